What follows belongs to an exercise in optimizing a design on an open flow for small area and a short achievable clock period; a production flow would make more cautious choices. RTL that was checked went through simulation tests only; none was proved equivalent to the original. Runs are listed by start time; runs that overlapped did not see each other's results, and the first one shown may already differ from the original design. Some runs may be left out. An edit can pass the tests and still lose a function that they never use. The RTL of runs 2 and 3 was laid out without a check of its function. Power and IR drop assume default switching activity.

==> design/flow/design.v <==
`default_nettype none
module lq_violation_select #(
    parameter int NUM_PORTS = 2,
    parameter int SQN_W     = 6,
    parameter int PORT_W    = (NUM_PORTS > 1) ? $clog2(NUM_PORTS) : 1
) (
    input  wire logic [NUM_PORTS-1:0]       i_flag,
    input  wire logic [NUM_PORTS*SQN_W-1:0] i_sqn,
    output logic      [PORT_W-1:0]          o_idx,
    output logic                            o_valid
);
    logic             found;
    logic [SQN_W-1:0] best;
    logic [SQN_W-1:0] cur;
    logic [SQN_W-1:0] diff;
    always_comb begin
        found = 1'b0;
        best  = '0;
        o_idx = '0;
        for (int i = 0; i < NUM_PORTS; i++) begin
            cur  = i_sqn[i*SQN_W +: SQN_W];
            diff = cur - best;
            if (i_flag[i] && (!found || diff[SQN_W-1])) begin
                found = 1'b1;
                best  = cur;
                o_idx = PORT_W'(i);
            end
        end
        o_valid = found;
    end
endmodule
`default_nettype wire
`default_nettype none
module load_order_queue #(
    parameter int NUM_PORTS   = 2,
    parameter int NUM_ENTRIES = 16,
    parameter int COMMIT_W    = 2
) (
    input  wire logic                       clk,
    input  wire logic                       rst,
    input  wire logic [5:0]                 IN_commitSqN,
    input  wire logic [NUM_PORTS-1:0]       IN_valid,
    input  wire logic [NUM_PORTS-1:0]       IN_isLoad,
    input  wire logic [NUM_PORTS*32-1:0]    IN_pc,
    input  wire logic [NUM_PORTS*32-1:0]    IN_addr,
    input  wire logic [NUM_PORTS*2-1:0]     IN_size,
    input  wire logic [NUM_PORTS*6-1:0]     IN_sqN,
    input  wire logic [NUM_PORTS*6-1:0]     IN_loadSqN,
    input  wire logic [NUM_PORTS*6-1:0]     IN_storeSqN,
    input  wire logic                       IN_branch_taken,
    input  wire logic [5:0]                 IN_branch_sqN,
    input  wire logic [5:0]                 IN_branch_loadSqN,
    input  wire logic                       IN_branch_flush,
    output logic                            OUT_branch_taken,
    output logic [31:0]                     OUT_branch_dstPC,
    output logic [5:0]                      OUT_branch_sqN,
    output logic [5:0]                      OUT_branch_storeSqN,
    output logic [5:0]                      OUT_branch_loadSqN,
    output logic                            OUT_branch_flush,
    output logic [5:0]                      OUT_maxLoadSqN
);
    localparam int SQN_W  = 6;
    localparam int IDX_W  = $clog2(NUM_ENTRIES);
    function automatic logic is_older(input logic [SQN_W-1:0] a, input logic [SQN_W-1:0] b);
        logic [SQN_W-1:0] d;
        d = a - b;
        is_older = d[SQN_W-1];
    endfunction
    function automatic logic [3:0] size_to_mask(input logic [1:0] size, input logic [1:0] off);
        case (size)
            2'd0:    size_to_mask = 4'b0001 << off;
            2'd1:    size_to_mask = off[1] ? 4'b1100 : 4'b0011;
            default: size_to_mask = 4'b1111;
        endcase
    endfunction
    localparam int PORT_W = (NUM_PORTS > 1) ? $clog2(NUM_PORTS) : 1;
    logic [NUM_ENTRIES-1:0]            ent_valid_q, ent_valid_d;
    logic [NUM_ENTRIES-1:0][SQN_W-1:0] ent_sqn_q,   ent_sqn_d;
    logic [NUM_ENTRIES-1:0][29:0]      ent_addr_q,  ent_addr_d;
    logic [NUM_ENTRIES-1:0][3:0]       ent_mask_q,  ent_mask_d;
    logic [SQN_W-1:0]                  head_q, head_d;
    logic [SQN_W-1:0]                  max_load_sqn_q, max_load_sqn_d;
    logic              br_taken_q, br_taken_d;
    logic [31:0]       br_pc_q,    br_pc_d;
    logic [SQN_W-1:0]  br_sqn_q,   br_sqn_d;
    logic [SQN_W-1:0]  br_ssqn_q,  br_ssqn_d;
    logic [SQN_W-1:0]  br_lsqn_q,  br_lsqn_d;
    logic [NUM_PORTS-1:0]            op_valid;
    logic [NUM_PORTS-1:0][SQN_W-1:0] op_sqn;
    logic [NUM_PORTS-1:0][29:0]      op_addr;
    logic [NUM_PORTS-1:0][3:0]       op_mask;
    logic [NUM_PORTS-1:0][IDX_W-1:0] op_idx;
    logic [NUM_PORTS-1:0] w_viol;
    logic [PORT_W-1:0]    w_sel_idx;
    logic                 w_sel_valid;
    always_comb begin
        for (int p = 0; p < NUM_PORTS; p++) begin
            op_sqn[p]   = IN_sqN[p*SQN_W +: SQN_W];
            op_valid[p] = IN_valid[p] &&
                          !(IN_branch_taken && is_older(IN_branch_sqN, op_sqn[p]));
            op_addr[p]  = IN_addr[p*32+2 +: 30];
            op_mask[p]  = size_to_mask(IN_size[p*2 +: 2], IN_addr[p*32 +: 2]);
            op_idx[p]   = IN_loadSqN[p*SQN_W +: IDX_W];
        end
    end
    always_comb begin
        for (int p = 0; p < NUM_PORTS; p++) begin
            w_viol[p] = 1'b0;
            if (op_valid[p] && !IN_isLoad[p]) begin
                for (int e = 0; e < NUM_ENTRIES; e++) begin
                    if (ent_valid_q[e] && (ent_addr_q[e] == op_addr[p]) &&
                        is_older(op_sqn[p], ent_sqn_q[e]) && (|(ent_mask_q[e] & op_mask[p])))
                        w_viol[p] = 1'b1;
                end
                for (int q = 0; q < NUM_PORTS; q++) begin
                    if (q != p && IN_isLoad[q] && op_valid[q] && (op_addr[q] == op_addr[p]) &&
                        is_older(op_sqn[p], op_sqn[q]) && (|(op_mask[q] & op_mask[p])))
                        w_viol[p] = 1'b1;
                end
            end
        end
    end
    lq_violation_select #(
        .NUM_PORTS (NUM_PORTS),
        .SQN_W     (SQN_W),
        .PORT_W    (PORT_W)
    ) u_sel (
        .i_flag  (w_viol),
        .i_sqn   (IN_sqN),
        .o_idx   (w_sel_idx),
        .o_valid (w_sel_valid)
    );
    always_comb begin
        br_taken_d = 1'b0;
        br_pc_d    = '0;
        br_sqn_d   = '0;
        br_lsqn_d  = '0;
        br_ssqn_d  = '0;
        if (w_sel_valid) begin
            br_taken_d = 1'b1;
            br_pc_d    = IN_pc[w_sel_idx*32 +: 32];
            br_sqn_d   = IN_sqN[w_sel_idx*SQN_W +: SQN_W];
            br_lsqn_d  = IN_loadSqN[w_sel_idx*SQN_W +: SQN_W];
            br_ssqn_d  = IN_storeSqN[w_sel_idx*SQN_W +: SQN_W];
        end
    end
    logic             go;
    logic [SQN_W-1:0] n;
    logic [IDX_W-1:0] idx;
    always_comb begin
        ent_valid_d = ent_valid_q;
        ent_sqn_d   = ent_sqn_q;
        ent_addr_d  = ent_addr_q;
        ent_mask_d  = ent_mask_q;
        head_d      = head_q;
        go          = 1'b1;
        n           = '0;
        idx         = '0;
        if (IN_branch_taken) begin
            for (int e = 0; e < NUM_ENTRIES; e++) begin
                if (is_older(IN_branch_sqN, ent_sqn_q[e])) ent_valid_d[e] = 1'b0;
            end
            if (IN_branch_flush) head_d = IN_branch_loadSqN;
        end else begin
            for (int i = 0; i < COMMIT_W; i++) begin
                idx = head_q[IDX_W-1:0] + IDX_W'(i);
                if (go && ent_valid_q[idx] && is_older(ent_sqn_q[idx], IN_commitSqN)) begin
                    ent_valid_d[idx] = 1'b0;
                    n = n + 1'b1;
                end else begin
                    go = 1'b0;
                end
            end
            head_d = head_q + n;
        end
        for (int p = 0; p < NUM_PORTS; p++) begin
            if (op_valid[p] && IN_isLoad[p]) begin
                ent_valid_d[op_idx[p]] = 1'b1;
                ent_sqn_d[op_idx[p]]   = op_sqn[p];
                ent_addr_d[op_idx[p]]  = op_addr[p];
                ent_mask_d[op_idx[p]]  = op_mask[p];
            end
        end
        max_load_sqn_d = head_d + SQN_W'(NUM_ENTRIES - 1);
    end
    always_ff @(posedge clk or posedge rst) begin
        if (rst) begin
            ent_valid_q    <= '0;
            ent_sqn_q      <= '0;
            ent_addr_q     <= '0;
            ent_mask_q     <= '0;
            head_q         <= '0;
            max_load_sqn_q <= SQN_W'(NUM_ENTRIES - 1);
            br_taken_q     <= 1'b0;
            br_pc_q        <= '0;
            br_sqn_q       <= '0;
            br_ssqn_q      <= '0;
            br_lsqn_q      <= '0;
        end else begin
            ent_valid_q    <= ent_valid_d;
            ent_sqn_q      <= ent_sqn_d;
            ent_addr_q     <= ent_addr_d;
            ent_mask_q     <= ent_mask_d;
            head_q         <= head_d;
            max_load_sqn_q <= max_load_sqn_d;
            br_taken_q     <= br_taken_d;
            br_pc_q        <= br_pc_d;
            br_sqn_q       <= br_sqn_d;
            br_ssqn_q      <= br_ssqn_d;
            br_lsqn_q      <= br_lsqn_d;
        end
    end
    assign OUT_branch_taken    = br_taken_q;
    assign OUT_branch_dstPC    = br_pc_q;
    assign OUT_branch_sqN      = br_sqn_q;
    assign OUT_branch_storeSqN = br_ssqn_q;
    assign OUT_branch_loadSqN  = br_lsqn_q;
    assign OUT_branch_flush    = 1'b0;
    assign OUT_maxLoadSqN      = max_load_sqn_q;
endmodule
`default_nettype wire
==> design/flow/run.sh <==
#!/bin/bash
# synth_recipe.tcl (not shown) runs the flow's synth.tcl, then flattens the netlist and writes it again
# the make line also repeats each setting of config.mk as NAME=value (left out here)
make -C /OpenROAD-flow-scripts/flow DESIGN_CONFIG=/design/flow/config.mk WORK_HOME=/design/flow/orfs CLKGATE_MAP_FILE= SYNTH_SCRIPT=/design/flow/synth_recipe.tcl finish
==> design/flow/config.mk <==
export PLATFORM = sky130hd
export DESIGN_NAME = load_order_queue
export DESIGN_NICKNAME = load_order_queue
export VERILOG_FILES = /design/flow/design.v
export SDC_FILE = /design/flow/constraint.sdc
export NUM_CORES = 4
export LEC_CHECK = 0
export CAP_MARGIN = 20
export CORE_MARGIN = 2
export CORE_UTILIZATION = 25
export PLACE_DENSITY = 0.45
export SETUP_SLACK_MARGIN = 0.4
export SLEW_MARGIN = 20
==> design/flow/constraint.sdc <==
create_clock -name core_clock -period 6.0 [get_ports {clk}]
set_input_delay 1.2000 -clock core_clock [delete_from_list [all_inputs] [get_ports {clk}]]
set_output_delay 1.2000 -clock core_clock [all_outputs]
set_load 0.01 [all_outputs]
==> summary.txt, run 1 <==
outcome complete, no violations; most instantiated library cell after synthesis nand2_1; RSZ-0062 raised after global routing false; Gate power share 64.0%; Hold WS 0.562 ns; largest net degree at the start of global routing 103; sequential element share of the synthesized area 25.7%; endpoint type of the worst setup path flip-flop; clk root buf clkbuf_16; final net count 10866; Synth Cell Area 0.0701 mm2; Finished Layout Cells 14207; worst vdd ir 0.000282 V; Die X 534 um; area delta synth->final 42.2%; design area 0.0997 mm2; top post-synthesis cells by area dfrtp_1, xnor2_1, ha_1; worst-path fanout max 9; WP data arrival 6.36 ns; Clock Power Share 14.0%; Post-CTS Hold Fix Bufs 0; die area 0.285 mm2; Flop pwr share 22.0%; Starting Density 25.1%; final antenna-violating net count 0; area leader, netlist dfrtp_1; vias per inst 6.27; fraction of layout cells with a size suffix above 1 27.1%; PD cells 515 mW/mm2; initial antenna violation count 50; First-pass DRT Iterations 8; Num CTS Buffers 106; drc violations 0; H-tree levels 3; vias 89054; Rows 194; CTS max path bufs 4; Synth top cells by count nand2_1, xnor2_1, dfrtp_1; number of cells after detailed placement 13958; IO Port Bufs 250; dpl cell area 0.0949 mm2; clock sinks 719; HPWL after detailed placement 541 mm; Post-synth EDFFs 0; crit path kind in -> reg; Worst Hold Class reg -> reg; NetSw 27.4 mW; total negative slack 0 ns; Mapped Nets 8980; Mean Syn Cell Area 8.26 um2; # fillers 29035; dpl ws -1.32 ns; CP Launch Type primary input; Core Area 0.279 mm2; Final Hold Fails 0; post-synthesis async set-or-reset flop share 100%; max-cap viol count 0; Yosys top cell area share 25.5%; DR WL/cell 47.4 um; switching fraction of total power 53.5%; register area 0.0180 mm2; Cells after Synth 8491; main flop type after synthesis dfrtp_1; 1st-iter DRT viols 12337; vias in the first global route 85190; Final Skew 0.0946 ns; WL final 673 mm; Clock Pin Slew Worst Setup and Hold Paths 0.06 ns; YS warnings 2; I/O Pins 252; multi-input logic area 0.0496 mm2; total global routing overflow 0; Cell Int Power 23.9 mW; die height 534 um; Worst slew margin 21.4%; data required time of the worst path 6.71 ns; final setup violation count 0; Placer Congestion 1.08; FF+latch count, synth 719; fmax 0.177 GHz; Synth cell types 119; CTS tree done; all-layer global routing usage 45.5%; worst setup margin 0.352 ns; min cycle time layout 5.65 ns; P_leak 40.9 nW; Worst-Skew Late Latency 0.92 ns; pin slew with the least headroom to its limit 1.17 ns; first-pass GRT wire length 863 mm; ratio of final minimum period to clock period 94.1%; Slew Limit Fails 0
[power by group through the flow]
stage	logic [mW]	registers, mW	clock network [mW]
after global routing	33.2	11.2	7.39
after floorplan	12.8	8.57	0
after CTS	31.3	11.0	7.23
final	32.9	11.3	7.19
after detailed placement	31.1	11.0	0
after global placement	31.2	11.1	0
[state kept, by name, summed over array words and instances, names as in the netlist, 16 cells and up]
name / cells
ent_valid_q: 16
ent_sqn_q: 96
ent_addr_q: 480
br_pc_q: 32
ent_mask_q: 64
[through the flow]
stage / util, % / power [mW]
6_report: 35.7 / 51.3
5_1_grt: 35.7 / 51.8
4_1_cts: 35.4 / 49.5
3_5_place_dp: 34.0 / 42.1
3_3_place_gp: 34.0 / 42.2
2_1_floorplan: - / 21.4
[cells by family (layout without fill, tap and decap cells)]
family | count (synthesis) | after routing | synth area share, %
compound gates | 2531 | 2531 | 24.7
xor+xnor | 1123 | 1123 | 14.1
fa+ha+maj | 295 | 295 | 5.40
buf+inv | 840 | 2806 | 5.23
flops | 719 | 719 | 25.7
mux | 265 | 265 | 5.61
other cells | 1 | 27 | 0.00535
simple gates | 2717 | 2717 | 19.3
[placed cells by master, fill, tap and decap left out, types with 42 or more instances in the layout]
master / Yosys / routed
a211oi_1: 52 / 42
a21o_1: 114 / 113
a21oi_1: 412 / 402
a221o_1: 59 / 59
a22o_1: 91 / 91
a22oi_1: 349 / 346
a31oi_1: 53 / 50
a32oi_1: 82 / 82
and2_1: 67 / 67
and3_1: 66 / 65
buf_12: 0 / 333
buf_2: 220 / 64
buf_4: 41 / 1862
clkbuf_16: 0 / 110
clkdlybuf4s50_1: 0 / 181
dfrtp_1: 715 / 712
ha_1: 282 / 275
inv_1: 153 / 151
mux2i_1: 148 / 147
mux4_2: 98 / 98
nand2_1: 793 / 788
nand2b_1: 87 / 86
nand3_1: 242 / 238
nand4_1: 237 / 237
nor2_1: 617 / 596
nor3_1: 162 / 153
nor3b_1: 54 / 54
nor4_1: 145 / 122
o211ai_1: 113 / 113
o21ai_0: 372 / 366
o21ai_1: 56 / 59
o221ai_1: 48 / 45
o22ai_1: 399 / 387
or4b_1: 43 / 43
xnor2_1: 764 / 750
xor2_1: 351 / 349
[per-layer routing]
metal  part of all wire [%]  vias up  GRT usage [%]
met4                     11       22           40.2
met3                    9.9     2057           12.7
met1                     37    44924           53.9
met2                     42     6466           67.2
li1                       -    35585              -
met5                  0.024        -              0
[worst max-delay path, cell delays in order]
cell	delay [ns]
buf_2	0.36
buf_12	0.25
buf_4	0.18
xnor2_1	0.11
nand4_1	0.12
nor4_1	0.80
buf_4	0.26
o211ai_1	0.13
o32ai_2	0.22
nor4_4	0.12
and4_4	0.24
or3_4	0.39
or2_1	0.22
ha_1	0.27
a21oi_1	0.14
nor2b_1	0.07
o21ai_1	0.14
nand2b_1	0.09
a21oi_2	0.18
xnor2_2	0.11
nor4_4	0.25
buf_6	0.19
clkbuf_16	0.17
o22ai_1	0.09
[worst paths after layout]
check	from	to	slack [ns]	cells past startpoint
worst max-delay path	IN_addr[8]	br_lsqn_q[2]	0.35	24
worst min-delay path	ent_addr_q[371]	ent_addr_q[371]	0.56	1
worst max register to register	head_q[0]	max_load_sqn_q[5]	0.64	22
worst min register to register	ent_addr_q[371]	ent_addr_q[371]	0.56	1
max in group asynchronous	rst	ent_addr_q[86]	3.61	4
min in group asynchronous	rst	ent_addr_q[26]	0.95	2
[area by class of cell]
cell class,count,area share [%]
multi-input cells,6932,49.7
repair buffers,2459,23.1
flip-flops and latches,719,18.1
well taps,3724,4.67
clock buffers,146,3.00
clock inverters,42,0.783
inverters,159,0.618
diodes,26,0.0652
[repair_timing]
action                                  4_1_cts  5_1_grt
endpoints found under the setup margin       86      357
gates cloned                                  0        5
setup buffers                                 6       24
gates resized for setup                      25      106
pin swaps                                     5       29
==> run 2: changes to the inputs <==
==> design/flow/design.v (replaced) <==
`default_nettype none
module lq_violation_select #(
    parameter int SQN_W = 6
) (
    input  wire logic [1:0]         i_flag,
    input  wire logic [2*SQN_W-1:0] i_sqn,
    output logic                    o_idx,
    output logic                    o_valid
);
    logic [SQN_W-1:0] diff;
    always_comb begin
        diff    = i_sqn[SQN_W +: SQN_W] - i_sqn[0 +: SQN_W];
        o_idx   = i_flag[1] & (~i_flag[0] | diff[SQN_W-1]);
        o_valid = |i_flag;
    end
endmodule
`default_nettype wire
`default_nettype none
module load_order_queue (
    input  wire logic        clk,
    input  wire logic        rst,
    input  wire logic [5:0]  IN_commitSqN,
    input  wire logic [1:0]  IN_valid,
    input  wire logic [1:0]  IN_isLoad,
    input  wire logic [63:0] IN_pc,
    input  wire logic [63:0] IN_addr,
    input  wire logic [3:0]  IN_size,
    input  wire logic [11:0] IN_sqN,
    input  wire logic [11:0] IN_loadSqN,
    input  wire logic [11:0] IN_storeSqN,
    input  wire logic        IN_branch_taken,
    input  wire logic [5:0]  IN_branch_sqN,
    input  wire logic [5:0]  IN_branch_loadSqN,
    input  wire logic        IN_branch_flush,
    output logic             OUT_branch_taken,
    output logic [31:0]      OUT_branch_dstPC,
    output logic [5:0]       OUT_branch_sqN,
    output logic [5:0]       OUT_branch_storeSqN,
    output logic [5:0]       OUT_branch_loadSqN,
    output logic             OUT_branch_flush,
    output logic [5:0]       OUT_maxLoadSqN
);
    localparam int NE = 16;
    function automatic logic is_older(input logic [5:0] a, input logic [5:0] b);
        logic bw;
        bw = 1'b0;
        for (int i = 0; i < 5; i++)
            bw = (~a[i] & b[i]) | (~(a[i] ^ b[i]) & bw);
        is_older = a[5] ^ b[5] ^ bw;
    endfunction
    function automatic logic [3:0] size_to_mask(input logic [1:0] size, input logic [1:0] off);
        case (size)
            2'd0:    size_to_mask = 4'b0001 << off;
            2'd1:    size_to_mask = off[1] ? 4'b1100 : 4'b0011;
            default: size_to_mask = 4'b1111;
        endcase
    endfunction
    logic [NE-1:0]       ent_valid_q;
    logic [NE-1:0][5:0]  ent_sqn_q;
    logic [NE-1:0][29:0] ent_addr_q;
    logic [NE-1:0][3:0]  ent_mask_q;
    logic [5:0]          max_q;           
    logic                br_taken_q;
    logic [31:0]         br_pc_q;
    logic [5:0]          br_sqn_q, br_ssqn_q, br_lsqn_q;
    logic [1:0]       op_live, op_ld, op_st;
    logic [1:0][5:0]  op_sqn;
    logic [1:0][29:0] op_addr;
    logic [1:0][3:0]  op_mask;
    logic [1:0][3:0]  op_idx;
    always_comb begin
        for (int p = 0; p < 2; p++) begin
            op_sqn[p]  = IN_sqN[p*6 +: 6];
            op_live[p] = IN_valid[p] & ~(IN_branch_taken & is_older(IN_branch_sqN, op_sqn[p]));
            op_ld[p]   = op_live[p] &  IN_isLoad[p];
            op_st[p]   = op_live[p] & ~IN_isLoad[p];
            op_addr[p] = IN_addr[p*32+2 +: 30];
            op_mask[p] = size_to_mask(IN_size[p*2 +: 2], IN_addr[p*32 +: 2]);
            op_idx[p]  = IN_loadSqN[p*6 +: 4];
        end
    end
    logic [1:0] viol;
    always_comb begin
        for (int p = 0; p < 2; p++) begin
            logic hit;
            hit = 1'b0;
            for (int e = 0; e < NE; e++)
                hit = hit | (ent_valid_q[e] && (ent_addr_q[e] == op_addr[p]) &&
                             is_older(op_sqn[p], ent_sqn_q[e]) && (|(ent_mask_q[e] & op_mask[p])));
            hit = hit | (op_ld[1-p] && (op_addr[1-p] == op_addr[p]) &&
                         is_older(op_sqn[p], op_sqn[1-p]) && (|(op_mask[1-p] & op_mask[p])));
            viol[p] = op_st[p] & hit;
        end
    end
    logic sel, any_viol;
    lq_violation_select #(.SQN_W(6)) u_sel (
        .i_flag  (viol),
        .i_sqn   (IN_sqN),
        .o_idx   (sel),
        .o_valid (any_viol)
    );
    logic [3:0]    hidx;         
    logic [NE-1:0] h0;           
    logic [NE-1:0] can_ret;      
    logic [NE-1:0] clr;          
    logic          ret0, ret1;
    logic [5:0]    max_d;
    always_comb begin
        hidx = max_q[3:0] + 4'd1;
        for (int e = 0; e < NE; e++) begin
            h0[e]      = (hidx == 4'(e));
            can_ret[e] = ent_valid_q[e] & is_older(ent_sqn_q[e], IN_commitSqN);
        end
        ret0 = |(h0 & can_ret);
        ret1 = ret0 & |({h0[NE-2:0], h0[NE-1]} & can_ret);
        for (int e = 0; e < NE; e++) begin
            if (IN_branch_taken)
                clr[e] = is_older(IN_branch_sqN, ent_sqn_q[e]);
            else
                clr[e] = (h0[e] & can_ret[e]) |
                         (h0[(e+NE-1)%NE] & can_ret[(e+NE-1)%NE] & can_ret[e]);
        end
        if (IN_branch_taken)
            max_d = IN_branch_flush ? IN_branch_loadSqN + 6'd15 : max_q;
        else
            max_d = max_q + {5'd0, ret0} + {5'd0, ret1};
    end
    logic [NE-1:0] we0, we1;
    always_comb begin
        for (int e = 0; e < NE; e++) begin
            we0[e] = op_ld[0] & (op_idx[0] == 4'(e));
            we1[e] = op_ld[1] & (op_idx[1] == 4'(e));
        end
    end
    always_ff @(posedge clk or posedge rst) begin
        if (rst) begin
            ent_valid_q <= '0;
            max_q       <= 6'd15;
            br_taken_q  <= 1'b0;
        end else begin
            for (int e = 0; e < NE; e++)
                ent_valid_q[e] <= we0[e] | we1[e] | (ent_valid_q[e] & ~clr[e]);
            max_q      <= max_d;
            br_taken_q <= any_viol;
        end
    end
    logic [NE-1:0] wr1, wr0, hold;
    logic [39:0]   wd0, wd1;
    assign wd0 = {op_sqn[0], op_addr[0], op_mask[0]};
    assign wd1 = {op_sqn[1], op_addr[1], op_mask[1]};
    assign wr1  = we1;
    assign wr0  = we0 & ~we1;
    assign hold = ~(we0 | we1);
    always_ff @(posedge clk) begin
        for (int e = 0; e < NE; e++)
            {ent_sqn_q[e], ent_addr_q[e], ent_mask_q[e]} <=
                ~(({40{wr1[e]}} & ~wd1) | ({40{wr0[e]}} & ~wd0) |
                  ({40{hold[e]}} & ~{ent_sqn_q[e], ent_addr_q[e], ent_mask_q[e]}));
        br_pc_q   <= sel ? IN_pc[63:32]       : IN_pc[31:0];
        br_sqn_q  <= sel ? IN_sqN[11:6]       : IN_sqN[5:0];
        br_ssqn_q <= sel ? IN_storeSqN[11:6]  : IN_storeSqN[5:0];
        br_lsqn_q <= sel ? IN_loadSqN[11:6]   : IN_loadSqN[5:0];
    end
    assign OUT_branch_taken    = br_taken_q;
    assign OUT_branch_dstPC    = br_pc_q;
    assign OUT_branch_sqN      = br_sqn_q;
    assign OUT_branch_storeSqN = br_ssqn_q;
    assign OUT_branch_loadSqN  = br_lsqn_q;
    assign OUT_branch_flush    = 1'b0;
    assign OUT_maxLoadSqN      = max_q;
endmodule
`default_nettype wire
--- a/design/flow/config.mk
+++ b/design/flow/config.mk
@@ -7,7 +7,7 @@
 export LEC_CHECK = 0
 export CAP_MARGIN = 20
 export CORE_MARGIN = 2
-export CORE_UTILIZATION = 25
-export PLACE_DENSITY = 0.45
-export SETUP_SLACK_MARGIN = 0.4
+export CORE_UTILIZATION = 50
+export PLACE_DENSITY = 0.65
+export SETUP_SLACK_MARGIN = 2.5
 export SLEW_MARGIN = 20
==> summary.txt, run 2 <==
pin slew with the least headroom to its limit 1.19 ns; met3 WL 33.6 mm; data required time of the worst path 6.60 ns; Mean Syn Cell Area 8.09 um2; final setup violation count 0; Hold EP ent_addr_q[170]; first-pass GRT wire length 341 mm; min-delay src ent_addr_q[170]; Post-CTS Hold Fix Bufs 0; I/O Pins 252; Synth Cell Area 0.0513 mm2; IO Port Bufs 250; Final Skew 0.0393 ns; CP bufs+invs 5; Synth top cells by count nand2_1, xnor2_1, dfxtp_1; commonest cells after routing, fill and taps aside nand2_1, xnor2_1, dfxtp_1; max-cap viol count 0; RSZ-0062 raised after global routing true; total negative slack 0 ns; CTS max path bufs 3; WL met1 92.5 mm; die area 0.105 mm2; design area 0.0654 mm2; Worst slew margin 20.2%; Num CTS Buffers 88; Final Hold Fails 0; fraction of layout cells with a size suffix above 1 18.4%; FF+latch count, synth 713; slowest cell on the critical path fa_2; dpl cell area 0.0566 mm2; top post-synthesis cells by area dfxtp_1, xnor2_1, mux2i_1; post-synthesis async set-or-reset flop share 3.23%; H-tree levels 3; Yosys top cell area share 26.9%; die height 324 um; initial antenna violation count 9; P_leak 26.0 nW; worst vdd ir 0.000257 V; R2R setup slack 2.12 ns; First-pass DRT Iterations 6; most instantiated library cell after synthesis nand2_1; HPWL after detailed placement 166 mm; Worst-Skew Late Latency 0.70 ns; ratio of final minimum period to clock period 67.7%; sequential element share of the synthesized area 28.1%; Cells after Synth 6346; Tot Pwr 22.4 mW; all-layer global routing usage 43.9%; CTS tree done; Largest stage delay, worst path 0.37 ns; Clock Pin Slew Worst Setup and Hold Paths 0.06 ns; Critical R2R Launch ent_sqn_q[19]; DR WL/cell 30.5 um; Top delay family on crit path compound AO/OA/AOI/OAI gates; Worst Hold Class reg -> reg; clk root buf clkbuf_16; Rows 117; worst path cell trace buf_12 > buf_12 > ha_4 > and3b_1 > o21a_1 > o21a_1 > o211a_1 > a211oi_2 > buf_4 > and4_4 > a311oi_2 > nand4_1 > nor2_2 > a31o_2 > fa_2 > buf_4 > buf_6 > nor3_4 > xor2_1 > nor2_1 > a21oi_1; final antenna-violating net count 0; worst-path fanout max 6; Hold Path Stages 2; Die X 324 um; crit path kind in -> reg; met2 wire length 102 mm; 1st-iter DRT viols 7634; main flop type after synthesis dfxtp_1; largest net degree at the start of global routing 82; highest routed layer met5; max reg flops 480; vias per inst 6.45; Post-synth EDFFs 0; Placer Congestion 1.03; Crit. Startpoint IN_commitSqN[1]; WP data arrival 4.66 ns; WL final 248 mm; fmax 0.246 GHz; Hold WS 0.515 ns; min cycle time layout 4.06 ns; Starting Density 50.4%; Core Area 0.102 mm2; vias 52455; Synth cell types 88; drc violations 0; vias in the first global route 48108; CP Launch Type primary input; PD cells 342 mW/mm2; area leader, netlist dfxtp_1; outcome complete, no violations; area delta synth->final 27.5%; final net count 7157; r2r worst-path depth 19; YS warnings 2; endpoint type of the worst setup path flip-flop; R2R Path End max_q[5]; Mapped Nets 6815; clock sinks 713; commonest non-fill, non-tap cell in the layout nand2_1; Slew Limit Fails 0; total global routing overflow 0
==> run 2: cell types whose count changed in the layout (fill, tap and decap cells not counted), moves of 98 or more <==
| cell | previous run | this run |
|---|---|---|
| buf_4 | 1862 | 365 |
| dfrtp_1 | 712 | 19 |
| dfxtp_1 | 0 | 690 |
| o22ai_1 | 387 | 17 |
| a22oi_1 | 346 | 0 |
| mux2i_1 | 147 | 408 |
| buf_12 | 333 | 90 |
| nor2_1 | 596 | 377 |
| nand3_1 | 238 | 61 |
| o21ai_1 | 59 | 215 |
| a21oi_1 | 402 | 270 |
| nor3_1 | 153 | 30 |
| a31oi_1 | 50 | 168 |
| mux4_2 | 98 | 0 |
==> run 2: what timing repair did <==
item / in CTS / in global routing
setup buffers: 115 / 70
endpoints found under the setup margin: 713 / 670
endpoints found under the hold margin: 0 / 0
pin swaps: 83 / 97
gates resized for setup: 546 / 235
cloned: 38 / 24
==> run 2: worst max-delay path by stage <==
| stage | endpoint | cells past startpoint |
|---|---|---|
| 5_1_grt | max_q[4] | 21 |
| 6_report | max_q[5] | 21 |
| 4_1_cts | max_q[4] | 20 |
| 3_3_place_gp | br_pc_q[0] | 13 |
| 3_5_place_dp | br_lsqn_q[0] | 13 |
| 2_1_floorplan | max_q[4] | 18 |
==> run 2: cells by family (layout without fill, tap and decap cells) <==
logic type / Yosys count / in the layout / synth area share, %
compound gates: 1294 / 1294 / 14.8
fa+ha+maj: 275 / 275 / 6.72
buf+inv: 664 / 1062 / 5.49
other cells: 1 / 6 / 0.00731
simple gates: 1847 / 1860 / 16.8
flops: 713 / 713 / 28.1
mux: 465 / 465 / 9.53
xor+xnor: 1087 / 1087 / 18.6
==> run 2: final cells by class <==
class | instances | area (um2)
Tap cell | 1368 | 1710
Inverter | 99 | 473
Multi-Input combinational cell | 4982 | 36900
Clock buffer | 134 | 2530
Antenna cell | 5 | 12.5
Timing Repair Buffer | 801 | 9130
Sequential cell | 713 | 14400
Clock inverter | 25 | 284
Timing Repair inverter | 3 | 22.5
Fill cell | 8484 | 36300
==> run 2: stage by stage <==
step | setup slack [ns] | cells | util [%]
6_report | 1.94 | 8130 | 64.3
5_1_grt | 1.81 | 8127 | 64.3
4_1_cts | 2.00 | 8031 | 62.1
3_5_place_dp | 0.330 | 7719 | 55.7
3_3_place_gp | 0.279 | 7719 | 55.7
2_1_floorplan | 1.79 | 6346 | -
==> run 2: worst register-to-register path, delay by kind of cell, from the launching register on <==
family,cells,cell delay (ns)
AO/OA/AOI/OAI,8,1.43
XOR/XNOR,1,0.17
adder cells (fa/ha/maj),2,0.65
buffers and inverters,3,0.36
flip-flops,1,0.62
AND/OR/NAND/NOR,5,0.58
==> run 2: routing by layer <==
metal / up-vias / GRT usage [%]
li1: 22824 / -
met1: 24839 / 55.8
met2: 3831 / 64.4
met3: 953 / 12.5
met4: 8 / 29.1
met5: - / 0
==> run 2: report_power, final <==
group / leakage [nW] / switching (mW) / total, mW / internal, mW
combinational: 18.5 / 4.43 / 8.51 / 4.08
clock: 1.38 / 2.36 / 5.44 / 3.08
sequential: 6.09 / 2.16 / 8.41 / 6.25
==> run 3: changes to the inputs <==
--- a/design/flow/design.v
+++ b/design/flow/design.v
@@ -10,7 +10,7 @@
     logic [SQN_W-1:0] diff;
     always_comb begin
         diff    = i_sqn[SQN_W +: SQN_W] - i_sqn[0 +: SQN_W];
-        o_idx   = i_flag[1] & (~i_flag[0] | diff[SQN_W-1]);
+        o_idx   = diff[SQN_W-1] ? i_flag[1] : ~i_flag[0];
         o_valid = |i_flag;
     end
 endmodule
@@ -42,11 +42,18 @@
 );
     localparam int NE = 16;
     function automatic logic is_older(input logic [5:0] a, input logic [5:0] b);
-        logic bw;
-        bw = 1'b0;
-        for (int i = 0; i < 5; i++)
-            bw = (~a[i] & b[i]) | (~(a[i] ^ b[i]) & bw);
-        is_older = a[5] ^ b[5] ^ bw;
+        logic [4:0] lt, gt;
+        logic       lt43, gt43, lt21, gt21, lt41, gt41, ltall;
+        lt    = ~a[4:0] & b[4:0];
+        gt    = a[4:0] & ~b[4:0];
+        lt43  = lt[4] | (~gt[4] & lt[3]);
+        gt43  = gt[4] | (~lt[4] & gt[3]);
+        lt21  = lt[2] | (~gt[2] & lt[1]);
+        gt21  = gt[2] | (~lt[2] & gt[1]);
+        lt41  = lt43 | (~gt43 & lt21);
+        gt41  = gt43 | (~lt43 & gt21);
+        ltall = lt41 | (~gt41 & lt[0]);
+        is_older = (a[5] ^ b[5]) ? ~ltall : ltall;
     endfunction
     function automatic logic [3:0] size_to_mask(input logic [1:0] size, input logic [1:0] off);
         case (size)
@@ -99,16 +106,15 @@
         .o_idx   (sel),
         .o_valid (any_viol)
     );
-    logic [3:0]    hidx;         
     logic [NE-1:0] h0;           
     logic [NE-1:0] can_ret;      
     logic [NE-1:0] clr;          
     logic          ret0, ret1;
     logic [5:0]    max_d;
+    logic [5:0] inc1, inc2;
     always_comb begin
-        hidx = max_q[3:0] + 4'd1;
         for (int e = 0; e < NE; e++) begin
-            h0[e]      = (hidx == 4'(e));
+            h0[e]      = (max_q[3:0] == 4'((e + NE - 1) % NE));
             can_ret[e] = ent_valid_q[e] & is_older(ent_sqn_q[e], IN_commitSqN);
         end
         ret0 = |(h0 & can_ret);
@@ -120,10 +126,12 @@
                 clr[e] = (h0[e] & can_ret[e]) |
                          (h0[(e+NE-1)%NE] & can_ret[(e+NE-1)%NE] & can_ret[e]);
         end
+        inc1 = max_q + 6'd1;
+        inc2 = max_q + 6'd2;
         if (IN_branch_taken)
             max_d = IN_branch_flush ? IN_branch_loadSqN + 6'd15 : max_q;
         else
-            max_d = max_q + {5'd0, ret0} + {5'd0, ret1};
+            max_d = ret1 ? inc2 : ret0 ? inc1 : max_q;
     end
     logic [NE-1:0] we0, we1;
     always_comb begin
--- a/design/flow/config.mk
+++ b/design/flow/config.mk
@@ -7,7 +7,7 @@
 export LEC_CHECK = 0
 export CAP_MARGIN = 20
 export CORE_MARGIN = 2
-export CORE_UTILIZATION = 50
-export PLACE_DENSITY = 0.65
-export SETUP_SLACK_MARGIN = 2.5
+export CORE_UTILIZATION = 55
+export PLACE_DENSITY = 0.7
+export SETUP_SLACK_MARGIN = 3.0
 export SLEW_MARGIN = 20
==> summary.txt, run 3 <==
Die X 300 um; H-tree levels 3; Synth top cells by count xnor2_1, dfxtp_1, nand2_1; Post-synth EDFFs 0; error msg [ERROR GRT-0232] Routing congestion too high. Check the congestion heatmap in the GUI.; FF+latch count, synth 713; YS warnings 2; Yosys top cell area share 28.7%; die height 300 um; Starting Density 55.5%; CTS max path bufs 3; sequential element share of the synthesized area 29.9%; Placer Congestion 0.962; top post-synthesis cells by area dfxtp_1, xnor2_1, mux2i_1; Cells after Synth 5923; all-layer global routing usage 75.0%; total global routing overflow 73; Num CTS Buffers 83; failing step global routing; most instantiated library cell after synthesis xnor2_1; area leader, netlist dfxtp_1; HPWL after detailed placement 140 mm; largest net degree at the start of global routing 63; I/O Pins 252; Worst End Pin Type sequential cell input; outcome did not finish; clock sinks 713; Rows 108; Mean Syn Cell Area 8.13 um2; IO Port Bufs 250; Worst endpoint, post-GRT repair br_pc_q[0]$_DFF_P_/D; Synth Cell Area 0.0482 mm2; Mapped Nets 6131; clk root buf clkbuf_16; post-synthesis async set-or-reset flop share 3.23%; Synth cell types 83; dpl ws 0.357 ns; main flop type after synthesis dfxtp_1
-- run 3: routing by layer --
metal  global-route usage (%)  overflow
met5                     34.4         0
met4                     70.6        34
met1                     76.4         2
met3                     62.8         1
met2                     88.9        36
-- run 3: metrics by stage --
stage / utilization, % / power [mW] / cells / area (um2) / hold WS (ns)
after CTS: 73.8 / 20.9 / 7560 / 64000 / 0.476
after floorplan: - / 12.8 / 5923 / 50300 / 0.451
after global placement: 61.0 / 14.8 / 7014 / 52900 / 0.461
after detailed placement: 61.0 / 15.0 / 7014 / 52900 / 0.467
-- run 3: worst max path at each step --
stage | cells past startpoint | slack (ns) | from | to
global placement | 12 | 0.40 | IN_addr[11] | br_ssqn_q[4]
CTS | 17 | 2.27 | IN_sqN[6] | br_pc_q[6]
floorplan | 12 | 2.16 | IN_sqN[6] | br_pc_q[15]
detailed placement | 12 | 0.36 | IN_addr[11] | br_lsqn_q[4]
-- run 3: timing repair --
action / in CTS
setup buffers: 270
pin swaps: 149
endpoints found under the setup margin: 717
hold buffers: 0
gates cloned: 130
gates resized for setup: 749
-- run 3: cell families after synthesis --
family | share of synthesized area (%)
other | 0.00778
AOI/OAI and AO/OA | 14.0
adders and majority gates | 2.72
and+or+nand+nor | 14.6
DFF | 29.9
buffers and inverters | 5.87
muxes | 12.4
xor gates and xnor gates | 20.5
-- run 3: power groups by stage --
stage          Combinational (mW)  Sequential (mW)  Clock (mW)
2_1_floorplan                5.26             7.57           0
3_3_place_gp                 6.70             8.12           0
3_5_place_dp                 6.81             8.16           0
4_1_cts                      7.62             8.08        5.19
==> run 4: changes to the inputs <==
--- a/design/flow/design.v
+++ b/design/flow/design.v
@@ -106,25 +106,31 @@
         .o_idx   (sel),
         .o_valid (any_viol)
     );
-    logic [NE-1:0] h0;           
-    logic [NE-1:0] can_ret;      
+    logic [NE-1:0] h0, h1;       
     logic [NE-1:0] clr;          
+    logic          v0, v1;
+    logic [5:0]    s0, s1;
     logic          ret0, ret1;
-    logic [5:0]    max_d;
-    logic [5:0] inc1, inc2;
+    logic [5:0]    inc1, inc2, max_d;
     always_comb begin
         for (int e = 0; e < NE; e++) begin
-            h0[e]      = (max_q[3:0] == 4'((e + NE - 1) % NE));
-            can_ret[e] = ent_valid_q[e] & is_older(ent_sqn_q[e], IN_commitSqN);
+            h0[e] = (max_q[3:0] == 4'((e + NE - 1) % NE));
+            h1[e] = (max_q[3:0] == 4'((e + NE - 2) % NE));
         end
-        ret0 = |(h0 & can_ret);
-        ret1 = ret0 & |({h0[NE-2:0], h0[NE-1]} & can_ret);
+        v0 = 1'b0; v1 = 1'b0; s0 = '0; s1 = '0;
+        for (int e = 0; e < NE; e++) begin
+            v0 = v0 | (h0[e] & ent_valid_q[e]);
+            v1 = v1 | (h1[e] & ent_valid_q[e]);
+            s0 = s0 | ({6{h0[e]}} & ent_sqn_q[e]);
+            s1 = s1 | ({6{h1[e]}} & ent_sqn_q[e]);
+        end
+        ret0 = v0 & is_older(s0, IN_commitSqN);
+        ret1 = ret0 & v1 & is_older(s1, IN_commitSqN);
         for (int e = 0; e < NE; e++) begin
             if (IN_branch_taken)
                 clr[e] = is_older(IN_branch_sqN, ent_sqn_q[e]);
             else
-                clr[e] = (h0[e] & can_ret[e]) |
-                         (h0[(e+NE-1)%NE] & can_ret[(e+NE-1)%NE] & can_ret[e]);
+                clr[e] = (h0[e] & ret0) | (h1[e] & ret1);
         end
         inc1 = max_q + 6'd1;
         inc2 = max_q + 6'd2;
--- a/design/flow/config.mk
+++ b/design/flow/config.mk
@@ -7,7 +7,7 @@
 export LEC_CHECK = 0
 export CAP_MARGIN = 20
 export CORE_MARGIN = 2
-export CORE_UTILIZATION = 55
-export PLACE_DENSITY = 0.7
-export SETUP_SLACK_MARGIN = 3.0
+export CORE_UTILIZATION = 50
+export PLACE_DENSITY = 0.65
+export SETUP_SLACK_MARGIN = 2.5
 export SLEW_MARGIN = 20
==> summary.txt, run 4 <==
DR WL/cell 29.9 um; final net count 6440; data required time of the worst path 6.55 ns; area delta synth->final 24.5%; WP data arrival 4.60 ns; PD cells 385 mW/mm2; Worst-Skew Late Latency 0.70 ns; vias per inst 6.47; FF+latch count, synth 713; CP Launch Type primary input; sequential element share of the synthesized area 29.5%; outcome complete, no violations; IO Port Bufs 250; H-tree levels 3; main flop type after synthesis dfxtp_1; most instantiated library cell after synthesis xnor2_1; Clock Pin Slew Worst Setup and Hold Paths 0.06 ns; max reg flops 480; commonest non-fill, non-tap cell in the layout xnor2_1; vias 49023; worst setup margin 1.95 ns; dpl ws 0.450 ns; R2R setup slack 2.21 ns; final setup violation count 0; Worst Hold Class reg -> reg; initial antenna violation count 8; Largest stage delay, worst path 0.55 ns; pin slew with the least headroom to its limit 0.909 ns; 1st-iter DRT viols 7083; vias in the first global route 45370; First-pass DRT Iterations 9; Starting Density 50.5%; endpoint type of the worst setup path flip-flop; total negative slack 0 ns; commonest cells after routing, fill and taps aside xnor2_1, dfxtp_1, mux2i_1; Post-CTS Hold Fix Bufs 0; # fillers 8302; CTS max path bufs 3; Final Util 62.8%; Rows 114; number of cells after detailed placement 7216; die area 0.100 mm2; Worst slew margin 39.2%; all-layer global routing usage 43.2%; WL final 227 mm; dpl cell area 0.0530 mm2; Yosys top cell area share 28.3%; Placer Congestion 1.05; Critical R2R Launch max_q[0]; most frequent CP cell nand4_1; Die X 316 um; Hold EP ent_mask_q[46]; Slew Limit Fails 0; Num CTS Buffers 86; total global routing overflow 0; worst vdd ir 0.000238 V; I/O Pins 252; worst path cell trace buf_4 > buf_6 > xnor2_1 > nand4_1 > nor4_1 > nand4_1 > a21oi_2 > a32oi_1 > o311ai_0 > o41a_1 > mux2i_4 > buf_12 > buf_16 > mux2_4; Final Hold Fails 0; Synth Cell Area 0.0488 mm2; RSZ-0062 raised after global routing true; Synth top cells by count xnor2_1, dfxtp_1, mux2i_1; clk root buf clkbuf_16; worst-path fanout max 10; YS warnings 2; top post-synthesis cells by area dfxtp_1, xnor2_1, mux2i_1; min cycle time layout 4.05 ns; Core Area 0.0967 mm2; fraction of layout cells with a size suffix above 1 16.6%; P_leak 24.3 nW; CTS tree done; fmax 0.247 GHz; Post-synth EDFFs 0; max-cap viol count 0; r2r worst-path depth 13; Cells after Synth 6003; clock sinks 713; Final Skew 0.0339 ns; min-delay src ent_mask_q[46]; Hold Path Stages 2; die height 316 um; area leader, netlist dfxtp_1; drc violations 0; first-pass GRT wire length 317 mm; Mean Syn Cell Area 8.13 um2; ratio of final minimum period to clock period 67.5%; Synth cell types 96; slowest cell on the critical path nand4_1; HPWL after detailed placement 148 mm; final antenna-violating net count 0; design area 0.0608 mm2; Mapped Nets 6211; Finished Layout Cells 7578; post-synthesis async set-or-reset flop share 3.23%; R2R Path End ent_valid_q[5]; largest net degree at the start of global routing 82; crit path kind in -> reg
[run 4: cells by family (layout without fill, tap and decap cells)]
family | Yosys count | in the layout | synth area share (%)
buf+inv | 723 | 1014 | 6.36
xor+xnor | 1088 | 1088 | 19.5
simple gates | 1491 | 1494 | 14.4
fa+ha+maj | 82 | 82 | 1.77
compound gates | 1318 | 1318 | 15.8
mux | 587 | 587 | 12.6
flops | 713 | 713 | 29.5
other cells | 1 | 6 | 0.00769
[run 4: how the worst max path moves through the flow]
| stage | start | end | slack, ns | depth (start not counted) |
|---|---|---|---|---|
| 5_1_grt | IN_sqN[7] | br_pc_q[23] | 2.04 | 14 |
| 4_1_cts | IN_sqN[7] | br_pc_q[23] | 2.08 | 14 |
| 6_report | IN_addr[15] | br_pc_q[23] | 1.95 | 14 |
| 2_1_floorplan | IN_sqN[6] | br_lsqn_q[5] | 1.93 | 12 |
| 3_5_place_dp | IN_sqN[6] | br_ssqn_q[3] | 0.45 | 13 |
| 3_3_place_gp | IN_sqN[6] | br_pc_q[3] | 0.49 | 13 |
[run 4: per-stage QoR]
step           total power, mW  hold slack (ns)
2_1_floorplan             13.4            0.498
3_3_place_gp              15.7            0.531
3_5_place_dp              15.9            0.536
4_1_cts                   22.5            0.556
5_1_grt                   24.2            0.594
6_report                  23.4            0.569
[run 4: report_power, final]
| group | switching, mW | leakage, nW | internal (mW) |
|---|---|---|---|
| Clock | 2.30 | 1.43 | 3.29 |
| Sequential | 2.05 | 6.10 | 6.26 |
| Combinational | 4.82 | 16.8 | 4.65 |
[run 4: worst max-delay path, delay by kind of cell]
family,cells,cell delay (ns)
AOI/OAI and AO/OA,4,0.93
xor gates and xnor gates,1,0.17
buffers and inverters,4,0.90
muxes,2,0.40
and+or+nand+nor,3,0.97
[run 4: what timing repair did]
item	CTS	global route
resized for setup	446	248
endpoints found under the setup margin	714	563
pin swaps	87	107
setup buffers	118	45
cloned	30	11
[run 4: per-layer routing]
layer | routed length [um] | part of all wire [%] | GRT usage [%]
met1 | 80800 | 36 | 51.7
met2 | 95100 | 42 | 65.3
met3 | 26900 | 12 | 11.0
met4 | 23600 | 10 | 35.9
met5 | 44 | 0.019 | 0
[run 4: final cells by class]
type                       instances  area [um2]  area share, %
timing repair inverter             1        8.76         0.0144
clock buffer                     121        2460           4.06
inverter                          98         428          0.704
tap                             1276        1600           2.63
timing repair buffer             762        8490           14.0
clock inverter                    32         463          0.762
sequential                       713       14400           23.7
antenna                            5        12.5         0.0206
multi-input combinational       4570       32900           54.1
==> run 5: changes to the inputs <==
--- a/design/flow/design.v
+++ b/design/flow/design.v
@@ -2,17 +2,13 @@
 module lq_violation_select #(
     parameter int SQN_W = 6
 ) (
-    input  wire logic [1:0]         i_flag,
-    input  wire logic [2*SQN_W-1:0] i_sqn,
-    output logic                    o_idx,
-    output logic                    o_valid
+    input  wire logic [1:0] i_flag,
+    input  wire logic       i_older1,    
+    output logic            o_idx,
+    output logic            o_valid
 );
-    logic [SQN_W-1:0] diff;
-    always_comb begin
-        diff    = i_sqn[SQN_W +: SQN_W] - i_sqn[0 +: SQN_W];
-        o_idx   = diff[SQN_W-1] ? i_flag[1] : ~i_flag[0];
-        o_valid = |i_flag;
-    end
+    assign o_idx   = i_older1 ? i_flag[1] : ~i_flag[0];
+    assign o_valid = |i_flag;
 endmodule
 `default_nettype wire
 `default_nettype none
@@ -67,9 +63,10 @@
     logic [NE-1:0][29:0] ent_addr_q;
     logic [NE-1:0][3:0]  ent_mask_q;
     logic [5:0]          max_q;           
-    logic                br_taken_q;
-    logic [31:0]         br_pc_q;
-    logic [5:0]          br_sqn_q, br_ssqn_q, br_lsqn_q;
+    logic [1:0]          br_viol_q;
+    logic                br_older1_q;     
+    logic [1:0][31:0]    br_pc_q;
+    logic [1:0][5:0]     br_sqn_q, br_ssqn_q, br_lsqn_q;
     logic [1:0]       op_live, op_ld, op_st;
     logic [1:0][5:0]  op_sqn;
     logic [1:0][29:0] op_addr;
@@ -99,13 +96,6 @@
             viol[p] = op_st[p] & hit;
         end
     end
-    logic sel, any_viol;
-    lq_violation_select #(.SQN_W(6)) u_sel (
-        .i_flag  (viol),
-        .i_sqn   (IN_sqN),
-        .o_idx   (sel),
-        .o_valid (any_viol)
-    );
     logic [NE-1:0] h0, h1;       
     logic [NE-1:0] clr;          
     logic          v0, v1;
@@ -150,12 +140,12 @@
         if (rst) begin
             ent_valid_q <= '0;
             max_q       <= 6'd15;
-            br_taken_q  <= 1'b0;
+            br_viol_q   <= 2'b00;
         end else begin
             for (int e = 0; e < NE; e++)
                 ent_valid_q[e] <= we0[e] | we1[e] | (ent_valid_q[e] & ~clr[e]);
             max_q      <= max_d;
-            br_taken_q <= any_viol;
+            br_viol_q  <= viol;
         end
     end
     logic [NE-1:0] wr1, wr0, hold;
@@ -170,16 +160,24 @@
             {ent_sqn_q[e], ent_addr_q[e], ent_mask_q[e]} <=
                 ~(({40{wr1[e]}} & ~wd1) | ({40{wr0[e]}} & ~wd0) |
                   ({40{hold[e]}} & ~{ent_sqn_q[e], ent_addr_q[e], ent_mask_q[e]}));
-        br_pc_q   <= sel ? IN_pc[63:32]       : IN_pc[31:0];
-        br_sqn_q  <= sel ? IN_sqN[11:6]       : IN_sqN[5:0];
-        br_ssqn_q <= sel ? IN_storeSqN[11:6]  : IN_storeSqN[5:0];
-        br_lsqn_q <= sel ? IN_loadSqN[11:6]   : IN_loadSqN[5:0];
+        br_older1_q <= is_older(op_sqn[1], op_sqn[0]);
+        br_pc_q     <= IN_pc;
+        br_sqn_q    <= IN_sqN;
+        br_ssqn_q   <= IN_storeSqN;
+        br_lsqn_q   <= IN_loadSqN;
     end
-    assign OUT_branch_taken    = br_taken_q;
-    assign OUT_branch_dstPC    = br_pc_q;
-    assign OUT_branch_sqN      = br_sqn_q;
-    assign OUT_branch_storeSqN = br_ssqn_q;
-    assign OUT_branch_loadSqN  = br_lsqn_q;
+    logic sel, any_viol;
+    lq_violation_select #(.SQN_W(6)) u_sel (
+        .i_flag   (br_viol_q),
+        .i_older1 (br_older1_q),
+        .o_idx    (sel),
+        .o_valid  (any_viol)
+    );
+    assign OUT_branch_taken    = any_viol;
+    assign OUT_branch_dstPC    = br_pc_q[sel];
+    assign OUT_branch_sqN      = br_sqn_q[sel];
+    assign OUT_branch_storeSqN = br_ssqn_q[sel];
+    assign OUT_branch_loadSqN  = br_lsqn_q[sel];
     assign OUT_branch_flush    = 1'b0;
     assign OUT_maxLoadSqN      = max_q;
 endmodule
==> design/flow/flow/run.sh (new file) <==
#!/bin/bash
# Own layout flow: the standard flow (standard.sh), except that synthesis
# maps logic with a delay-driven ABC script (flow/abc.script, target MY_ABC_D)
# and port buffers are sky130_fd_sc_hd__buf_1.
# Every tool's output goes to a log file in this folder.
set -euo pipefail
W=$(pwd)
# synth_recipe.tcl with the abc override inserted after its first line (the
# synth wrapper that drops fsm/share); the rest is kept as it is.
{ head -n 1 synth_recipe.tcl; cat flow/abc_override.tcl; tail -n +2 synth_recipe.tcl; } > my_synth.tcl
sed -E "s#SYNTH_SCRIPT=[^ ]+#SYNTH_SCRIPT=$W/my_synth.tcl#" standard.sh > my_standard.sh
grep -q "SYNTH_SCRIPT=$W/my_synth.tcl" my_standard.sh
export MY_ABC_SCRIPT=$W/flow/abc.script
export MY_ABC_D=1500
# port buffers (every input and output port still gets one) use the
# smallest buffer; timing repair upsizes the ones on critical paths
export BUFFER_PORTS_ARGS="-buffer_cell sky130_fd_sc_hd__buf_1"
bash my_standard.sh > flow_make.log 2>&1
test -f out/final.def
==> design/flow/flow/abc.script (new file) <==
strash
dch
map {D}
topo
buffer -c
upsize {D}
dnsize {D}
==> design/flow/flow/abc_override.tcl (new file) <==
# Technology mapping with a delay-driven ABC script: the script named by
# MY_ABC_SCRIPT, with {D} replaced by "-D MY_ABC_D" (ps). Everything else in
# the synthesis is synth_recipe.tcl / ORFS synth.tcl unchanged.
proc abc {args} {
  set fin [open $::env(MY_ABC_SCRIPT) r]
  set body [string map [list "{D}" "-D $::env(MY_ABC_D)"] [read $fin]]
  close $fin
  set scr $::env(RESULTS_DIR)/my_abc.script
  set fout [open $scr w]
  puts -nonewline $fout $body
  close $fout
  set i [lsearch -exact $args -script]
  if { $i >= 0 } { set args [lreplace $args $i [expr {$i + 1}] -script $scr] }
  set j [lsearch -exact $args -D]
  if { $j >= 0 } { set args [lreplace $args $j [expr {$j + 1}]] }
  lappend args -D $::env(MY_ABC_D)
  puts "abc with [file tail $::env(MY_ABC_SCRIPT)], -D $::env(MY_ABC_D)"
  yosys abc {*}$args
}
==> design/flow/standard.sh (new file) <==
#!/bin/bash
# synth_recipe.tcl (not shown) runs the flow's synth.tcl, then flattens the netlist and writes it again
# the make line also repeats each setting of config.mk as NAME=value (left out here)
make -C /OpenROAD-flow-scripts/flow DESIGN_CONFIG=/design/flow/config.mk WORK_HOME=/design/flow/orfs CLKGATE_MAP_FILE= SYNTH_SCRIPT=/design/flow/synth_recipe.tcl "${@:-finish}"
--- a/design/flow/config.mk
+++ b/design/flow/config.mk
@@ -7,7 +7,7 @@
 export LEC_CHECK = 0
 export CAP_MARGIN = 20
 export CORE_MARGIN = 2
-export CORE_UTILIZATION = 50
-export PLACE_DENSITY = 0.65
+export CORE_UTILIZATION = 40
+export PLACE_DENSITY = 0.55
 export SETUP_SLACK_MARGIN = 2.5
 export SLEW_MARGIN = 20
removed: design/flow/run.sh
==> summary.txt, run 5 <==
outcome complete, no violations; endpoint type of the worst setup path flip-flop; register area 0.0154 mm2; First-pass DRT Iterations 14; r2r worst-path depth 17; Placer Congestion 1.06; FF+latch count, synth 765; dpl ws 1.31 ns; Post-synth EDFFs 0; main flop type after synthesis dfxtp_1; worst-path fanout max 28; Clock Pin Slew Worst Setup and Hold Paths 0.06 ns; Hold WS 0.478 ns; total negative slack 0 ns; max reg flops 480; worst setup margin 2.23 ns; 1st-iter DRT viols 11473; P_leak 24.2 nW; all-layer global routing usage 50.3%; clk root buf clkbuf_16; Worst slew margin 19.4%; HPWL after detailed placement 202 mm; die area 0.119 mm2; IO Port Bufs 250; Starting Density 40.3%; min-delay src ent_mask_q[45]; Hold EP ent_mask_q[45]; Final Skew 0.0234 ns; CTS max path bufs 3; Core Area 0.116 mm2; initial antenna violation count 24; vias per inst 7.33; DR WL/cell 38.2 um; vias in the first global route 54095; Hold Path Stages 2; Final Hold Fails 0; Worst Hold Class reg -> reg; CP Launch Type primary input; Mean Syn Cell Area 7.12 um2; total global routing overflow 0; Worst-Skew Late Latency 0.74 ns; Critical R2R Launch max_q[0]; area leader, netlist dfxtp_1; # fillers 11615; Finished Layout Cells 8368; most instantiated library cell after synthesis nor2_1; final antenna-violating net count 0; vias 61313; max-cap viol count 0; I/O Pins 252; R2R Path End ent_valid_q[6]; Synth cell types 62; Die X 346 um; WP data arrival 4.41 ns; WL final 320 mm; top post-synthesis cells by area dfxtp_1, a221oi_1, nor2_1; Yosys top cell area share 31.8%; largest net degree at the start of global routing 51; multi-input logic area 0.0272 mm2; YS warnings 1; first-pass GRT wire length 430 mm; sequential element share of the synthesized area 33.1%; H-tree levels 3; fraction of layout cells with a size suffix above 1 14.8%; Rows 125; crit path kind in -> reg; final net count 6944; ratio of final minimum period to clock period 62.8%; Slew Limit Fails 0; Num CTS Buffers 95; final setup violation count 0; commonest cells after routing, fill and taps aside nor2_1, dfxtp_1, inv_1; Post-CTS Hold Fix Bufs 0; Synth top cells by count nor2_1, inv_1, a221oi_1; data required time of the worst path 6.64 ns; worst vdd ir 0.000304 V; clock sinks 765; R2R setup slack 2.47 ns; CTS tree done; post-synthesis async set-or-reset flop share 3.14%; Mapped Nets 6757; drc violations 0; RSZ-0062 raised after global routing true; die height 346 um; Synth Cell Area 0.0467 mm2; area delta synth->final 21.2%; commonest non-fill, non-tap cell in the layout nor2_1; Cells after Synth 6557; PD cells 419 mW/mm2; pin slew with the least headroom to its limit 1.21 ns; fmax 0.265 GHz; number of cells after detailed placement 7984; Tot Pwr 23.7 mW; min cycle time layout 3.77 ns
==> run 5: cell types whose count changed after synthesis, sizes merged, moves of 162 or more <==
cell and delta:
a21oi -350, a221oi +711, clkbuf +162, inv +699
mux2i -535, nand2 +219, nor2 +580, o21ai -357
o22ai +595, xnor2 -741, xor2 -183
==> run 5: cell type report <==
| cell class | instances | area share [%] |
|---|---|---|
| Clock inverter | 34 | 1.03 |
| Clock buffer | 141 | 4.86 |
| Antenna cell | 22 | 0.0973 |
| Inverter | 810 | 5.68 |
| Multi-Input combinational cell | 4372 | 48.1 |
| Sequential cell | 765 | 27.3 |
| Timing Repair Buffer | 700 | 9.51 |
| Tap cell | 1524 | 3.37 |
==> run 5: worst max-delay path by stage <==
stage	start	to	slack, ns
after detailed placement	IN_branch_sqN[2]	ent_addr_q[84]	1.31
after floorplan	IN_branch_sqN[2]	ent_addr_q[275]	2.65
after CTS	IN_branch_sqN[2]	ent_addr_q[375]	2.47
after global routing	max_q[1]	max_q[3]	2.37
after global placement	IN_branch_sqN[2]	ent_addr_q[215]	1.29
final	IN_addr[18]	br_viol_q[0]	2.23
==> run 5: kinds of logic (layout without fill, tap and decap cells) <==
group           count (synthesis)  count (layout)  synth area share (%)
compound gates               1916            1917                  30.4
fa+ha+maj                       6               6                 0.161
buf+inv                      1448            1685                  12.0
simple gates                 2207            2234                  20.1
mux                            50              50                  1.21
other cells                     1              23               0.00803
xor+xnor                      164             164                  3.08
flops                         765             765                  33.1
==> run 5: report_power, final <==
group | internal (mW) | total, mW | switching [mW]
Combinational | 3.45 | 9.46 | 6.01
Sequential | 6.42 | 7.91 | 1.49
Clock | 3.64 | 6.33 | 2.69
Total | 13.5 | 23.7 | 10.2
==> run 5: worst max-delay path, stage by stage <==
cell       delay, ns
buf_2           0.71
clkinv_1        0.27
buf_12          0.27
nand2_1         0.12
o2111ai_1       0.09
a211oi_1        0.37
nand4_1         0.15
nor2_1          0.45
o211ai_1        0.17
o2111a_1        0.28
a41oi_1         0.25
==> run 5: timing repair <==
action                     4_1_cts  5_1_grt
gates resized for setup        134      223
pin swaps                       36       60
setup buffers                   51      103
setup endpoints to repair      642      630
gates cloned                    19       12
==> run 5: metrics by stage <==
step           cell area, um2  util (%)
2_1_floorplan           46700         -
3_3_place_gp            49700      42.9
3_5_place_dp            49800      43.0
4_1_cts                 54400      46.9
5_1_grt                 56500      48.8
6_report                56600      48.8
==> run 5: per-layer routing <==
metal  global-route usage [%]  part of all wire (%)
met5                        0                  0.11
met4                     34.4                   8.8
met3                     24.0                    18
met2                     65.5                    37
met1                     64.4                    36
==> run 6: changes to the inputs <==
==> design/flow/flow/abc.script (replaced) <==
strash
&get -n
&dch -f
&nf -p -E 50 {D}
&put
buffer -c
upsize {D}
dnsize {D}
==> summary.txt, run 6 <==
H-tree levels 3; FF+latch count, synth 765; 1st-iter DRT viols 9593; PD cells 429 mW/mm2; post-synthesis async set-or-reset flop share 3.14%; Cells after Synth 5520; Crit. Startpoint IN_addr[52]; die height 336 um; Largest stage delay, worst path 0.62 ns; vias per inst 7.44; Post-CTS Hold Fix Bufs 0; Yosys top cell area share 33.6%; area leader, netlist dfxtp_1; First-pass DRT Iterations 10; all-layer global routing usage 46.7%; Synth cell types 75; clk root buf clkbuf_16; Worst Hold Class reg -> reg; Final Hold Fails 0; fraction of layout cells with a size suffix above 1 17.5%; max-cap viol count 0; vias in the first global route 48355; R2R Path End ent_valid_q[4]; most frequent CP cell nand4_1; IO Port Bufs 250; R2R setup slack 2.31 ns; data required time of the worst path 6.62 ns; die area 0.113 mm2; WP data arrival 4.37 ns; drc violations 0; Final Util 50.0%; max reg flops 480; pin slew with the least headroom to its limit 1.05 ns; clock sinks 765; largest net degree at the start of global routing 49; top post-synthesis cells by area dfxtp_1, o22ai_1, a21oi_1; Worst slew margin 29.0%; area delta synth->final 23.8%; Synth top cells by count o22ai_1, dfxtp_1, a21oi_1; worst vdd ir 0.000256 V; crit path kind in -> reg; total global routing overflow 0; Slew Limit Fails 0; most instantiated library cell after synthesis o22ai_1; HPWL after detailed placement 181 mm; Mapped Nets 5720; endpoint type of the worst setup path flip-flop; Stages on worst setup path 10; Rows 121; Critical R2R Launch max_q[0]; YS warnings 1; min cycle time layout 3.75 ns; fmax 0.266 GHz; xor/xnor share of the synthesized area 8.28%; ratio of final minimum period to clock period 62.5%; compound-gate portion of the synthesized area 37.0%; CP Launch Type primary input; worst path cell trace clkbuf_2 > buf_4 > xor2_1 > nor4_1 > nand4_1 > a2111oi_2 > nor4_2 > nand4_1 > a31oi_1 > nor3b_1; Starting Density 40.4%; multiplexer area fraction after synthesis 1.28%; Clock Pin Slew Worst Setup and Hold Paths 0.07 ns; I/O Pins 252; Top delay family on crit path simple AND/OR/NAND/NOR gates; RSZ-0062 raised after global routing true; Mean Syn Cell Area 7.99 um2; Worst setup endpoint br_viol_q[1]; Final Skew 0.0198 ns; outcome complete, no violations; Synth Cell Area 0.0441 mm2; r2r worst-path depth 15; Adder-Cell Fraction of Synth Area 0.170%; DR WL/cell 38.8 um; commonest cells after routing, fill and taps aside o22ai_1, dfxtp_1, a21oi_1; Core Area 0.109 mm2; final antenna-violating net count 0; first-pass GRT wire length 376 mm; final setup violation count 0; CTS max path bufs 3; final net count 5904; slowest cell on the critical path nor4_1; initial antenna violation count 17; CP bufs+invs 2; Post-synth EDFFs 0; vias 54048; main flop type after synthesis dfxtp_1; Die X 336 um; CTS tree done; worst-path fanout max 11; area share of and/or/nand/nor cells after synthesis 9.55%; commonest non-fill, non-tap cell in the layout o22ai_1; total negative slack 0 ns; WL final 282 mm; P_leak 20.4 nW; Worst-Skew Late Latency 0.70 ns; sequential element share of the synthesized area 35.0%; largest family of logic cells by synthesized area compound AO/OA/AOI/OAI gates; Placer Congestion 1.04; Num CTS Buffers 90
[run 6: metrics by stage]
stage	setup slack, ns	std cells	area (um2)	power, mW	hold slack, ns
6_report	2.25	7263	54600	23.4	0.510
4_1_cts	2.37	7169	52300	22.6	0.512
3_3_place_gp	0.988	6920	47400	16.1	0.491
5_1_grt	2.19	7256	54600	24.3	0.529
2_1_floorplan	2.48	5520	44400	13.4	0.480
3_5_place_dp	0.976	6920	47400	16.1	0.500
[run 6: area by class of cell]
class                   instances  area, um2
multi-input cells            3752      26200
fillers                     10563      54600
diodes                          9       22.5
clock inverters                41        583
clock buffers                 125       2610
inverters                     354       1470
repair buffers                741       6410
well taps                    1476       1850
flip-flops and latches        765      15400
[run 6: worst min-delay path: cells and delay by family (launching register included)]
family	cells	cell delay [ns]
flip-flops	1	0.31
AO/OA/AOI/OAI	2	0.15
[run 6: where the power goes]
part	internal (mW)	switching, mW	total [mW]	leakage, nW
Sequential	6.71	2.35	9.06	6.56
Combinational	3.44	4.83	8.27	12.3
Clock	3.60	2.48	6.08	1.57
Total	13.7	9.66	23.4	20.4
[run 6: how the worst min path moves through the flow]
stage               cells after the start  slack, ns             from               to
global route                            2       0.53  ent_addr_q[401]  ent_addr_q[401]
finish                                  2       0.51   ent_addr_q[35]   ent_addr_q[35]
detailed placement                      2       0.50  ent_addr_q[445]  ent_addr_q[445]
global placement                        2       0.49  ent_addr_q[445]  ent_addr_q[445]
CTS                                     2       0.51   ent_addr_q[55]   ent_addr_q[55]
floorplan                               2       0.48  ent_addr_q[153]  ent_addr_q[153]
[run 6: per-layer routing]
| layer | wire, um | GRT usage (%) | part of all wire [%] | up-vias |
|---|---|---|---|---|
| li1 | - | - | - | 21677 |
| met1 | 97200 | 55.2 | 34 | 25735 |
| met2 | 111000 | 66.7 | 39 | 4950 |
| met3 | 42300 | 17.2 | 15 | 1664 |
| met4 | 31700 | 40.1 | 11 | 22 |
| met5 | 246 | 0 | 0.087 | - |
[run 6: kinds of logic after synthesis]
kind of cell / count (synthesis)
other cells: 1
flops: 765
simple gates: 738
mux: 50
compound gates: 2537
fa+ha+maj: 6
buf+inv: 1006
xor+xnor: 417
[run 6: repair_timing]
action / 4_1_cts / 5_1_grt
setup buffers: 73 / 60
endpoints found under the setup margin: 699 / 658
gates cloned: 10 / 25
resized for setup: 257 / 309
pin swaps: 43 / 72
==> run 7: changes to the inputs <==
--- a/design/flow/design.v
+++ b/design/flow/design.v
@@ -96,17 +96,17 @@
             viol[p] = op_st[p] & hit;
         end
     end
+    logic [NE-1:0] h0_q;         
     logic [NE-1:0] h0, h1;       
+    logic [NE-1:0] h0_d;
     logic [NE-1:0] clr;          
     logic          v0, v1;
     logic [5:0]    s0, s1;
     logic          ret0, ret1;
     logic [5:0]    inc1, inc2, max_d;
     always_comb begin
-        for (int e = 0; e < NE; e++) begin
-            h0[e] = (max_q[3:0] == 4'((e + NE - 1) % NE));
-            h1[e] = (max_q[3:0] == 4'((e + NE - 2) % NE));
-        end
+        h0 = h0_q;
+        h1 = {h0_q[NE-2:0], h0_q[NE-1]};
         v0 = 1'b0; v1 = 1'b0; s0 = '0; s1 = '0;
         for (int e = 0; e < NE; e++) begin
             v0 = v0 | (h0[e] & ent_valid_q[e]);
@@ -124,10 +124,14 @@
         end
         inc1 = max_q + 6'd1;
         inc2 = max_q + 6'd2;
-        if (IN_branch_taken)
+        if (IN_branch_taken) begin
             max_d = IN_branch_flush ? IN_branch_loadSqN + 6'd15 : max_q;
-        else
+            for (int e = 0; e < NE; e++)
+                h0_d[e] = IN_branch_flush ? (IN_branch_loadSqN[3:0] == 4'(e)) : h0_q[e];
+        end else begin
             max_d = ret1 ? inc2 : ret0 ? inc1 : max_q;
+            h0_d  = ret1 ? {h1[NE-2:0], h1[NE-1]} : ret0 ? h1 : h0_q;
+        end
     end
     logic [NE-1:0] we0, we1;
     always_comb begin
@@ -140,11 +144,13 @@
         if (rst) begin
             ent_valid_q <= '0;
             max_q       <= 6'd15;
+            h0_q        <= NE'(1);
             br_viol_q   <= 2'b00;
         end else begin
             for (int e = 0; e < NE; e++)
                 ent_valid_q[e] <= we0[e] | we1[e] | (ent_valid_q[e] & ~clr[e]);
             max_q      <= max_d;
+            h0_q       <= h0_d;
             br_viol_q  <= viol;
         end
     end
==> summary.txt, run 7 <==
commonest cells after routing, fill and taps aside o22ai_1, dfxtp_1, a21oi_1; slowest cell on the critical path or4b_2; DR WL/cell 39.0 um; main flop type after synthesis dfxtp_1; vias in the first global route 48748; r2r worst-path depth 11; WP data arrival 4.26 ns; all-layer global routing usage 45.4%; IO Port Bufs 250; Placer Congestion 1.03; Post-synth EDFFs 0; vias per inst 7.54; Clock Power Share 25.4%; Synth Cell Area 0.0449 mm2; FF+latch count, synth 781; outcome complete, no violations; worst path cell trace clkbuf_2 > clkbuf_8 > buf_4 > xnor2_1 > nand4_1 > or4b_2 > a2111oi_1 > nor4_1 > a41oi_1; Num CTS Buffers 92; Core Area 0.111 mm2; 1st-iter DRT viols 10091; Cells after Synth 5580; top post-synthesis cells by area dfxtp_1, o22ai_1, a21oi_1; CP Launch Type primary input; crit path kind in -> reg; first-pass GRT wire length 378 mm; Worst Hold Class reg -> reg; data required time of the worst path 6.61 ns; Synth top cells by count o22ai_1, dfxtp_1, a21oi_1; endpoint type of the worst setup path flip-flop; First-pass DRT Iterations 10; fmax 0.274 GHz; Flop pwr share 39.8%; H-tree levels 3; R2R Path End ent_valid_q[8]; Cell Int Power 13.9 mW; area delta synth->final 20.0%; Yosys top cell area share 33.0%; die area 0.115 mm2; Synth cell types 85; dpl ws 0.930 ns; post-synthesis async set-or-reset flop share 5.12%; final setup violation count 0; Rows 122; Mean Syn Cell Area 8.05 um2; worst setup margin 2.34 ns; Slew Limit Fails 0; Mapped Nets 5780; Top delay family on crit path simple AND/OR/NAND/NOR gates; clock sinks 781; Worst-Skew Late Latency 0.73 ns; sequential element share of the synthesized area 35.3%; Die X 339 um; Final Skew 0.0319 ns; # fillers 10860; Critical R2R Launch h0_q[10]; Final Util 48.6%; most instantiated library cell after synthesis o22ai_1; Hold Path Stages 2; max reg flops 480; Hold EP ent_addr_q[244]; Largest stage delay, worst path 0.70 ns; pin slew with the least headroom to its limit 1.19 ns; clk root buf clkbuf_16; P_leak 19.8 nW; CTS tree done; fraction of layout cells with a size suffix above 1 15.0%; CP bufs+invs 3; die height 339 um; worst-path fanout max 27; Clock Pin Slew Worst Setup and Hold Paths 0.06 ns; WL final 283 mm; Starting Density 40.5%; total negative slack 0 ns; commonest non-fill, non-tap cell in the layout o22ai_1; largest net degree at the start of global routing 64; drc violations 0; RSZ-0062 raised after global routing true; max-cap viol count 0; initial antenna violation count 12; R2R setup slack 2.57 ns; vias 54619; NetSw 9.99 mW; YS warnings 1; ratio of final minimum period to clock period 60.9%; Worst slew margin 19.5%; switching fraction of total power 41.8%; HPWL after detailed placement 177 mm; Gate power share 34.8%; min cycle time layout 3.66 ns; worst vdd ir 0.000235 V; total global routing overflow 0; I/O Pins 252; min-delay src ent_addr_q[244]; area leader, netlist dfxtp_1; PD cells 443 mW/mm2; CTS max path bufs 3; Final Hold Fails 0; final net count 5875; final antenna-violating net count 0
[run 7: worst reg2reg max path: stages, from the launching register on]
cell and delay, ns:
dfrtp_2 0.58, a222oi_1 0.43, and4_1 0.29, nand4_1 0.10
a221o_1 0.35, a211oi_2 0.29, nor3_1 0.11, and3b_4 0.43
buf_12 0.14, nand3_1 0.10, a21oi_2 0.39, o21bai_1 0.11
[run 7: timing repair]
action,CTS,global route
hold buffers,0,0
endpoints found under the setup margin,730,705
endpoints found under the hold margin,0,0
setup buffers,47,55
gates resized for setup,191,194
pin swaps,12,31
gates cloned,4,28
[run 7: final cells by class]
cell class	instances	area (um2)	area share, %
inverter	343	1410	2.62
sequential	781	15900	29.4
multi-input combinational	3791	26100	48.4
timing repair buffer	666	5500	10.2
antenna	9	22.5	0.0418
clock buffer	131	2710	5.03
clock inverter	38	467	0.866
tap	1488	1860	3.46
[run 7: per-layer routing]
metal | GRT usage [%] | up-vias | share of wire (%)
li1 | - | 21762 | -
met1 | 55.7 | 26050 | 35
met2 | 65.1 | 5211 | 39
met3 | 15.8 | 1580 | 16
met4 | 34.1 | 16 | 10
met5 | 0 | - | 0.076
[run 7: power by group through the flow]
stage	clock network [mW]	registers [mW]	logic (mW)
after CTS	6.05	9.35	7.66
after detailed placement	0	9.43	7.38
after global placement	0	9.43	7.30
after global routing	6.25	9.63	8.87
final	6.06	9.51	8.31
after floorplan	0	8.16	5.76
[run 7: logic make-up (layout without fill, tap and decap cells)]
group	count (synthesis)	count (layout)	share of synthesized area, %
simple gates	737	738	9.30
other cells	1	10	0.00835
xor+xnor	419	419	8.17
flops	781	781	35.3
compound gates	2570	2574	37.0
fa+ha+maj	8	8	0.212
buf+inv	1013	1178	8.75
mux	51	51	1.28
[run 7: worst max path at each step]
stage | startpoint | end | slack (ns) | cells after the start
6_report | IN_addr[63] | br_viol_q[1] | 2.34 | 9
5_1_grt | IN_addr[39] | br_viol_q[1] | 2.42 | 12
4_1_cts | IN_addr[41] | br_viol_q[1] | 2.44 | 11
3_5_place_dp | IN_sqN[10] | br_viol_q[1] | 0.93 | 10
3_3_place_gp | IN_sqN[10] | br_viol_q[1] | 0.95 | 10
2_1_floorplan | IN_branch_sqN[3] | ent_addr_q[52] | 2.50 | 14
[run 7: stage by stage]
step / total power, mW / hold slack, ns / cells / cell area (um2)
after global routing: 24.7 / 0.522 / 7238 / 53900
after CTS: 23.1 / 0.509 / 7155 / 52000
after detailed placement: 16.8 / 0.498 / 6935 / 47600
final: 23.9 / 0.508 / 7247 / 53900
after floorplan: 13.9 / 0.482 / 5580 / 45000
after global placement: 16.7 / 0.491 / 6935 / 47600
==> run 8: changes to the inputs <==
--- a/design/flow/config.mk
+++ b/design/flow/config.mk
@@ -8,6 +8,8 @@
 export CAP_MARGIN = 20
 export CORE_MARGIN = 2
 export CORE_UTILIZATION = 40
+export CTS_CLUSTER_DIAMETER = 80
+export CTS_CLUSTER_SIZE = 20
 export PLACE_DENSITY = 0.55
 export SETUP_SLACK_MARGIN = 2.5
 export SLEW_MARGIN = 20
==> summary.txt, run 8 <==
outcome complete, no violations; Clock Power Share 18.3%; Critical R2R Launch h0_q[13]; Final Util 47.0%; RSZ-0062 raised after global routing true; Cell Int Power 12.0 mW; final net count 5821; Synth Cell Area 0.0449 mm2; Final Hold Fails 0; Cells after Synth 5580; endpoint type of the worst setup path flip-flop; register area 0.0159 mm2; CP Launch Type primary input; commonest non-fill, non-tap cell in the layout o22ai_1; vias in the first global route 48428; Post-synth EDFFs 0; WL final 282 mm; r2r worst-path depth 12; commonest cells after routing, fill and taps aside o22ai_1, dfxtp_1, a21oi_1; Synth top cells by count o22ai_1, dfxtp_1, a21oi_1; pin slew with the least headroom to its limit 1.22 ns; area delta synth->final 16.1%; main flop type after synthesis dfxtp_1; PD cells 416 mW/mm2; CTS tree done; data required time of the worst path 6.62 ns; Worst slew margin 17.6%; Synth cell types 85; sequential element share of the synthesized area 35.3%; Flop pwr share 43.8%; largest net degree at the start of global routing 64; max reg flops 480; Worst Hold Class reg -> reg; Worst setup endpoint br_viol_q[1]; first-pass GRT wire length 375 mm; Die X 339 um; worst path cell trace clkbuf_2 > clkbuf_8 > buf_4 > xnor2_1 > nand4_1 > or4b_2 > a2111oi_1 > nor4_1 > a41oi_2; Largest stage delay, worst path 0.70 ns; Starting Density 40.5%; worst-path fanout max 27; area leader, netlist dfxtp_1; post-synthesis async set-or-reset flop share 5.12%; Placer Congestion 1.03; drc violations 0; Slew Limit Fails 0; total negative slack 0 ns; most instantiated library cell after synthesis o22ai_1; Rows 122; First-pass DRT Iterations 10; all-layer global routing usage 45.1%; CP bufs+invs 3; Final Skew 0.0467 ns; 1st-iter DRT viols 9912; crit path kind in -> reg; Clock Pin Slew Worst Setup and Hold Paths 0.10 ns; Tot Pwr 21.7 mW; Gate power share 37.9%; IO Port Bufs 250; FF+latch count, synth 781; ratio of final minimum period to clock period 60.8%; Top delay family on crit path simple AND/OR/NAND/NOR gates; vias per inst 7.58; number of cells after detailed placement 6935; Finished Layout Cells 7155; fraction of layout cells with a size suffix above 1 13.7%; NetSw 9.68 mW; I/O Pins 252; top post-synthesis cells by area dfxtp_1, o22ai_1, a21oi_1; R2R setup slack 2.52 ns; worst vdd ir 0.000270 V; HPWL after detailed placement 177 mm; clock sinks 781; min cycle time layout 3.65 ns; slowest cell on the critical path or4b_2; # fillers 11049; R2R Path End ent_valid_q[13]; Mean Syn Cell Area 8.05 um2; Stages on worst setup path 9; multi-input logic area 0.0260 mm2; WP data arrival 4.27 ns; switching fraction of total power 44.6%; Worst-Skew Late Latency 0.75 ns; fmax 0.274 GHz; final setup violation count 0; Core Area 0.111 mm2; total global routing overflow 0; H-tree levels 2; vias 54206; initial antenna violation count 14; DR WL/cell 39.4 um; final antenna-violating net count 0; YS warnings 1; Mapped Nets 5780; die area 0.115 mm2; clk root buf clkbuf_16; P_leak 19.0 nW; Crit. Startpoint IN_addr[63]; CTS max path bufs 3; Num CTS Buffers 53; die height 339 um; max-cap viol count 0; Yosys top cell area share 33.0%
-- run 8: logic make-up after synthesis --
group                      share of synthesized area, %
AOI/OAI and AO/OA                                  37.0
xor gates and xnor gates                           8.17
adders and majority gates                         0.212
buffers and inverters                              8.75
DFF                                                35.3
muxes                                              1.28
other                                           0.00835
and+or+nand+nor                                    9.30
-- run 8: power by group through the flow --
stage	clock, mW	combinational (mW)	sequential, mW
2_1_floorplan	0	5.76	8.16
3_3_place_gp	0	7.30	9.43
3_5_place_dp	0	7.38	9.43
4_1_cts	3.96	7.61	9.34
5_1_grt	4.14	8.78	9.62
6_report	3.98	8.23	9.50
-- run 8: cell type report --
type / instances / share of cell area (%)
multi-input combinational: 3792 / 50.0
timing repair buffer: 650 / 10.2
sequential: 781 / 30.4
inverter: 343 / 2.67
clock inverter: 26 / 0.499
antenna: 14 / 0.0672
clock buffer: 61 / 2.64
tap: 1488 / 3.57
-- run 8: metrics by stage --
stage	worst slack, ns	area (um2)	hold slack, ns
2_1_floorplan	2.50	45000	0.482
3_3_place_gp	0.950	47600	0.491
3_5_place_dp	0.930	47600	0.498
4_1_cts	2.37	50200	0.513
5_1_grt	2.45	52100	0.528
6_report	2.35	52100	0.514
-- run 8: metal layers --
layer	track usage, %	vias to the layer above	share of wire [%]
met5	0.250	-	0.068
met4	34.8	14	10
met2	64.3	5145	39
met1	55.2	25903	35
met3	15.8	1531	16
li1	-	21613	-
-- run 8: how the worst min path moves through the flow --
stage,slack [ns],from,cells past startpoint,end
2_1_floorplan,0.48,ent_addr_q[120],2,ent_addr_q[120]
3_3_place_gp,0.49,ent_addr_q[50],2,ent_addr_q[50]
3_5_place_dp,0.50,ent_addr_q[455],2,ent_addr_q[455]
4_1_cts,0.51,ent_addr_q[455],2,ent_addr_q[455]
5_1_grt,0.53,ent_addr_q[470],2,ent_addr_q[470]
6_report,0.51,ent_addr_q[244],2,ent_addr_q[244]
-- run 8: what timing repair did --
item                       in CTS  in global routing
pin swaps                      13                 32
cloned                          4                 28
hold buffers                    0                  0
setup buffers                  35                 51
setup endpoints to repair     729                696
resized for setup             166                213
-- run 8: worst min-delay path, delay by kind of cell, from the launching register on --
family         cells  cell delay, ns
AO/OA/AOI/OAI      2            0.15
flip-flops         1            0.32
==> run 9: changes to the inputs <==
--- a/design/flow/config.mk
+++ b/design/flow/config.mk
@@ -8,8 +8,8 @@
 export CAP_MARGIN = 20
 export CORE_MARGIN = 2
 export CORE_UTILIZATION = 40
-export CTS_CLUSTER_DIAMETER = 80
-export CTS_CLUSTER_SIZE = 20
+export CTS_CLUSTER_DIAMETER = 90
+export CTS_CLUSTER_SIZE = 25
 export PLACE_DENSITY = 0.55
 export SETUP_SLACK_MARGIN = 2.5
 export SLEW_MARGIN = 20
==> summary.txt, run 9 <==
outcome complete, no violations; total negative slack 0 ns; crit path kind in -> reg; main flop type after synthesis dfxtp_1; Final Skew 0.0334 ns; final setup violation count 0; vias per inst 7.53; drc violations 0; Worst-Skew Late Latency 0.71 ns; CTS tree done; WP data arrival 4.28 ns; vias 53776; dpl ws 0.930 ns; register area 0.0159 mm2; commonest cells after routing, fill and taps aside o22ai_1, dfxtp_1, a21oi_1; worst-path fanout max 12; data required time of the worst path 6.62 ns; area leader, netlist dfxtp_1; CP Launch Type primary input; Slew Limit Fails 0; Mean Syn Cell Area 8.05 um2; Cells after Synth 5580; fraction of layout cells with a size suffix above 1 13.6%; top post-synthesis cells by area dfxtp_1, o22ai_1, a21oi_1; DR WL/cell 39.0 um; worst path cell trace clkbuf_2 > inv_1 > buf_4 > o221ai_1 > or4_1 > a2111oi_2 > nor4_4 > a41oi_1; Die X 339 um; 1st-iter DRT viols 9711; I/O Pins 252; clock sinks 781; Final Hold Fails 0; final net count 5807; Num CTS Buffers 46; min cycle time layout 3.66 ns; total global routing overflow 0; endpoint type of the worst setup path flip-flop; worst vdd ir 0.000280 V; RSZ-0062 raised after global routing true; commonest non-fill, non-tap cell in the layout o22ai_1; YS warnings 1; Starting Density 40.5%; FF+latch count, synth 781; Mapped Nets 5780; Synth Cell Area 0.0449 mm2; most instantiated library cell after synthesis o22ai_1; Final Util 46.9%; ratio of final minimum period to clock period 61.0%; first-pass GRT wire length 376 mm; all-layer global routing usage 45.1%; slowest cell on the critical path inv_1; max-cap viol count 0; area delta synth->final 16.0%; Worst Hold Class reg -> reg; Placer Congestion 1.03; Yosys top cell area share 33.0%; vias in the first global route 48388; clk root buf clkbuf_16; multi-input logic area 0.0261 mm2; Synth cell types 85; max reg flops 480; final antenna-violating net count 0; Core Area 0.111 mm2; Clock Pin Slew Worst Setup and Hold Paths 0.11 ns; Largest stage delay, worst path 0.76 ns; Worst slew margin 15.3%; First-pass DRT Iterations 13; # fillers 11038; PD cells 418 mW/mm2; die area 0.115 mm2; HPWL after detailed placement 177 mm; IO Port Bufs 250; WL final 279 mm; worst setup margin 2.34 ns; Rows 122; initial antenna violation count 10; CTS max path bufs 3; pin slew with the least headroom to its limit 1.25 ns; die height 339 um; Post-synth EDFFs 0; H-tree levels 2; fmax 0.273 GHz; post-synthesis async set-or-reset flop share 5.12%; Synth top cells by count o22ai_1, dfxtp_1, a21oi_1; largest net degree at the start of global routing 64; P_leak 18.9 nW; Tot Pwr 21.8 mW; sequential element share of the synthesized area 35.3%
run 9: final cells by class:
type	count	share of cell area, %
Tap cell	1488	3.57
Inverter	343	2.69
Sequential cell	781	30.5
Timing Repair Buffer	643	9.97
Clock inverter	26	0.752
Clock buffer	56	2.44
Antenna cell	15	0.0721
Multi-Input combinational cell	3792	50.1
run 9: stage by stage:
step	cells	hold WS (ns)	area, um2
2_1_floorplan	5580	0.482	45000
3_3_place_gp	6935	0.491	47600
3_5_place_dp	6935	0.498	47600
4_1_cts	7058	0.516	50300
5_1_grt	7129	0.531	52000
6_report	7144	0.515	52100
run 9: cells by family after synthesis:
group | synth area share [%]
xor gates and xnor gates | 8.17
DFF | 35.3
AOI/OAI and AO/OA | 37.0
other | 0.00835
and+or+nand+nor | 9.30
muxes | 1.28
adders and majority gates | 0.212
buffers and inverters | 8.75
run 9: path summary, 6_finish.rpt:
kind | startpoint | endpoint | slack [ns] | cells past startpoint
max in group asynchronous | rst | h0_q[12] | 4.83 | 3
min reg2reg | ent_addr_q[455] | ent_addr_q[455] | 0.51 | 2
max | IN_addr[59] | br_viol_q[1] | 2.34 | 8
min in group asynchronous | rst | h0_q[2] | 0.64 | 3
max reg2reg | h0_q[12] | h0_q[14] | 2.55 | 11
min | ent_addr_q[455] | ent_addr_q[455] | 0.51 | 2
run 9: power breakdown:
group          internal (mW)  switching [mW]  leakage [nW]  total [mW]
Sequential              6.87            2.62          6.74        9.49
Combinational           3.43            4.83          11.4        8.26
Clock                   1.78            2.24         0.814        4.02
Total                   12.1            9.69          18.9        21.8
run 9: critical path, delay by kind of cell:
kind	cells	cell delay [ns]
buffers and inverters	3	1.22
AO/OA/AOI/OAI	3	1.00
AND/OR/NAND/NOR	2	0.84
run 9: layer usage:
metal  up-vias  wire length [um]  share of wire [%]  GRT usage, %
met5         -                37              0.013             0
met4         6             27600                9.9          34.4
met3      1486             43400                 16          16.0
met2      4998            110000                 40          64.4
met1     25681             97500                 35          55.1
li1      21605                 -                  -             -
run 9: timing repair:
action / 4_1_cts / 5_1_grt
setup buffers: 37 / 48
pin swaps: 12 / 28
gates resized for setup: 165 / 229
gates cloned: 4 / 23
endpoints found under the hold margin: 0 / 0
hold buffers: 0 / 0
setup endpoints to repair: 729 / 706

## separate check: timing with driven ports
No port has a modelled driver above. Below, the same layouts with a new extraction and two added sets of constraints.
Step 1 (the two cells are an assumption about what drives the block):
set clk [get_ports {clk}]
set_driving_cell -lib_cell sky130_fd_sc_hd__clkbuf_16 $clk
set_driving_cell -lib_cell sky130_fd_sc_hd__buf_2 [delete_from_list [all_inputs] $clk]
Step 2, shift: input delay + t, output delay - t, t = (earliest + latest rising clock arrival at the registers) / 2. This alone moves slack from input paths to output paths.
Slacks: ideal / step 1 / step 2; pairs: ideal / step 1.
| run | t (ns) | setup WS [ns] | worst register clock-pin slew, ns |
|---|---|---|---|
| run 1 | 0.972 | 0.352 / 0.438 / -0.534 | 0.07 / 0.07 |
| run 2 | 0.744 | 1.940 / 1.957 / 1.213 | 0.07 / 0.07 |
| run 4 | 0.756 | 1.952 / 1.988 / 1.232 | 0.07 / 0.07 |
| run 5 | 0.806 | 2.230 / 2.287 / 1.481 | 0.07 / 0.07 |
| run 6 | 0.778 | 2.247 / 2.290 / 1.512 | 0.07 / 0.07 |
| run 7 | 0.784 | 2.345 / 2.392 / 1.608 | 0.07 / 0.07 |
| run 8 | 0.800 | 2.350 / 2.404 / 1.604 | 0.10 / 0.10 |
| run 9 | 0.782 | 2.340 / 2.393 / 1.611 | 0.12 / 0.12 |
With both steps, setup timing fails in run 1, where it was met with ideal ports. For run 1, which loses most, drivers alone change the setup slack by +0.086 ns; drivers and shift together by -0.886 ns.
